From an optimization exercise on the open Yosys and OpenROAD flow, aimed at small area and a short achievable clock period; shortcuts taken in it are not production practice.
In this exercise RTL edits were held to simulation tests only and were not proved equivalent to the original.
Runs are listed by start time; runs that overlapped did not see each other's results, and the first one shown may already differ from the original design.
Not every run is shown, and edits may drop behaviour that the tests do not exercise.
Power figures rest on the tool's default switching activity, not on a simulated workload.

File: flow/constraint.sdc
create_clock -name core_clock -period 5.0 [get_ports {clk}]
set_input_delay 1.0000 -clock core_clock [delete_from_list [all_inputs] [get_ports {clk}]]
set_output_delay 1.0000 -clock core_clock [all_outputs]
set_load 0.01 [all_outputs]
File: flow/run.sh
#!/bin/bash
# synth_recipe.tcl (not shown) runs the flow's synth.tcl, then flattens the netlist and writes it again
# the make line also repeats each setting of config.mk as NAME=value (left out here)
make -C /OpenROAD-flow-scripts/flow DESIGN_CONFIG=/design/flow/config.mk WORK_HOME=/design/flow/orfs CLKGATE_MAP_FILE= SYNTH_SCRIPT=/design/flow/synth_recipe.tcl finish
File: flow/design.v
`timescale 1ns/10ps
module lc4_top (
   input  logic        clk,
   input  logic        rst,
   output logic [15:0] cur_pc,
   input  logic [15:0] insn0,
   input  logic [15:0] insn1,
   output logic [15:0] ret0_pc,
   output logic [15:0] ret0_insn,
   output logic        ret0_we,
   output logic [2:0]  ret0_wsel,
   output logic [15:0] ret0_data,
   output logic [1:0]  ret0_stall,
   output logic [15:0] ret1_pc,
   output logic [15:0] ret1_insn,
   output logic        ret1_we,
   output logic [2:0]  ret1_wsel,
   output logic [15:0] ret1_data,
   output logic [1:0]  ret1_stall
);
   function automatic logic writes(input logic [15:0] i);
      case (i[15:12])
         4'b0001: writes = i[5] | (i[5:3] == 3'b000) | (i[5:3] == 3'b010);
         4'b0101: writes = (i[5:3] == 3'b000) | (i[5:3] == 3'b010) | (i[5:3] == 3'b011);
         4'b1001: writes = 1'b1;
         default: writes = 1'b0;
      endcase
   endfunction
   logic [15:0] pc_q;
   logic [15:0] slot_a, slot_b;
   logic        d_empty;
   logic        a_we, b_rs_re, b_rt_re, split;
   always_comb begin
      a_we    = writes(slot_a);
      b_rs_re = writes(slot_b) && (slot_b[15:12] != 4'b1001);
      b_rt_re = b_rs_re && !((slot_b[15:12] == 4'b0001) && slot_b[5]);
      split   = !d_empty && a_we &&
                ((b_rs_re && (slot_b[8:6] == slot_a[11:9])) ||
                 (b_rt_re && (slot_b[2:0] == slot_a[11:9])));
   end
   always_ff @(posedge clk) begin
      if (rst) begin
         pc_q    <= 16'h8200;
         d_empty <= 1'b1;
      end else begin
         pc_q    <= pc_q + (split ? 16'd1 : 16'd2);
         d_empty <= 1'b0;
      end
   end
   always_ff @(posedge clk) begin
      if (split) begin
         slot_a <= slot_b;
         slot_b <= insn0;
      end else begin
         slot_a <= insn0;
         slot_b <= insn1;
      end
   end
   logic [15:0] x_insn0, x_insn1;
   logic        x_empty, x_split;
   always_ff @(posedge clk) begin
      if (rst) begin
         x_empty <= 1'b1;
         x_split <= 1'b0;
      end else begin
         x_empty <= d_empty;
         x_split <= split;
      end
   end
   always_ff @(posedge clk) begin
      x_insn0 <= slot_a;
      x_insn1 <= slot_b;
   end
   logic [15:0] regs [8];
   logic [7:0]  rvalid;
   function automatic logic [15:0] rd_reg(input logic [2:0] sel, input logic [7:0] vld,
                                          input logic [127:0] flat);
      logic [15:0] v;
      v = '0;
      for (int r = 0; r < 8; r++) begin
         v = v | (flat[r*16 +: 16] & {16{vld[r] && (sel == r[2:0])}});
      end
      rd_reg = v;
   endfunction
   logic [127:0] regs_flat;
   always_comb begin
      for (int r = 0; r < 8; r++) regs_flat[r*16 +: 16] = regs[r];
   end
   function automatic logic [15:0] alu(input logic [15:0] i, input logic [15:0] ra,
                                       input logic [15:0] rb);
      logic [15:0] b;
      logic        sub;
      b   = i[5] ? {{11{i[4]}}, i[4:0]} : rb;
      sub = !i[5] && i[4];
      if (i[15]) begin
         alu = {{7{i[8]}}, i[8:0]};
      end else if (i[14]) begin
         if (i[3])      alu = ra ^ rb;
         else if (i[4]) alu = ra | rb;
         else           alu = ra & rb;
      end else begin
         alu = ra + (sub ? ~b : b) + {15'd0, sub};
      end
   endfunction
   logic [15:0] res0, res1;
   logic        xwe0, xwe1;
   always_comb begin
      res0 = alu(x_insn0, rd_reg(x_insn0[8:6], rvalid, regs_flat),
                 rd_reg(x_insn0[2:0], rvalid, regs_flat));
      res1 = alu(x_insn1, rd_reg(x_insn1[8:6], rvalid, regs_flat),
                 rd_reg(x_insn1[2:0], rvalid, regs_flat));
      xwe0 = !x_empty && writes(x_insn0);
      xwe1 = !x_empty && !x_split && writes(x_insn1);
   end
   always_ff @(posedge clk) begin
      for (int r = 0; r < 8; r++) begin
         if (xwe1 && (x_insn1[11:9] == r[2:0])) begin
            regs[r] <= res1;
         end else if (xwe0 && (x_insn0[11:9] == r[2:0])) begin
            regs[r] <= res0;
         end
      end
   end
   always_ff @(posedge clk) begin
      for (int r = 0; r < 8; r++) begin
         if (rst) begin
            rvalid[r] <= 1'b0;
         end else if ((xwe1 && (x_insn1[11:9] == r[2:0])) ||
                      (xwe0 && (x_insn0[11:9] == r[2:0]))) begin
            rvalid[r] <= 1'b1;
         end
      end
   end
   logic [15:0] w_pc0, w_insn0, w_insn1, w_data0, w_data1;
   logic        w_we0, w_we1, w_empty, w_split;
   always_ff @(posedge clk) begin
      if (rst) begin
         w_empty <= 1'b1;
         w_split <= 1'b0;
         w_we0   <= 1'b0;
         w_we1   <= 1'b0;
      end else begin
         w_empty <= x_empty;
         w_split <= x_split;
         w_we0   <= xwe0;
         w_we1   <= xwe1;
      end
   end
   always_ff @(posedge clk) begin
      w_pc0   <= pc_q - (x_split ? 16'd3 : 16'd4);
      w_insn0 <= x_insn0;
      w_insn1 <= x_insn1;
      w_data0 <= res0;
      w_data1 <= res1;
   end
   assign cur_pc     = pc_q;
   assign ret0_pc    = w_pc0;
   assign ret0_insn  = w_insn0;
   assign ret0_we    = w_we0;
   assign ret0_wsel  = w_insn0[11:9];
   assign ret0_data  = w_data0;
   assign ret0_stall = {w_empty, 1'b0};
   assign ret1_pc    = w_pc0 + 16'd1;
   assign ret1_insn  = w_insn1;
   assign ret1_we    = w_we1;
   assign ret1_wsel  = w_insn1[11:9];
   assign ret1_data  = w_data1;
   assign ret1_stall = {w_empty, w_split};
endmodule
File: flow/config.mk
export PLATFORM = sky130hd
export DESIGN_NAME = lc4_top
export DESIGN_NICKNAME = lc4_top
export VERILOG_FILES = /design/flow/design.v
export SDC_FILE = /design/flow/constraint.sdc
export NUM_CORES = 4
export LEC_CHECK = 0
export CAP_MARGIN = 20
export CORE_MARGIN = 2
export CORE_UTILIZATION = 40
export SLEW_MARGIN = 20
==> results of run 1 <==
-- critical path, cell delays in order, from the launching register on --
cell	delay (ps)
dfxtp_2	520
and4b_1	360
buf_4	240
a222oi_1	290
nand2_1	80
a221oi_1	640
buf_4	260
nor2_1	60
xor2_1	160
ha_1	380
a21o_1	200
a21o_1	180
a21oi_1	270
o21ai_0	200
a211o_1	330
a31oi_4	320
mux2i_1	120
-- sequential cells by signal (all words and copies together) (netlist names), 16 cells and up --
name and flops:
w_insn1 16, w_data1 16, w_insn0 16, w_pc0 16
slot_a 16, x_insn1 16, regs 128, x_insn0 16
w_data0 16, pc_q 16, slot_b 16
-- cell families (layout without fill, tap and decap cells) --
kind of cell / Yosys count / after routing / synth area share
muxes: 145 / 145 / 0.0823
AOI/OAI and AO/OA: 488 / 488 / 0.197
xor gates and xnor gates: 93 / 93 / 0.0443
buffers and inverters: 282 / 496 / 0.0615
other: 1 / 1 / 0.000204
DFF: 303 / 303 / 0.400
adders and majority gates: 102 / 102 / 0.0710
and+or+nand+nor: 537 / 537 / 0.144
-- per-stage QoR --
stage	instances	total power [uW]	hold slack (ps)	area, sq um	worst slack [ps]
CTS	2758	6310	325	22500	29.2
global route	2765	6480	330	22700	-8.18
floorplan	1951	3180	310	18400	185
finish	2765	6290	327	22700	99.1
detailed placement	2694	3540	314	21300	-171
global placement	2694	3530	313	21300	-26.2
-- area by class of cell --
cell class	instances	area [sq um]
Tap cell	600	751
Multi-Input combinational cell	1366	10100
Inverter	134	503
Timing Repair Buffer	298	2690
Sequential cell	303	7360
Clock buffer	45	998
Fill cell	4133	22700
Clock inverter	19	238
-- per-layer routing --
| layer | global-route usage | vias up | part of all wire | wire length, um |
|---|---|---|---|---|
| li1 | - | 7510 | - | - |
| met1 | 0.375 | 8072 | 0.41 | 28300 |
| met2 | 0.449 | 930 | 0.45 | 30900 |
| met3 | 0.0642 | 196 | 0.098 | 6720 |
| met4 | 0.117 | 0 | 0.040 | 2720 |
| met5 | 0 | - | 0 | 0 |
-- worst paths after layout --
check / cells after the start / from / slack [ps] / end
worst max-delay path: 16 / x_insn0[2] / 100 / regs[4][13]
worst min-delay path: 0 / slot_a[6] / 330 / x_insn0[6]
worst max register to register: 16 / x_insn0[2] / 100 / regs[4][13]
worst min register to register: 0 / slot_a[6] / 330 / x_insn0[6]
-- what timing repair did --
| action | 4_1_cts | 5_1_grt |
|---|---|---|
| pin swaps | 0 | 8 |
| gates resized for setup | 9 | 23 |
| setup buffers | 0 | 7 |
| setup endpoints to repair | 25 | 75 |
-- layout by cell type, fill, tap and decap left out, types with 15 or more instances in the layout --
cell type,n
edfxtp_1,128
or2_2,19
nor2_1,127
a21oi_2,16
xor2_1,52
o21ai_1,22
a21oi_1,72
and3_1,20
a211oi_1,17
nor2b_1,16
mux2_2,37
xnor2_1,41
clkdlybuf4s50_1,155
a221o_1,26
a221oi_1,15
ha_1,98
nand3_1,43
clkbuf_16,39
mux2i_1,106
dfxtp_1,164
a222oi_1,51
nand2_1,193
nor3_1,20
inv_1,129
a22oi_1,78
a22o_1,31
buf_4,136
o21ai_0,66
-- power by group --
group,internal [uW],leakage [uW],total (uW),switching (uW)
combinational,341,0.00663,737,396
clock,1650,0.000615,2780,1130
sequential,2680,0.00262,2770,89.0
total,4670,0.00986,6290,1620
==> reports/metrics.yaml, run 1 <==
worst_setup_path:
  worstPathRequired_ps: 5260
  worstSetupPathType: "flip-flop to flip-flop"
  cp_max_fo: 11
  worstSetupStartpointType: "flip-flop"
  crit_path_end_kind: "flip-flop"
  cp.arrival_ps: 5160
route:
  first_pass_iters: 10
  viasPerCell: 6.04
  drt_iter0_markers: 2233
  wirelength_um: 68700
  final_antenna_net_count: 0
  post_drt_wl_per_cell_um: 24.8
  drc: 0
  num_vias: 16700
synthesis:
  ys_ff_latch: 303
  synthTopCellsByCount: "193 x nand2_1, 175 x dfxtp_1, 129 x inv_1"
  yosysUniqueCellTypes: 80
  syn_area_per_cell_sq_um: 9.42
  ys.flop_type: "dfxtp_1"
  synth_top_area_share: 0.209
  synth_most_common_cell: "nand2_1"
  yosys_warnings: 2
  synth_edf_count: 128
  netlist_area_sq_um: 18400
  syn_nets: 2087
  synth-async-reset-ratio: 0
  ys_top_cells_by_area: "edfxtp_1 21%, dfxtp_1 19%, ha_1 6.7%, mux2i_1 5.8%, nand2_1 3.9%"
  yosys.area.top_type: "edfxtp_1"
  syn_inst: 1951
  ys_seq_area_frac: 0.400
die:
  num_rows: 78
  die_w_um: 218
  initial_utilization: 0.405
  coreArea_sq_um: 45400
  die_h_um: 218
  ios: 158
  fp.dieArea_sq_um: 47700
flow_run:
  cap_violations: 0
cts:
  root_buffer: "clkbuf_16"
  clk_pin_slew_worst_paths_ps: 60
  cts_max_level: 2
  cts_made_buffers: 36
  clk_path_buf_depth: 3
  insertion_delay_ps: 570
  cts.hold.buffers_added: 0
  cts_tree: "built"
  cts_sinks: 303
pwr:
  p_leak_uw: 0.00986
  power_density_nw_per_um2: 277
  ir_drop_mv: 0.253
grt:
  track_usage: 0.284
  antenna_found_initial: 0
  grt_max_degree: 40
  grt_first_pass_wirelength_um: 102000
  grt_overflow: 0
  grt_pass1_vias: 16200
timing:
  max-slew-margin-rel: 0.311
  drv_slew: 0
  rsz0062_at_grt: "yes"
  skew_ps: 25.6
  layout_min_cycle_time_ps: 4900
  totalNegativeSetupSlack_ps: 0
  setup_viol: 0
  max_clock_freq_mhz: 204
  hold_violations: 0
  worstMarginPinSlew_ps: 1030
  min_period_over_period: 0.980
layout:
  layout-drive-gt1-share: 0.157
  fin_util: 0.500
  final_net_count: 2275
  area_delta_synth_final_pct: 23.4
  diodes: 0
placed_design:
  dp_hpwl_um: 50600
  place.port_buffers: 156
  gp_congestion: 0.952
hold_path:
  hold_path_class: "flip-flop to flip-flop"
status:
  status: "complete, no violations"
==> run 2, diff against run 1 <==
--- a/flow/design.v
+++ b/flow/design.v
@@ -112,13 +112,17 @@
       xwe0 = !x_empty && writes(x_insn0);
       xwe1 = !x_empty && !x_split && writes(x_insn1);
    end
+   logic [7:0] wr0, wr1, hold;
+   always_comb begin
+      for (int r = 0; r < 8; r++) begin
+         wr1[r]  = xwe1 && (x_insn1[11:9] == r[2:0]);
+         wr0[r]  = xwe0 && (x_insn0[11:9] == r[2:0]) && !wr1[r];
+         hold[r] = !wr0[r] && !wr1[r];
+      end
+   end
    always_ff @(posedge clk) begin
       for (int r = 0; r < 8; r++) begin
-         if (xwe1 && (x_insn1[11:9] == r[2:0])) begin
-            regs[r] <= res1;
-         end else if (xwe0 && (x_insn0[11:9] == r[2:0])) begin
-            regs[r] <= res0;
-         end
+         regs[r] <= (regs[r] & {16{hold[r]}}) | (res0 & {16{wr0[r]}}) | (res1 & {16{wr1[r]}});
       end
    end
    always_ff @(posedge clk) begin
--- a/flow/config.mk
+++ b/flow/config.mk
@@ -5,7 +5,9 @@
 export SDC_FILE = /design/flow/constraint.sdc
 export NUM_CORES = 4
 export LEC_CHECK = 0
+export ABC_CLOCK_PERIOD_IN_PS = 2500
 export CAP_MARGIN = 20
 export CORE_MARGIN = 2
-export CORE_UTILIZATION = 40
+export CORE_UTILIZATION = 60
+export SETUP_SLACK_MARGIN = 2.6
 export SLEW_MARGIN = 20
==> reports/metrics.yaml, run 2 <==
synthesis:
  synth-async-reset-ratio: 0  # unchanged
  ys_top_cells_by_area: "dfxtp_1 34%, a22oi_1 7.9%, ha_1 6.9%, nand2_1 5.5%, a21oi_1 3.9%"  # was edfxtp_1 21%, dfxtp_1 19%, ha_1 6.7%, mux2i_1 5.8%, nand2_1 3.9%
  ys_seq_area_frac: 0.341  # was 0.400
  synth_top_area_share: 0.341  # was 0.209
  yosys_warnings: 2  # unchanged
  syn_nets: 2291  # was 2087
  syn_area_per_cell_sq_um: 8.26  # was 9.42 sq um
  synthTopCellsByCount: "303 x dfxtp_1, 261 x nand2_1, 187 x a22oi_1"  # was 193 x nand2_1, 175 x dfxtp_1, 129 x inv_1
  ys.flop_type: "dfxtp_1"  # unchanged
  yosys.area.top_type: "dfxtp_1"  # was edfxtp_1
  ys_ff_latch: 303  # unchanged
  synth_most_common_cell: "dfxtp_1"  # was nand2_1
  netlist_area_sq_um: 17800  # was 18400 sq um
  syn_inst: 2155  # was 1951
  synth_edf_count: 0  # was 128
  yosysUniqueCellTypes: 92  # was 80
die:
  num_rows: 63  # was 78
  die_h_um: 176  # was 218 um
  ios: 158  # unchanged
  die_w_um: 176  # was 218 um
  initial_utilization: 0.605  # was 0.405
placed_design:
  dp_hpwl_um: 52800  # was 50600 um
  gp_congestion: 1.05  # was 0.952
  dp_cells: 2622  # was 2694
  place.port_buffers: 156  # unchanged
cts:
  cts_made_buffers: 34  # was 36
  cts_max_level: 2  # unchanged
  root_buffer: "clkbuf_16"  # unchanged
  clk_path_buf_depth: 3  # unchanged
  cts_sinks: 303  # unchanged
  cts.hold.buffers_added: 0  # unchanged
grt:
  track_usage: 0.773
  grt_max_degree: 37
  grt_overflow: 22
status:
  tool.error: "[ERROR GRT-0232] Routing congestion too high. Check the congestion heatmap in the GUI."
  failed_stage: "global routing"
  status: "stopped before the end"  # was complete, no violations
## run 2: what timing repair did
action                     CTS
setup endpoints to repair  275
hold endpoints to repair     0
gates resized for setup    486
pin swaps                  139
cloned                      11
setup buffers              200
## run 2: metal layers
layer	overflow	global-route usage
met5	0	0.410
met2	10	0.940
met4	10	0.751
met3	1	0.616
met1	1	0.772
## run 2: power by group through the flow
| stage | logic [uW] | registers (uW) | clock network, uW |
|---|---|---|---|
| CTS | 1060 | 3140 | 2700 |
| floorplan | 560 | 3010 | 0 |
| global placement | 819 | 3190 | 0 |
| detailed placement | 857 | 3180 | 0 |
## run 2: cell families after synthesis
family	count (synthesis)	synth area share
other cells	1	0.000211
compound gates	661	0.263
flops	303	0.341
simple gates	650	0.177
xor+xnor	96	0.0473
mux	53	0.0326
fa+ha+maj	102	0.0734
buf+inv	289	0.0658
## run 2: how the worst max path moves through the flow
stage,start,slack [ps],cells past startpoint,endpoint
after CTS,x_insn0[0],770,19,regs[5][14]
after detailed placement,x_insn0[2],90,18,regs[5][14]
after floorplan,x_insn0[0],850,20,regs[0][14]
after global placement,x_insn0[2],210,18,regs[5][14]
## run 2: through the flow
| step | worst slack (ps) | total power [uW] | area [sq um] |
|---|---|---|---|
| after detailed placement | 86.9 | 4040 | 20300 |
| after CTS | 770 | 6900 | 24500 |
| after global placement | 209 | 4010 | 20300 |
| after floorplan | 850 | 3570 | 18300 |
==> run 3, diff against run 2 <==
--- a/flow/design.v
+++ b/flow/design.v
@@ -25,6 +25,12 @@
          4'b1001: writes = 1'b1;
          default: writes = 1'b0;
       endcase
+   endfunction
+   function automatic logic [7:0] sel_rs(input logic [15:0] i);
+      for (int r = 0; r < 8; r++) sel_rs[r] = !i[15] && (i[8:6] == r[2:0]);
+   endfunction
+   function automatic logic [7:0] sel_rt(input logic [15:0] i);
+      for (int r = 0; r < 8; r++) sel_rt[r] = !i[15] && !i[5] && (i[2:0] == r[2:0]);
    endfunction
    logic [15:0] pc_q;
    logic [15:0] slot_a, slot_b;
@@ -57,6 +63,7 @@
       end
    end
    logic [15:0] x_insn0, x_insn1;
+   logic [7:0]  x_sa0, x_sb0, x_sa1, x_sb1;
    logic        x_empty, x_split;
    always_ff @(posedge clk) begin
       if (rst) begin
@@ -70,69 +77,70 @@
    always_ff @(posedge clk) begin
       x_insn0 <= slot_a;
       x_insn1 <= slot_b;
+      x_sa0   <= sel_rs(slot_a);
+      x_sb0   <= sel_rt(slot_a);
+      x_sa1   <= sel_rs(slot_b);
+      x_sb1   <= sel_rt(slot_b);
    end
    logic [15:0] regs [8];
-   logic [7:0]  rvalid;
-   function automatic logic [15:0] rd_reg(input logic [2:0] sel, input logic [7:0] vld,
-                                          input logic [127:0] flat);
+   function automatic logic [15:0] rd_reg(input logic [7:0] oh, input logic [127:0] flat);
       logic [15:0] v;
       v = '0;
-      for (int r = 0; r < 8; r++) begin
-         v = v | (flat[r*16 +: 16] & {16{vld[r] && (sel == r[2:0])}});
-      end
+      for (int r = 0; r < 8; r++) v = v | (flat[r*16 +: 16] & {16{oh[r]}});
       rd_reg = v;
    endfunction
    logic [127:0] regs_flat;
    always_comb begin
       for (int r = 0; r < 8; r++) regs_flat[r*16 +: 16] = regs[r];
    end
-   function automatic logic [15:0] alu(input logic [15:0] i, input logic [15:0] ra,
+   function automatic logic [15:0] alu(input logic [15:0] i, input logic [15:0] a,
                                        input logic [15:0] rb);
-      logic [15:0] b;
-      logic        sub;
-      b   = i[5] ? {{11{i[4]}}, i[4:0]} : rb;
-      sub = !i[5] && i[4];
-      if (i[15]) begin
-         alu = {{7{i[8]}}, i[8:0]};
-      end else if (i[14]) begin
-         if (i[3])      alu = ra ^ rb;
-         else if (i[4]) alu = ra | rb;
-         else           alu = ra & rb;
-      end else begin
-         alu = ra + (sub ? ~b : b) + {15'd0, sub};
+      logic [15:0] imm, b, g, p, x;
+      logic        sub, en_c, en_p, en_g;
+      logic [16:0] gg, pp, gn, pn;
+      imm  = i[15] ? {{7{i[8]}}, i[8:0]} : (i[5] ? {{11{i[4]}}, i[4:0]} : 16'd0);
+      sub  = !i[15] && !i[14] && !i[5] && i[4];
+      en_c = !i[14];
+      en_p = !i[14] || i[4] || i[3];
+      en_g = i[14] && !i[3];
+      b    = (rb | imm) ^ {16{sub}};
+      g    = a & b;
+      p    = a ^ b;
+      x    = (p & {16{en_p}}) | (g & {16{en_g}});
+      gg   = {g & {16{en_c}}, sub};
+      pp   = {p, 1'b0};
+      for (int d = 1; d < 17; d = d * 2) begin
+         gn = gg;
+         pn = pp;
+         for (int k = d; k < 17; k++) begin
+            gn[k] = gg[k] | (pp[k] & gg[k-d]);
+            pn[k] = pp[k] & pp[k-d];
+         end
+         gg = gn;
+         pp = pn;
       end
+      alu = x ^ gg[15:0];
    endfunction
    logic [15:0] res0, res1;
    logic        xwe0, xwe1;
    always_comb begin
-      res0 = alu(x_insn0, rd_reg(x_insn0[8:6], rvalid, regs_flat),
-                 rd_reg(x_insn0[2:0], rvalid, regs_flat));
-      res1 = alu(x_insn1, rd_reg(x_insn1[8:6], rvalid, regs_flat),
-                 rd_reg(x_insn1[2:0], rvalid, regs_flat));
+      res0 = alu(x_insn0, rd_reg(x_sa0, regs_flat), rd_reg(x_sb0, regs_flat));
+      res1 = alu(x_insn1, rd_reg(x_sa1, regs_flat), rd_reg(x_sb1, regs_flat));
       xwe0 = !x_empty && writes(x_insn0);
       xwe1 = !x_empty && !x_split && writes(x_insn1);
    end
    logic [7:0] wr0, wr1, hold;
    always_comb begin
       for (int r = 0; r < 8; r++) begin
-         wr1[r]  = xwe1 && (x_insn1[11:9] == r[2:0]);
-         wr0[r]  = xwe0 && (x_insn0[11:9] == r[2:0]) && !wr1[r];
-         hold[r] = !wr0[r] && !wr1[r];
+         wr1[r]  = !rst && xwe1 && (x_insn1[11:9] == r[2:0]);
+         wr0[r]  = !rst && xwe0 && (x_insn0[11:9] == r[2:0]) && !wr1[r];
+         hold[r] = !rst && !(xwe0 && (x_insn0[11:9] == r[2:0])) &&
+                   !(xwe1 && (x_insn1[11:9] == r[2:0]));
       end
    end
    always_ff @(posedge clk) begin
       for (int r = 0; r < 8; r++) begin
          regs[r] <= (regs[r] & {16{hold[r]}}) | (res0 & {16{wr0[r]}}) | (res1 & {16{wr1[r]}});
-      end
-   end
-   always_ff @(posedge clk) begin
-      for (int r = 0; r < 8; r++) begin
-         if (rst) begin
-            rvalid[r] <= 1'b0;
-         end else if ((xwe1 && (x_insn1[11:9] == r[2:0])) ||
-                      (xwe0 && (x_insn0[11:9] == r[2:0]))) begin
-            rvalid[r] <= 1'b1;
-         end
       end
    end
    logic [15:0] w_pc0, w_insn0, w_insn1, w_data0, w_data1;
==> flow/config.mk (replaced) <==
export PLATFORM = sky130hd
export DESIGN_NAME = lc4_top
export DESIGN_NICKNAME = lc4_top
export VERILOG_FILES = /design/flow/design.v
export SDC_FILE = /design/flow/constraint.sdc
export NUM_CORES = 4
export LEC_CHECK = 0
export CAP_MARGIN = 20
export CORE_MARGIN = 2
export CORE_UTILIZATION = 50
export SETUP_SLACK_MARGIN = 1.5
export SLEW_MARGIN = 20
==> reports/metrics.yaml, run 3 <==
status:
  status: "complete, no violations"  # was stopped before the end
pwr:
  seq_power_share: 0.438
  power_density_nw_per_um2: 316
  switching_power_uw: 1690
  p_leak_uw: 0.00752
  swShare: 0.262
  ir_drop_mv: 0.249
  power_frac_comb: 0.123
  p_int_uw: 4760
  total_power_uw: 6450
  clock_power_share: 0.440
grt:
  antenna_found_initial: 1
  grt_max_degree: 32
  grt_first_pass_wirelength_um: 96900
  grt_util_met2: 0.561
  track_usage: 0.379
  grt_overflow: 0
  grt_busiest_layer: "met2"
  grt_use_met1: 0.497
  use_met3: 0.0997
  grt_pass1_vias: 15800
cts:
  cts_sinks: 327  # was 303
  cts_max_level: 2  # unchanged
  cts_tree: "built"
  clk_pin_slew_worst_paths_ps: 60
  insertion_delay_ps: 550
  root_buffer: "clkbuf_16"  # unchanged
  cts_made_buffers: 36  # was 34
  clk_path_buf_depth: 3  # unchanged
worst_setup_path:
  cp_max_fo: 11
  reg2reg_depth: 13
  r2r_start: "x_sa0[4]"
  worstSetupStartpointType: "flip-flop"
  worstSetupPathType: "flip-flop to flip-flop"
  cp-startpoint: "x_sa0[4]"
  cp.arrival_ps: 3990
  ff2ff_setup_slack_ps: 1390
  crit_path_end_kind: "flip-flop"
  r2r_end: "regs[2][15]"
  endpoint: "regs[2][15]"
  worstPathRequired_ps: 5380
timing:
  max_clock_freq_mhz: 277
  worst_slack_ps: 1390
  max-slew-margin-rel: 0.177
  layout_min_cycle_time_ps: 3610
  setup_viol: 0
  hold_ws_ps: 338
  totalNegativeSetupSlack_ps: 0
  rsz0062_at_grt: "yes"
  hold_violations: 0
  drv_slew: 0
  skew_ps: 26.8
  min_period_over_period: 0.723
  worstMarginPinSlew_ps: 1230
synthesis:
  syn_nets: 1853  # was 2291
  syn_area_per_cell_sq_um: 8.98  # was 8.26 sq um
  yosys.area.top_type: "dfxtp_1"  # unchanged
  ys.flop_type: "dfxtp_1"  # unchanged
  syn_inst: 1779  # was 2155
  yosys_warnings: 2  # unchanged
  yosysUniqueCellTypes: 82  # was 92
  synth-async-reset-ratio: 0  # unchanged
  ys_ff_latch: 327  # was 303
  netlist_area_sq_um: 16000  # was 17800 sq um
  synth_edf_count: 0  # unchanged
  ys_seq_area_frac: 0.410  # was 0.341
  synthTopCellsByCount: "327 x dfxtp_1, 317 x a22oi_1, 115 x nor2_1"  # was 303 x dfxtp_1, 261 x nand2_1, 187 x a22oi_1
  synth_most_common_cell: "dfxtp_1"  # unchanged
  ys_top_cells_by_area: "dfxtp_1 41%, a22oi_1 15%, xnor2_1 3.6%, ha_1 3.0%, nor2_1 2.7%"  # was dfxtp_1 34%, a22oi_1 7.9%, ha_1 6.9%, nand2_1 5.5%, a21oi_1 3.9%
  synth_top_area_share: 0.410  # was 0.341
route:
  post_drt_wl_per_cell_um: 27.7
  num_vias: 16600
  drc: 0
  final_antenna_net_count: 0
  first_pass_iters: 9
  wirelength_um: 66000
  viasPerCell: 6.96
  drt_iter0_markers: 2623
hold_path:
  worstHoldStart: "x_insn0[13]"
  hold_path_class: "flip-flop to flip-flop"
  whs_path_depth: 0
placed_design:
  place.port_buffers: 156  # unchanged
  dp_hpwl_um: 44700  # was 52800 um
  dp_cells: 2259  # was 2622
  gp_congestion: 1.02  # was 1.05
  place_ws_ps: 974  # was 86.9 ps
layout:
  area_delta_synth_final_pct: 27.9
  mostFrequentLayoutCell: "a22oi_1"
  diodes: 0
  final_cell_mix: "309 x a22oi_1, 292 x dfxtp_1, 152 x clkdlybuf4s50_1"
  regMostFlops: "regs"
  layout-drive-gt1-share: 0.180
  final_cells: 2386
  fillers: 2592
  final_net_count: 2031
  largest_reg_flops: 128
die:
  initial_utilization: 0.506  # was 0.605
  fp.dieArea_sq_um: 33400
  num_rows: 65  # was 63
  coreArea_sq_um: 31600
  die_w_um: 183  # was 176 um
  ios: 158  # unchanged
  die_h_um: 183  # was 176 um
flow_run:
  cap_violations: 0
run 3: changes by cell type after synthesis, moves of 24 or more:
cell | previous run | this run
a22oi_1 | 187 | 317
ha_1 | 98 | 38
inv_1 | 125 | 43
a21oi_1 | 137 | 52
o221ai_1 | 14 | 45
o21ai_0 | 94 | 66
clkbuf_1 | 135 | 103
dfxtp_1 | 303 | 327
nand4_1 | 29 | 61
a222oi_1 | 32 | 5
nor2_1 | 151 | 115
a211oi_1 | 34 | 3
nand2_1 | 261 | 106
run 3: final cells by class:
type                    instances  area [sq um]  area share
repair buffers                279          2590       0.127
multi-input cells            1270          9280       0.454
flip-flops and latches        327          6620       0.324
inverters                      43           161     0.00790
well taps                     402           503      0.0246
clock inverters                16           274      0.0134
clock buffers                  49          1010      0.0494
run 3: how the worst min path moves through the flow:
| stage | end | slack (ps) |
|---|---|---|
| 6_report | w_insn0[13] | 340 |
| 5_1_grt | w_insn0[13] | 350 |
| 4_1_cts | w_insn0[13] | 340 |
| 3_5_place_dp | x_insn0[12] | 330 |
| 3_3_place_gp | x_insn1[9] | 330 |
| 2_1_floorplan | w_insn0[13] | 320 |
run 3: cells by family after synthesis:
| family | count (synthesis) | synth area share |
|---|---|---|
| other | 1 | 0.000235 |
| XOR/XNOR | 96 | 0.0526 |
| multiplexers | 31 | 0.0217 |
| flip-flops | 327 | 0.410 |
| buffers and inverters | 182 | 0.0489 |
| AND/OR/NAND/NOR | 478 | 0.152 |
| adder cells (fa/ha/maj) | 40 | 0.0323 |
| AO/OA/AOI/OAI | 624 | 0.283 |
run 3: per-stage QoR:
stage	instance area [sq um]	utilization
2_1_floorplan	16000	-
3_3_place_gp	17900	0.569
3_5_place_dp	17900	0.569
4_1_cts	19600	0.620
5_1_grt	20400	0.648
6_report	20400	0.648
run 3: what timing repair did:
| item | 4_1_cts | 5_1_grt |
|---|---|---|
| cloned | 0 | 3 |
| endpoints found under the setup margin | 127 | 104 |
| resized for setup | 65 | 121 |
| hold buffers | 0 | 0 |
| pin swaps | 14 | 48 |
| setup buffers | 14 | 41 |
run 3: metal layers:
layer | vias to the layer above | wire length, um
li1 | 7115 | -
met1 | 7812 | 25400
met2 | 1373 | 27700
met3 | 317 | 8110
met4 | 0 | 4800
met5 | - | 0
run 3: power groups by stage:
| stage | combinational [uW] | sequential [uW] | clock [uW] |
|---|---|---|---|
| 5_1_grt | 836 | 2830 | 2950 |
| 2_1_floorplan | 356 | 2840 | 0 |
| 3_3_place_gp | 680 | 2870 | 0 |
| 6_report | 792 | 2820 | 2840 |
| 3_5_place_dp | 681 | 2870 | 0 |
| 4_1_cts | 712 | 2810 | 2850 |
run 3: worst max-delay path, cell delays in order (launching register included):
cell and delay [ps]:
dfxtp_1 860, buf_4 300, a22oi_1 80, nand4_1 240
ha_4 260, a21oi_4 150, nor2_1 90, a2111o_1 370
a311oi_2 290, o32ai_2 130, xor2_1 200, buf_4 170
buf_2 160, o221ai_1 120
==> run 4, diff against run 3 <==
==> flow/design.v (replaced) <==
`timescale 1ns/10ps
module lc4_top (
   input  logic        clk,
   input  logic        rst,
   output logic [15:0] cur_pc,
   input  logic [15:0] insn0,
   input  logic [15:0] insn1,
   output logic [15:0] ret0_pc,
   output logic [15:0] ret0_insn,
   output logic        ret0_we,
   output logic [2:0]  ret0_wsel,
   output logic [15:0] ret0_data,
   output logic [1:0]  ret0_stall,
   output logic [15:0] ret1_pc,
   output logic [15:0] ret1_insn,
   output logic        ret1_we,
   output logic [2:0]  ret1_wsel,
   output logic [15:0] ret1_data,
   output logic [1:0]  ret1_stall
);
   function automatic logic writes(input logic [15:0] i);
      case (i[15:12])
         4'b0001: writes = i[5] | (i[5:3] == 3'b000) | (i[5:3] == 3'b010);
         4'b0101: writes = (i[5:3] == 3'b000) | (i[5:3] == 3'b010) | (i[5:3] == 3'b011);
         4'b1001: writes = 1'b1;
         default: writes = 1'b0;
      endcase
   endfunction
   function automatic logic [3:0] ctl_of(input logic [15:0] i);
      ctl_of[3] = !i[15] && !i[14] && !i[5] && i[4];
      ctl_of[2] = !i[14];
      ctl_of[1] = !i[14] || i[4] || i[3];
      ctl_of[0] = i[14] && !i[3];
   endfunction
   logic [15:0] pc_q;
   logic [15:0] slot_a, slot_b;
   logic        d_empty;
   logic [15:0] x_insn0, x_insn1;
   logic        x_empty, x_split;
   logic        xwe0, xwe1;
   logic [15:0] w_pc0, w_pc1, w_insn0, w_insn1, w_data0, w_data1;
   logic        w_we0, w_we1, w_empty, w_split;
   logic [15:0] regs [8];
   function automatic logic splits(input logic [15:0] a, input logic [15:0] b);
      logic rs_re, rt_re;
      rs_re  = writes(b) && (b[15:12] != 4'b1001);
      rt_re  = rs_re && !((b[15:12] == 4'b0001) && b[5]);
      splits = writes(a) && ((rs_re && (b[8:6] == a[11:9])) ||
                             (rt_re && (b[2:0] == a[11:9])));
   endfunction
   logic split;
   always_ff @(posedge clk) begin
      if (rst) split <= 1'b0;
      else if (split) split <= splits(slot_b, insn0);
      else split <= splits(insn0, insn1);
   end
   always_ff @(posedge clk) begin
      if (rst) begin
         pc_q    <= 16'h8200;
         d_empty <= 1'b1;
      end else begin
         pc_q    <= pc_q + (split ? 16'd1 : 16'd2);
         d_empty <= 1'b0;
      end
   end
   always_ff @(posedge clk) begin
      if (split) begin
         slot_a <= slot_b;
         slot_b <= insn0;
      end else begin
         slot_a <= insn0;
         slot_b <= insn1;
      end
   end
   function automatic logic [9:0] sel_of(input logic [2:0] s, input logic en);
      logic t1, t0;
      t1 = en && xwe1 && (x_insn1[11:9] == s);
      t0 = en && xwe0 && (x_insn0[11:9] == s) && !t1;
      sel_of[9] = t1;
      sel_of[8] = t0;
      for (int r = 0; r < 8; r++) sel_of[r] = en && !t1 && !t0 && (s == r[2:0]);
   endfunction
   logic [9:0] x_sa0, x_sb0, x_sa1, x_sb1;
   logic [3:0] x_ctl0, x_ctl1;
   always_ff @(posedge clk) begin
      if (rst) begin
         x_empty <= 1'b1;
         x_split <= 1'b0;
      end else begin
         x_empty <= d_empty;
         x_split <= split;
      end
   end
   always_ff @(posedge clk) begin
      x_insn0 <= slot_a;
      x_insn1 <= slot_b;
      x_sa0   <= sel_of(slot_a[8:6], !slot_a[15]);
      x_sb0   <= sel_of(slot_a[2:0], !slot_a[15] && !slot_a[5]);
      x_sa1   <= sel_of(slot_b[8:6], !slot_b[15]);
      x_sb1   <= sel_of(slot_b[2:0], !slot_b[15] && !slot_b[5]);
      x_ctl0  <= ctl_of(slot_a);
      x_ctl1  <= ctl_of(slot_b);
   end
   function automatic logic [15:0] rd(input logic [9:0] oh, input logic [127:0] flat,
                                      input logic [15:0] d0, input logic [15:0] d1);
      logic [15:0] v;
      v = (d1 & {16{oh[9]}}) | (d0 & {16{oh[8]}});
      for (int r = 0; r < 8; r++) v = v | (flat[r*16 +: 16] & {16{oh[r]}});
      rd = v;
   endfunction
   logic [127:0] regs_flat;
   always_comb begin
      for (int r = 0; r < 8; r++) regs_flat[r*16 +: 16] = regs[r];
   end
   function automatic logic [15:0] alu(input logic [15:0] i, input logic [3:0] c,
                                       input logic [15:0] a, input logic [15:0] rb);
      logic [15:0] imm, b, g, p, x;
      logic [16:0] gg, pp, gn, pn;
      imm  = i[15] ? {{7{i[8]}}, i[8:0]} : (i[5] ? {{11{i[4]}}, i[4:0]} : 16'd0);
      b    = (rb | imm) ^ {16{c[3]}};
      p    = a ^ b;
      x    = (p & {16{c[1]}}) | (a & (b & {16{c[0]}}));
      g    = a & (b & {16{c[2]}});
      gg   = {g, c[3]};
      pp   = {p, 1'b0};
      for (int d = 1; d < 17; d = d * 2) begin
         gn = gg;
         pn = pp;
         for (int k = d; k < 17; k++) begin
            gn[k] = gg[k] | (pp[k] & gg[k-d]);
            pn[k] = pp[k] & pp[k-d];
         end
         gg = gn;
         pp = pn;
      end
      alu = x ^ gg[15:0];
   endfunction
   logic [15:0] res0, res1;
   always_comb begin
      res0 = alu(x_insn0, x_ctl0, rd(x_sa0, regs_flat, w_data0, w_data1),
                 rd(x_sb0, regs_flat, w_data0, w_data1));
      res1 = alu(x_insn1, x_ctl1, rd(x_sa1, regs_flat, w_data0, w_data1),
                 rd(x_sb1, regs_flat, w_data0, w_data1));
      xwe0 = !x_empty && writes(x_insn0);
      xwe1 = !x_empty && !x_split && writes(x_insn1);
   end
   always_ff @(posedge clk) begin
      if (rst) begin
         w_empty <= 1'b1;
         w_split <= 1'b0;
         w_we0   <= 1'b0;
         w_we1   <= 1'b0;
      end else begin
         w_empty <= x_empty;
         w_split <= x_split;
         w_we0   <= xwe0;
         w_we1   <= xwe1;
      end
   end
   always_ff @(posedge clk) begin
      w_pc0   <= pc_q - (x_split ? 16'd3 : 16'd4);
      w_pc1   <= pc_q - (x_split ? 16'd2 : 16'd3);
      w_insn0 <= x_insn0;
      w_insn1 <= x_insn1;
      w_data0 <= res0;
      w_data1 <= res1;
   end
   logic [7:0] wr0, wr1, hold;
   always_comb begin
      for (int r = 0; r < 8; r++) begin
         wr1[r]  = !rst && w_we1 && (w_insn1[11:9] == r[2:0]);
         wr0[r]  = !rst && w_we0 && (w_insn0[11:9] == r[2:0]) && !wr1[r];
         hold[r] = !rst && !(w_we0 && (w_insn0[11:9] == r[2:0])) &&
                   !(w_we1 && (w_insn1[11:9] == r[2:0]));
      end
   end
   always_ff @(posedge clk) begin
      for (int r = 0; r < 8; r++) begin
         regs[r] <= (regs[r] & {16{hold[r]}}) | (w_data0 & {16{wr0[r]}}) | (w_data1 & {16{wr1[r]}});
      end
   end
   assign cur_pc     = pc_q;
   assign ret0_pc    = w_pc0;
   assign ret0_insn  = w_insn0;
   assign ret0_we    = w_we0;
   assign ret0_wsel  = w_insn0[11:9];
   assign ret0_data  = w_data0;
   assign ret0_stall = {w_empty, 1'b0};
   assign ret1_pc    = w_pc1;
   assign ret1_insn  = w_insn1;
   assign ret1_we    = w_we1;
   assign ret1_wsel  = w_insn1[11:9];
   assign ret1_data  = w_data1;
   assign ret1_stall = {w_empty, w_split};
endmodule
==> flow/flow/run.sh (new file) <==
#!/bin/bash
# The standard layout (synthesis through routing, unchanged), except that the
# buffers ORFS puts on every input and output port are the smallest buffer cell
# instead of the delay buffer buffer_ports picks on its own; timing repair still
# sizes them up where a path needs it. Make's full output goes to standard.log,
# and ORFS keeps each step's own log under orfs/logs/.
set -euo pipefail
export BUFFER_PORTS_ARGS="-buffer_cell sky130_fd_sc_hd__buf_1"
bash standard.sh > standard.log 2>&1
==> flow/standard.sh (new file) <==
#!/bin/bash
# synth_recipe.tcl (not shown) runs the flow's synth.tcl, then flattens the netlist and writes it again
# the make line also repeats each setting of config.mk as NAME=value (left out here)
make -C /OpenROAD-flow-scripts/flow DESIGN_CONFIG=/design/flow/config.mk WORK_HOME=/design/flow/orfs CLKGATE_MAP_FILE= SYNTH_SCRIPT=/design/flow/synth_recipe.tcl "${@:-finish}"
--- a/flow/config.mk
+++ b/flow/config.mk
@@ -7,6 +7,6 @@
 export LEC_CHECK = 0
 export CAP_MARGIN = 20
 export CORE_MARGIN = 2
-export CORE_UTILIZATION = 50
-export SETUP_SLACK_MARGIN = 1.5
+export CORE_UTILIZATION = 40
+export SETUP_SLACK_MARGIN = 2.2
 export SLEW_MARGIN = 20
removed: flow/run.sh
==> reports/metrics.yaml, run 4 <==
synthesis:
  syn_inst: 2201  # was 1779
  yosys.area.top_type: "dfxtp_1"  # unchanged
  ys_ff_latch: 360  # was 327
  synth-async-reset-ratio: 0  # unchanged
  netlist_area_sq_um: 19300  # was 16000 sq um
  synth_top_area_share: 0.373  # was 0.410
  ys_top_cells_by_area: "dfxtp_1 37%, a22oi_1 8.9%, a222oi_1 6.9%, xnor2_1 5.1%, inv_1 3.1%"  # was dfxtp_1 41%, a22oi_1 15%, xnor2_1 3.6%, ha_1 3.0%, nor2_1 2.7%
  syn_area_per_cell_sq_um: 8.77  # was 8.98 sq um
  yosys_warnings: 2  # unchanged
  ys.flop_type: "dfxtp_1"  # unchanged
  syn_nets: 2244  # was 1853
  synth_edf_count: 0  # unchanged
  synth_most_common_cell: "dfxtp_1"  # unchanged
  synthTopCellsByCount: "360 x dfxtp_1, 230 x a22oi_1, 157 x inv_1"  # was 327 x dfxtp_1, 317 x a22oi_1, 115 x nor2_1
  yosysUniqueCellTypes: 89  # was 82
  ys_seq_area_frac: 0.373  # was 0.410
grt:
  grt_max_degree: 54  # was 32
  antenna_found_initial: 0  # was 1
  grt_first_pass_wirelength_um: 114000  # was 96900 um
  grt_overflow: 0  # unchanged
  track_usage: 0.296  # was 0.379
  grt_pass1_vias: 18400  # was 15800
cts:
  cts_made_buffers: 41  # was 36
  cts.hold.buffers_added: 0  # unchanged
  insertion_delay_ps: 580  # was 550 ps
  root_buffer: "clkbuf_16"  # unchanged
  cts_sinks: 360  # was 327
  clk_pin_slew_worst_paths_ps: 60  # about the same
  cts_max_level: 2  # unchanged
  clk_path_buf_depth: 3  # unchanged
  cts_tree: "built"  # unchanged
die:
  die_w_um: 224  # was 183 um
  num_rows: 80  # was 65
  coreArea_sq_um: 47600  # was 31600 sq um
  fp.dieArea_sq_um: 50000  # was 33400 sq um
  initial_utilization: 0.405  # was 0.506
  ios: 158  # unchanged
  die_h_um: 224  # was 183 um
timing:
  min_period_over_period: 0.572  # was 0.723
  worstMarginPinSlew_ps: 1190  # was 1230 ps
  hold_ws_ps: 327  # was 338 ps
  rsz0062_at_grt: "yes"  # unchanged
  setup_viol: 0  # unchanged
  max-slew-margin-rel: 0.206  # was 0.177
  max_clock_freq_mhz: 350  # was 277 MHz
  skew_ps: 33.1  # was 26.8 ps
  drv_slew: 0  # unchanged
  totalNegativeSetupSlack_ps: 0  # unchanged
  hold_violations: 0  # unchanged
  layout_min_cycle_time_ps: 2860  # was 3610 ps
worst_setup_path:
  path_buf_inv: 2  # was 3
  r2r_end: "w_data1[14]"  # was regs[2][15]
  worstSetupStartpointType: "flip-flop"  # unchanged
  crit_path_end_kind: "flip-flop"  # unchanged
  worstPathRequired_ps: 5460  # was 5380 ps
  worstSetupPathType: "flip-flop to flip-flop"  # unchanged
  critPathMaxStageDelay_ps: 370  # was 860 ps
  ff2ff_setup_slack_ps: 2140  # was 1390 ps
  cp_max_fo: 11  # unchanged
  cpLargestDelayFamily: "compound AO/OA/AOI/OAI gates"  # unchanged
  cp_slowest_cell: "dfxtp_2"  # was dfxtp_1
  cp.arrival_ps: 3320  # was 3990 ps
  r2r_start: "w_data1[0]"  # was x_sa0[4]
  crit_chain: "buf_6 > a22oi_1 > nand4_1 > or2_4 > a22o_1 > a222oi_1 > buf_4 > o221a_4 > or3_4 > a41o_1 > o211ai_1 > a311oi_1"  # was buf_4 > a22oi_1 > nand4_1 > ha_4 > a21oi_4 > nor2_1 > a2111o_1 > a311oi_2 > o32ai_2 > xor2_1 > buf_4 > buf_2 > o221ai_1
  reg2reg_depth: 12  # was 13
route:
  first_pass_iters: 14  # was 9
  viasPerCell: 6.69  # was 6.96
  post_drt_wl_per_cell_um: 26.7  # was 27.7 um
  wirelength_um: 78400  # was 66000 um
  final_antenna_net_count: 0  # unchanged
  num_vias: 19600  # was 16600
  drt_iter0_markers: 3634  # was 2623
  drc: 0  # unchanged
pwr:
  p_leak_uw: 0.00898  # was 0.00752 uW
  ir_drop_mv: 0.280  # was 0.249 mV
  power_density_nw_per_um2: 311  # was 316 nW/um^2
layout:
  largest_reg_flops: 128  # unchanged
  final_net_count: 2332  # was 2031
  final_cell_mix: "286 x dfxtp_1, 220 x a22oi_1, 155 x inv_1, 155 x buf_1, 134 x a222oi_1"  # was 309 x a22oi_1, 292 x dfxtp_1, 152 x clkdlybuf4s50_1
  multi_input_area_sq_um: 11300  # was 9280 sq um
  mostFrequentLayoutCell: "dfxtp_1"  # was a22oi_1
  regArea_sq_um: 7400  # was 6620 sq um
  regMostFlops: "regs"  # unchanged
  diodes: 0  # unchanged
  fillers: 4508  # was 2592
  area_delta_synth_final_pct: 18.6  # was 27.9%
  layout-drive-gt1-share: 0.192  # was 0.180
placed_design:
  gp_congestion: 0.947  # was 1.02
  dp_hpwl_um: 53900  # was 44700 um
  place.port_buffers: 156  # unchanged
hold_path:
  hold_path_class: "flip-flop to flip-flop"  # unchanged
  worstHoldEndpoint: "x_insn0[10]"  # was w_insn0[13]
  whs_path_depth: 0  # unchanged
  worstHoldStart: "slot_a[10]"  # was x_insn0[13]
status:
  status: "complete, no violations"  # unchanged
flow_run:
  cap_violations: 0  # unchanged
run 4: per-stage QoR:
stage          worst slack [ps]  std cells  total power [uW]  instance area (sq um)   util
2_1_floorplan              2270       2201              3610                  19300      -
3_3_place_gp               1440       2783              3870                  20000  0.420
3_5_place_dp               1480       2783              3880                  20000  0.420
4_1_cts                    2190       2892              7100                  22100  0.464
5_1_grt                    2070       2933              7350                  22900  0.481
6_report                   2140       2933              7130                  22900  0.481
run 4: area by class of cell:
type / instances / area share
clock inverters: 18 / 0.0119
repair inverters: 1 / 0.000219
multi-input cells: 1467 / 0.492
clock buffers: 54 / 0.0509
inverters: 160 / 0.0267
repair buffers: 258 / 0.0611
well taps: 615 / 0.0336
flip-flops and latches: 360 / 0.323
run 4: cell families (layout without fill, tap and decap cells):
logic type | Yosys count | after routing | synth area share
and+or+nand+nor | 552 | 552 | 0.149
AOI/OAI and AO/OA | 696 | 696 | 0.287
DFF | 360 | 360 | 0.373
buffers and inverters | 374 | 491 | 0.0826
adders and majority gates | 22 | 22 | 0.0135
xor gates and xnor gates | 160 | 160 | 0.0730
other | 1 | 1 | 0.000194
muxes | 36 | 36 | 0.0209
run 4: worst max-delay path by stage:
stage | startpoint | endpoint | slack (ps) | depth (start not counted)
2_1_floorplan | x_sa0[2] | w_data0[9] | 2270 | 11
3_3_place_gp | x_insn0[15] | w_data0[14] | 1440 | 10
3_5_place_dp | x_insn0[15] | w_data0[14] | 1480 | 10
4_1_cts | x_insn0[15] | w_data0[14] | 2190 | 9
5_1_grt | x_sa0[9] | w_data0[10] | 2070 | 10
6_report | w_data1[0] | w_data1[14] | 2140 | 12
run 4: power by group:
part	leakage [uW]	switching (uW)	total, uW	internal [uW]
Clock	0.000682	1260	3220	1950
Sequential	0.00299	266	3240	2970
Combinational	0.00531	407	675	268
run 4: routing by layer:
metal	GRT usage	wire, um	share of wire	vias to the layer above
li1	-	-	-	8524
met1	0.371	29500	0.38	9352
met2	0.467	35000	0.45	1380
met3	0.0630	8390	0.11	363
met4	0.179	5460	0.070	0
met5	0.00196	0	0	-
run 4: worst reg2reg max path: stages (launching register included):
cell and delay [ps]:
dfxtp_2 370, buf_6 170, a22oi_1 180, nand4_1 200, or2_4 320, a22o_1 210
a222oi_1 220, buf_4 190, o221a_4 210, or3_4 160, a41o_1 210, o211ai_1 110
a311oi_1 210
run 4: timing repair:
item	in CTS	in global routing
setup buffers	36	40
endpoints found under the hold margin	0	0
pin swaps	28	45
resized for setup	147	120
endpoints found under the setup margin	21	17
cloned	1	0
==> run 5, diff against run 4 <==
--- a/flow/config.mk
+++ b/flow/config.mk
@@ -8,5 +8,7 @@
 export CAP_MARGIN = 20
 export CORE_MARGIN = 2
 export CORE_UTILIZATION = 40
+export CTS_CLUSTER_DIAMETER = 100
+export CTS_CLUSTER_SIZE = 25
 export SETUP_SLACK_MARGIN = 2.2
 export SLEW_MARGIN = 20
==> reports/metrics.yaml, run 5 <==
route:
  final_antenna_net_count: 0  # unchanged
  viasPerCell: 6.77  # was 6.69
  num_vias: 19700  # was 19600
  drc: 0  # unchanged
  drt_iter0_markers: 3464  # was 3634
  post_drt_wl_per_cell_um: 27.0  # was 26.7 um
  wirelength_um: 78500  # was 78400 um
  first_pass_iters: 14  # unchanged
worst_setup_path:
  critPathMaxStageDelay_ps: 430  # was 370 ps
  cp.arrival_ps: 3330  # was 3320 ps
  crit_chain: "a22o_1 > a221oi_2 > nand4_1 > a22o_1 > a222oi_1 > buf_4 > o221a_4 > or3_4 > a41o_1 > o211ai_1 > a311oi_1"  # was buf_6 > a22oi_1 > nand4_1 > or2_4 > a22o_1 > a222oi_1 > buf_4 > o221a_4 > or3_4 > a41o_1 > o211ai_1 > a311oi_1
  crit_path_end_kind: "flip-flop"  # unchanged
  worstPathRequired_ps: 5460  # about the same
  cpLargestDelayFamily: "compound AO/OA/AOI/OAI gates"  # unchanged
  cp_max_fo: 5  # was 11
  path_buf_inv: 1  # was 2
  worstSetupPathType: "flip-flop to flip-flop"  # unchanged
  worstSetupStartpointType: "flip-flop"  # unchanged
  path_common_cell: "a22o_1"
  cp_slowest_cell: "dfxtp_1"  # was dfxtp_2
timing:
  totalNegativeSetupSlack_ps: 0  # unchanged
  hold_violations: 0  # unchanged
  rsz0062_at_grt: "yes"  # unchanged
  max_clock_freq_mhz: 349  # was 350 MHz
  skew_ps: 29.1  # was 33.1 ps
  setup_viol: 0  # unchanged
  max-slew-margin-rel: 0.128  # was 0.206
  drv_slew: 0  # unchanged
  min_period_over_period: 0.573  # was 0.572
  worstMarginPinSlew_ps: 1310  # was 1190 ps
  layout_min_cycle_time_ps: 2870  # was 2860 ps
synthesis:
  synth_most_common_cell: "dfxtp_1"  # unchanged
  ys.flop_type: "dfxtp_1"  # unchanged
  yosys_warnings: 2  # unchanged
  synth-async-reset-ratio: 0  # unchanged
  yosys.area.top_type: "dfxtp_1"  # unchanged
  ys_top_cells_by_area: "dfxtp_1 37%, a22oi_1 8.9%, a222oi_1 6.9%, xnor2_1 5.1%, inv_1 3.1%"  # unchanged
  netlist_area_sq_um: 19300  # unchanged
  syn_area_per_cell_sq_um: 8.77  # unchanged
  synth_top_area_share: 0.373  # unchanged
  ys_ff_latch: 360  # unchanged
  syn_inst: 2201  # unchanged
  ys_seq_area_frac: 0.373  # unchanged
  yosysUniqueCellTypes: 89  # unchanged
  synth_edf_count: 0  # unchanged
  synthTopCellsByCount: "360 x dfxtp_1, 230 x a22oi_1, 157 x inv_1"  # unchanged
  syn_nets: 2244  # unchanged
pwr:
  power_frac_comb: 0.119  # was 0.095
  switching_power_uw: 1730  # was 1940 uW
  power_density_nw_per_um2: 259  # was 311 nW/um^2
  clock_power_share: 0.323  # was 0.451
  swShare: 0.299  # was 0.271
  ir_drop_mv: 0.246  # was 0.280 mV
  p_int_uw: 4050  # was 5200 uW
  seq_power_share: 0.557  # was 0.454
  p_leak_uw: 0.00874  # was 0.00898 uW
  total_power_uw: 5780  # was 7130 uW
layout:
  multi_input_area_sq_um: 11300  # about the same
  regMostFlops: "regs"  # unchanged
  fin_area_sq_um: 22300  # was 22900 sq um
  final_net_count: 2328  # was 2332
  fillers: 4564  # was 4508
  area_delta_synth_final_pct: 15.6  # was 18.6%
  layout-drive-gt1-share: 0.189  # was 0.192
  diodes: 0  # unchanged
  final_cell_mix: "282 x dfxtp_1, 222 x a22oi_1, 155 x inv_1, 155 x buf_1, 134 x a222oi_1"  # was 286 x dfxtp_1, 220 x a22oi_1, 155 x inv_1, 155 x buf_1, 134 x a222oi_1
  mostFrequentLayoutCell: "dfxtp_1"  # unchanged
  largest_reg_flops: 128  # unchanged
  regArea_sq_um: 7430  # was 7400 sq um
grt:
  track_usage: 0.291  # was 0.296
  grt_pass1_vias: 18100  # was 18400
  grt_overflow: 0  # unchanged
  grt_first_pass_wirelength_um: 112000  # was 114000 um
  grt_max_degree: 54  # unchanged
  antenna_found_initial: 0  # unchanged
cts:
  clk_path_buf_depth: 3  # unchanged
  insertion_delay_ps: 570  # was 580 ps
  root_buffer: "clkbuf_16"  # unchanged
  cts_made_buffers: 20  # was 41
  cts_max_level: 1  # was 2
  clk_pin_slew_worst_paths_ps: 100  # was 60 ps
  cts_tree: "built"  # unchanged
  cts_sinks: 360  # unchanged
die:
  ios: 158  # unchanged
  num_rows: 80  # unchanged
  die_h_um: 224  # unchanged
  initial_utilization: 0.405  # unchanged
  die_w_um: 224  # unchanged
  coreArea_sq_um: 47600  # unchanged
  fp.dieArea_sq_um: 50000  # unchanged
placed_design:
  gp_congestion: 0.947  # unchanged
  placed_area_sq_um: 20000  # unchanged
  place.port_buffers: 156  # unchanged
  dp_hpwl_um: 53900  # unchanged
flow_run:
  cap_violations: 0  # unchanged
hold_path:
  hold_path_class: "flip-flop to flip-flop"  # unchanged
status:
  status: "complete, no violations"  # unchanged
## run 5: changes by cell type in the layout (fill, tap and decap cells not counted), sizes merged
cell and change:
clkinvlp -6, clkinv -4, inv +4, clkbuf -32, buf +15, bufinv -5
## run 5: metrics by stage
step	util	worst slack, ps	hold slack, ps	std cells
6_report	0.468	2130	334	2905
2_1_floorplan	-	2270	310	2201
3_5_place_dp	0.420	1480	313	2783
4_1_cts	0.448	2200	334	2848
3_3_place_gp	0.420	1440	311	2783
5_1_grt	0.468	2060	350	2905
## run 5: worst paths after layout
kind	from	to	slack, ps	cells after the start
worst max register to register	regs[0][0]	w_data1[14]	2130	11
worst min-delay path	slot_a[10]	x_insn0[10]	330	0
worst max-delay path	regs[0][0]	w_data1[14]	2130	11
worst min register to register	slot_a[10]	x_insn0[10]	330	0
## run 5: cell families after synthesis
logic type      Yosys count  share of synthesized area
mux                      36                     0.0209
simple gates            552                      0.149
flops                   360                      0.373
xor+xnor                160                     0.0730
other cells               1                   0.000194
fa+ha+maj                22                     0.0135
compound gates          696                      0.287
buf+inv                 374                     0.0826
## run 5: cell type report
class | instances | share of cell area
Clock buffer | 20 | 0.0224
Sequential cell | 360 | 0.333
Tap cell | 615 | 0.0345
Timing Repair inverter | 1 | 0.000224
Clock inverter | 7 | 0.00510
Multi-Input combinational cell | 1467 | 0.506
Timing Repair Buffer | 275 | 0.0714
Inverter | 160 | 0.0274
## run 5: repair_timing
action | 4_1_cts | 5_1_grt
pin swaps | 28 | 52
setup buffers | 37 | 56
hold buffers | 0 | 0
resized for setup | 165 | 128
gates cloned | 1 | 0
endpoints found under the setup margin | 21 | 18
## run 5: routing by layer
metal  vias to the layer above  track usage  share of wire
met4                         0        0.168          0.074
li1                       8490            -              -
met1                      9348        0.373           0.37
met2                      1449        0.463           0.44
met5                         -            0              0
met3                       376       0.0472           0.11
## run 5: power groups by stage
stage          sequential (uW)  combinational [uW]  clock (uW)
3_3_place_gp              3300                 573           0
5_1_grt                   3230                 741        2000
2_1_floorplan             3130                 474           0
4_1_cts                   3220                 621        1900
6_report                  3220                 690        1870
3_5_place_dp              3300                 584           0
==> run 6, diff against run 5 <==
--- a/flow/design.v
+++ b/flow/design.v
@@ -81,7 +81,6 @@
       for (int r = 0; r < 8; r++) sel_of[r] = en && !t1 && !t0 && (s == r[2:0]);
    endfunction
    logic [9:0] x_sa0, x_sb0, x_sa1, x_sb1;
-   logic [3:0] x_ctl0, x_ctl1;
    always_ff @(posedge clk) begin
       if (rst) begin
          x_empty <= 1'b1;
@@ -98,8 +97,6 @@
       x_sb0   <= sel_of(slot_a[2:0], !slot_a[15] && !slot_a[5]);
       x_sa1   <= sel_of(slot_b[8:6], !slot_b[15]);
       x_sb1   <= sel_of(slot_b[2:0], !slot_b[15] && !slot_b[5]);
-      x_ctl0  <= ctl_of(slot_a);
-      x_ctl1  <= ctl_of(slot_b);
    end
    function automatic logic [15:0] rd(input logic [9:0] oh, input logic [127:0] flat,
                                       input logic [15:0] d0, input logic [15:0] d1);
@@ -137,9 +134,9 @@
    endfunction
    logic [15:0] res0, res1;
    always_comb begin
-      res0 = alu(x_insn0, x_ctl0, rd(x_sa0, regs_flat, w_data0, w_data1),
+      res0 = alu(x_insn0, ctl_of(x_insn0), rd(x_sa0, regs_flat, w_data0, w_data1),
                  rd(x_sb0, regs_flat, w_data0, w_data1));
-      res1 = alu(x_insn1, x_ctl1, rd(x_sa1, regs_flat, w_data0, w_data1),
+      res1 = alu(x_insn1, ctl_of(x_insn1), rd(x_sa1, regs_flat, w_data0, w_data1),
                  rd(x_sb1, regs_flat, w_data0, w_data1));
       xwe0 = !x_empty && writes(x_insn0);
       xwe1 = !x_empty && !x_split && writes(x_insn1);
==> reports/metrics.yaml, run 6 <==
status:
  status: "complete, no violations"  # unchanged
worst_setup_path:
  critPathMaxStageDelay_ps: 360  # was 430 ps
  ff2ff_setup_slack_ps: 2110  # was 2130 ps
  cpLargestDelayFamily: "compound AO/OA/AOI/OAI gates"  # unchanged
  crit_path_end_kind: "flip-flop"  # unchanged
  worstSetupPathType: "flip-flop to flip-flop"  # unchanged
  crit_chain: "buf_4 > a22o_1 > a221oi_2 > nand4_2 > buf_4 > a21oi_1 > nor2_1 > a311oi_2 > o221a_2 > nor2_1 > o32ai_1 > a221oi_1"  # was a22o_1 > a221oi_2 > nand4_1 > a22o_1 > a222oi_1 > buf_4 > o221a_4 > or3_4 > a41o_1 > o211ai_1 > a311oi_1
  worstSetupStartpointType: "flip-flop"  # unchanged
  cp.arrival_ps: 3290  # was 3330 ps
  path_buf_inv: 2  # was 1
  r2r_start: "w_data0[3]"  # was regs[0][0]
  r2r_end: "w_data0[5]"  # was w_data1[14]
  reg2reg_depth: 12  # was 11
  cp_slowest_cell: "a311oi_2"  # was dfxtp_1
  worstPathRequired_ps: 5410  # was 5460 ps
  cp_max_fo: 13  # was 5
route:
  wirelength_um: 80000  # was 78500 um
  first_pass_iters: 17  # was 14
  final_antenna_net_count: 0  # unchanged
  drt_iter0_markers: 3400  # was 3464
  drc: 0  # unchanged
  post_drt_wl_per_cell_um: 28.1  # was 27.0 um
  num_vias: 19400  # was 19700
  viasPerCell: 6.81  # was 6.77
timing:
  drv_slew: 0  # unchanged
  worstMarginPinSlew_ps: 1220  # was 1310 ps
  totalNegativeSetupSlack_ps: 0  # unchanged
  setup_viol: 0  # unchanged
  skew_ps: 18.4  # was 29.1 ps
  hold_violations: 0  # unchanged
  max_clock_freq_mhz: 347  # was 349 MHz
  layout_min_cycle_time_ps: 2890  # was 2870 ps
  rsz0062_at_grt: "yes"  # unchanged
  max-slew-margin-rel: 0.186  # was 0.128
  worst_slack_ps: 2110  # was 2130 ps
  min_period_over_period: 0.577  # was 0.573
pwr:
  power_density_nw_per_um2: 259  # about the same
  swShare: 0.306  # was 0.299
  p_int_uw: 3930  # was 4050 uW
  seq_power_share: 0.557  # about the same
  p_leak_uw: 0.00856  # was 0.00874 uW
  power_frac_comb: 0.120  # was 0.119
  clock_power_share: 0.323  # about the same
  total_power_uw: 5660  # was 5780 uW
  ir_drop_mv: 0.262  # was 0.246 mV
  switching_power_uw: 1730  # about the same
layout:
  layout-drive-gt1-share: 0.180  # was 0.189
  regArea_sq_um: 7230  # was 7430 sq um
  diodes: 0  # unchanged
  final_cell_mix: "287 x dfxtp_1, 225 x a22oi_1, 160 x inv_1"  # was 282 x dfxtp_1, 222 x a22oi_1, 155 x inv_1, 155 x buf_1, 134 x a222oi_1
  mostFrequentLayoutCell: "dfxtp_1"  # unchanged
  fillers: 4503  # was 4564
  largest_reg_flops: 128  # unchanged
  final_net_count: 2280  # was 2328
  area_delta_synth_final_pct: 16.0  # was 15.6%
  regMostFlops: "regs"  # unchanged
  multi_input_area_sq_um: 11100  # was 11300 sq um
die:
  initial_utilization: 0.405  # about the same
  num_rows: 79  # was 80
  die_w_um: 221  # was 224 um
  ios: 158  # unchanged
  coreArea_sq_um: 46500  # was 47600 sq um
  fp.dieArea_sq_um: 48800  # was 50000 sq um
  die_h_um: 221  # was 224 um
cts:
  clk_pin_slew_worst_paths_ps: 100  # about the same
  root_buffer: "clkbuf_16"  # unchanged
  cts_tree: "built"  # unchanged
  cts.hold.buffers_added: 0  # unchanged
  cts_sinks: 352  # was 360
  cts_max_level: 1  # unchanged
  insertion_delay_ps: 570  # about the same
  clk_path_buf_depth: 3  # unchanged
  cts_made_buffers: 20  # unchanged
synthesis:
  synth_most_common_cell: "dfxtp_1"  # unchanged
  yosysUniqueCellTypes: 86  # was 89
  syn_area_per_cell_sq_um: 8.71  # was 8.77 sq um
  syn_inst: 2161  # was 2201
  ys_seq_area_frac: 0.374  # was 0.373
  synth-async-reset-ratio: 0  # unchanged
  netlist_area_sq_um: 18800  # was 19300 sq um
  synth_edf_count: 0  # unchanged
  synthTopCellsByCount: "352 x dfxtp_1, 229 x a22oi_1, 160 x inv_1"  # was 360 x dfxtp_1, 230 x a22oi_1, 157 x inv_1
  ys.flop_type: "dfxtp_1"  # unchanged
  yosys.area.top_type: "dfxtp_1"  # unchanged
  yosys_warnings: 2  # unchanged
  ys_top_cells_by_area: "dfxtp_1 37%, a22oi_1 9.1%, a222oi_1 7.2%, xnor2_1 4.3%, inv_1 3.2%"  # was dfxtp_1 37%, a22oi_1 8.9%, a222oi_1 6.9%, xnor2_1 5.1%, inv_1 3.1%
  synth_top_area_share: 0.374  # was 0.373
  ys_ff_latch: 352  # was 360
  syn_nets: 2204  # was 2244
hold_path:
  whs_path_depth: 0  # unchanged
  hold_path_class: "flip-flop to flip-flop"  # unchanged
  worstHoldEndpoint: "x_insn0[12]"  # was x_insn0[10]
  worstHoldStart: "slot_a[12]"  # was slot_a[10]
grt:
  grt_pass1_vias: 18600  # was 18100
  track_usage: 0.308  # was 0.291
  antenna_found_initial: 1  # was 0
  grt_max_degree: 43  # was 54
  grt_first_pass_wirelength_um: 117000  # was 112000 um
  grt_overflow: 0  # unchanged
flow_run:
  cap_violations: 0  # unchanged
placed_design:
  place.port_buffers: 156  # unchanged
  dp_hpwl_um: 54100  # was 53900 um
  gp_congestion: 1.02  # was 0.947
  place_ws_ps: 1580  # was 1480 ps
==> run 6: area by class of cell <==
type / instances / share of cell area
multi-input cells: 1438 / 0.506
flip-flops and latches: 352 / 0.331
repair buffers: 264 / 0.0724
well taps: 607 / 0.0348
inverters: 161 / 0.0277
clock buffers: 20 / 0.0229
clock inverters: 8 / 0.00476
==> run 6: timing repair <==
| action | CTS | global route |
|---|---|---|
| pin swaps | 24 | 52 |
| endpoints found under the setup margin | 42 | 26 |
| hold endpoints to repair | 0 | 0 |
| setup buffers | 24 | 51 |
| gates cloned | 0 | 1 |
| gates resized for setup | 138 | 133 |
==> run 6: layer usage <==
| layer | wire length (um) | up-vias | track usage |
|---|---|---|---|
| met5 | 0 | - | 0 |
| met4 | 5210 | 0 | 0.170 |
| met3 | 9570 | 374 | 0.0728 |
| met2 | 36100 | 1449 | 0.491 |
| met1 | 29200 | 9291 | 0.382 |
| li1 | - | 8303 | - |
==> run 6: cells by family after synthesis <==
logic type	Yosys count	share of synthesized area
compound gates	684	0.288
simple gates	553	0.152
buf+inv	372	0.0846
flops	352	0.374
xor+xnor	146	0.0691
mux	38	0.0224
fa+ha+maj	15	0.0101
other cells	1	0.000199
==> run 6: power by group through the flow <==
stage | registers (uW) | logic [uW] | clock network [uW]
2_1_floorplan | 3070 | 450 | 0
6_report | 3150 | 680 | 1830
5_1_grt | 3150 | 732 | 1950
3_5_place_dp | 3220 | 587 | 0
3_3_place_gp | 3220 | 577 | 0
4_1_cts | 3150 | 611 | 1850
==> run 6: how the worst max path moves through the flow <==
stage                startpoint          end  slack, ps  cells past startpoint
floorplan            w_data0[7]  w_data1[15]       2360                     11
finish               w_data0[3]   w_data0[5]       2110                     12
detailed placement  x_insn1[14]  w_data1[14]       1580                      9
global route        x_insn0[14]  w_data0[14]       2020                     12
global placement            rst  regs[3][12]       1610                      5
CTS                 x_insn1[15]  w_data1[14]       2170                      9
==> run 6: per-stage QoR <==
step                hold WS [ps]  cells  area [sq um]   util
floorplan                    310   2161         18800      -
global placement             312   2741         19500  0.420
detailed placement           313   2746         19700  0.423
CTS                          331   2798         20800  0.448
global route                 337   2850         21800  0.470
finish                       335   2850         21800  0.470
==> run 7, diff against run 6 <==
--- a/flow/config.mk
+++ b/flow/config.mk
@@ -10,5 +10,5 @@
 export CORE_UTILIZATION = 40
 export CTS_CLUSTER_DIAMETER = 100
 export CTS_CLUSTER_SIZE = 25
-export SETUP_SLACK_MARGIN = 2.2
+export SETUP_SLACK_MARGIN = 2.3
 export SLEW_MARGIN = 20
==> reports/metrics.yaml, run 7 <==
status:
  status: "complete, no violations"  # unchanged
timing:
  max-slew-margin-rel: 0.151  # was 0.186
  skew_ps: 18.0  # was 18.4 ps
  layout_min_cycle_time_ps: 2790  # was 2890 ps
  totalNegativeSetupSlack_ps: 0  # unchanged
  max_clock_freq_mhz: 358  # was 347 MHz
  hold_violations: 0  # unchanged
  worst_slack_ps: 2210  # was 2110 ps
  worstMarginPinSlew_ps: 1270  # was 1220 ps
  drv_slew: 0  # unchanged
  min_period_over_period: 0.558  # was 0.577
  rsz0062_at_grt: "yes"  # unchanged
  setup_viol: 0  # unchanged
  hold_ws_ps: 335  # about the same
die:
  die_h_um: 221  # unchanged
  num_rows: 79  # unchanged
  die_w_um: 221  # unchanged
  initial_utilization: 0.405  # unchanged
  fp.dieArea_sq_um: 48800  # unchanged
  coreArea_sq_um: 46500  # unchanged
  ios: 158  # unchanged
worst_setup_path:
  cp_slowest_cell: "dfxtp_2"  # was a311oi_2
  path_buf_inv: 1  # was 2
  crit_chain: "o21ai_1 > nand4_1 > buf_4 > o21ai_1 > nor4_2 > o32ai_2 > o221a_2 > nor2_2 > o32ai_1 > a221oi_1"  # was buf_4 > a22o_1 > a221oi_2 > nand4_2 > buf_4 > a21oi_1 > nor2_1 > a311oi_2 > o221a_2 > nor2_1 > o32ai_1 > a221oi_1
  worstSetupPathType: "flip-flop to flip-flop"  # unchanged
  cpLargestDelayFamily: "compound AO/OA/AOI/OAI gates"  # unchanged
  worstSetupStartpointType: "flip-flop"  # unchanged
  path_common_cell: "o21ai_1"
  ff2ff_setup_slack_ps: 2210  # was 2110 ps
  r2r_start: "x_insn0[5]"  # was w_data0[3]
  critPathMaxStageDelay_ps: 430  # was 360 ps
  crit_path_end_kind: "flip-flop"  # unchanged
  cp_max_fo: 11  # was 13
  worstPathRequired_ps: 5410  # about the same
  r2r_end: "w_data0[5]"  # unchanged
  reg2reg_depth: 10  # was 12
  cp.arrival_ps: 3200  # was 3290 ps
placed_design:
  gp_congestion: 1.02  # unchanged
  dp_hpwl_um: 54100  # unchanged
  place.port_buffers: 156  # unchanged
  place_ws_ps: 1580  # unchanged
grt:
  grt_pass1_vias: 18900  # was 18600
  track_usage: 0.310  # was 0.308
  grt_max_degree: 43  # unchanged
  antenna_found_initial: 3  # was 1
  grt_first_pass_wirelength_um: 118000  # was 117000 um
  grt_overflow: 0  # unchanged
pwr:
  switching_power_uw: 1740  # was 1730 uW
  power_density_nw_per_um2: 254  # was 259 nW/um^2
  total_power_uw: 5690  # was 5660 uW
  p_int_uw: 3950  # was 3930 uW
  seq_power_share: 0.553  # was 0.557
  ir_drop_mv: 0.266  # was 0.262 mV
  swShare: 0.306  # about the same
  clock_power_share: 0.322  # was 0.323
  p_leak_uw: 0.00891  # was 0.00856 uW
  power_frac_comb: 0.126  # was 0.120
synthesis:
  syn_inst: 2161  # unchanged
  yosysUniqueCellTypes: 86  # unchanged
  ys_top_cells_by_area: "dfxtp_1 37%, a22oi_1 9.1%, a222oi_1 7.2%, xnor2_1 4.3%, inv_1 3.2%"  # unchanged
  syn_area_per_cell_sq_um: 8.71  # unchanged
  netlist_area_sq_um: 18800  # unchanged
  synth_edf_count: 0  # unchanged
  synth_most_common_cell: "dfxtp_1"  # unchanged
  ys_ff_latch: 352  # unchanged
  ys_seq_area_frac: 0.374  # unchanged
  synthTopCellsByCount: "352 x dfxtp_1, 229 x a22oi_1, 160 x inv_1"  # unchanged
  synth_top_area_share: 0.374  # unchanged
  syn_nets: 2204  # unchanged
  ys.flop_type: "dfxtp_1"  # unchanged
  yosys_warnings: 2  # unchanged
  synth-async-reset-ratio: 0  # unchanged
  yosys.area.top_type: "dfxtp_1"  # unchanged
layout:
  fillers: 4464  # was 4503
  final_net_count: 2340  # was 2280
  diodes: 0  # unchanged
  area_delta_synth_final_pct: 19.1  # was 16.0%
  mostFrequentLayoutCell: "dfxtp_1"  # unchanged
  multi_input_area_sq_um: 11100  # about the same
  layout-drive-gt1-share: 0.208  # was 0.180
  regMostFlops: "regs"  # unchanged
  regArea_sq_um: 7260  # was 7230 sq um
  fin_util: 0.483  # was 0.470
  final_cell_mix: "278 x dfxtp_1, 226 x a22oi_1, 160 x inv_1"  # was 287 x dfxtp_1, 225 x a22oi_1, 160 x inv_1
  largest_reg_flops: 128  # unchanged
cts:
  cts_made_buffers: 20  # unchanged
  insertion_delay_ps: 570  # about the same
  clk_pin_slew_worst_paths_ps: 100  # about the same
  cts_sinks: 352  # unchanged
  root_buffer: "clkbuf_16"  # unchanged
  cts_tree: "built"  # unchanged
  clk_path_buf_depth: 3  # unchanged
  cts_max_level: 1  # unchanged
route:
  wirelength_um: 80800  # was 80000 um
  num_vias: 19900  # was 19400
  first_pass_iters: 14  # was 17
  post_drt_wl_per_cell_um: 27.8  # was 28.1 um
  drt_iter0_markers: 3367  # was 3400
  drc: 0  # unchanged
  viasPerCell: 6.83  # was 6.81
  final_antenna_net_count: 0  # unchanged
hold_path:
  hold_path_class: "flip-flop to flip-flop"  # unchanged
  worstHoldEndpoint: "x_insn0[12]"  # unchanged
  whs_path_depth: 0  # unchanged
  worstHoldStart: "slot_a[12]"  # unchanged
flow_run:
  cap_violations: 0  # unchanged
## run 7: cell types whose count changed in the layout (fill, tap and decap cells not counted), sizes merged
cell and change:
buf +59, clkbuf +2, or3 -1
## run 7: cell families (layout without fill, tap and decap cells)
| family | Yosys count | in the layout | share of synthesized area |
|---|---|---|---|
| and+or+nand+nor | 553 | 553 | 0.152 |
| muxes | 38 | 38 | 0.0224 |
| adders and majority gates | 15 | 15 | 0.0101 |
| xor gates and xnor gates | 146 | 146 | 0.0691 |
| buffers and inverters | 372 | 514 | 0.0846 |
| other | 1 | 1 | 0.000199 |
| AOI/OAI and AO/OA | 684 | 684 | 0.288 |
| DFF | 352 | 352 | 0.374 |
## run 7: repair_timing
item / 4_1_cts / 5_1_grt
hold buffers: 0 / 0
setup endpoints to repair: 50 / 39
gates cloned: 0 / 2
pin swaps: 57 / 59
resized for setup: 220 / 85
setup buffers: 57 / 77
## run 7: power groups by stage
stage	Clock (uW)	Combinational, uW	Sequential, uW
4_1_cts	1850	640	3140
3_5_place_dp	0	587	3220
3_3_place_gp	0	577	3220
6_report	1830	714	3150
2_1_floorplan	0	450	3070
5_1_grt	1950	767	3150
## run 7: stage by stage
stage	area [sq um]	cells
2_1_floorplan	18800	2161
3_3_place_gp	19500	2741
3_5_place_dp	19700	2746
4_1_cts	21400	2831
5_1_grt	22400	2910
6_report	22400	2910
## run 7: area by class of cell
| type | instances | area share |
|---|---|---|
| sequential | 352 | 0.324 |
| tap | 607 | 0.0339 |
| timing repair buffer | 325 | 0.0933 |
| clock buffer | 20 | 0.0223 |
| multi-input combinational | 1437 | 0.495 |
| inverter | 161 | 0.0269 |
| clock inverter | 8 | 0.00463 |
## run 7: worst max path at each step
stage / start / endpoint / slack, ps / depth (start not counted)
after global placement: rst / regs[3][12] / 1610 / 5
after floorplan: w_data0[7] / w_data1[15] / 2360 / 11
after detailed placement: x_insn1[14] / w_data1[14] / 1580 / 9
final: x_insn0[5] / w_data0[5] / 2210 / 10
after CTS: x_insn1[15] / w_data1[14] / 2240 / 10
after global routing: regs[0][0] / w_data0[14] / 2090 / 12
## run 7: routing by layer
layer	global-route usage	part of all wire	up-vias	wire length, um
met5	0	0.00025	-	20
met4	0.171	0.066	2	5340
met3	0.0683	0.12	401	9440
met2	0.499	0.45	1549	36500
met1	0.385	0.37	9490	29600
li1	-	-	8422	-
==> run 8, diff against run 7 <==
==> flow/config.mk (replaced) <==
export PLATFORM = sky130hd
export DESIGN_NAME = lc4_top
export DESIGN_NICKNAME = lc4_top
export VERILOG_FILES = /design/flow/design.v
export SDC_FILE = /design/flow/constraint.sdc
export NUM_CORES = 4
export LEC_CHECK = 0
export CAP_MARGIN = 10
export CORE_MARGIN = 2
export CORE_UTILIZATION = 40
export CTS_CLUSTER_DIAMETER = 100
export CTS_CLUSTER_SIZE = 25
export GPL_ROUTABILITY_DRIVEN = 0
export SETUP_SLACK_MARGIN = 2.2
export SLEW_MARGIN = 10
==> reports/metrics.yaml, run 8 <==
die:
  coreArea_sq_um: 46500  # unchanged
  ios: 158  # unchanged
  die_w_um: 221  # unchanged
  fp.dieArea_sq_um: 48800  # unchanged
  initial_utilization: 0.405  # unchanged
  die_h_um: 221  # unchanged
  num_rows: 79  # unchanged
worst_setup_path:
  cp_slowest_cell: "dfxtp_4"  # was dfxtp_2
  critPathMaxStageDelay_ps: 430  # about the same
  cp-startpoint: "w_data0[0]"  # was x_insn0[5]
  cp_max_fo: 13  # was 11
  ff2ff_setup_slack_ps: 2190  # was 2210 ps
  crit_chain: "a22oi_1 > nand4_1 > nor2_4 > o22ai_2 > a222oi_1 > buf_4 > a21boi_2 > a222oi_1 > buf_4 > o211ai_4 > a21oi_1 > xor2_1"  # was o21ai_1 > nand4_1 > buf_4 > o21ai_1 > nor4_2 > o32ai_2 > o221a_2 > nor2_2 > o32ai_1 > a221oi_1
  r2r_start: "w_data0[0]"  # was x_insn0[5]
  worstPathRequired_ps: 5460  # was 5410 ps
  crit_path_end_kind: "flip-flop"  # unchanged
  cp.arrival_ps: 3280  # was 3200 ps
  worstSetupPathType: "flip-flop to flip-flop"  # unchanged
  worstSetupStartpointType: "flip-flop"  # unchanged
route:
  final_antenna_net_count: 0  # unchanged
  viasPerCell: 6.87  # was 6.83
  drc: 0  # unchanged
  post_drt_wl_per_cell_um: 27.5  # was 27.8 um
  first_pass_iters: 15  # was 14
  drt_iter0_markers: 3799  # was 3367
  num_vias: 19700  # was 19900
  wirelength_um: 78900  # was 80800 um
grt:
  track_usage: 0.300  # was 0.310
  grt_overflow: 0  # unchanged
  grt_first_pass_wirelength_um: 114000  # was 118000 um
  grt_pass1_vias: 18200  # was 18900
  antenna_found_initial: 1  # was 3
  grt_max_degree: 43  # unchanged
cts:
  clk_path_buf_depth: 3  # unchanged
  root_buffer: "clkbuf_16"  # unchanged
  cts_made_buffers: 19  # was 20
  cts.hold.buffers_added: 0  # unchanged
  cts_sinks: 352  # unchanged
  clk_pin_slew_worst_paths_ps: 110  # was 100 ps
  cts_tree: "built"  # unchanged
  cts_max_level: 1  # unchanged
  insertion_delay_ps: 590  # was 570 ps
timing:
  worstMarginPinSlew_ps: 1360  # was 1270 ps
  layout_min_cycle_time_ps: 2810  # was 2790 ps
  max-slew-margin-rel: 0.0903  # was 0.151
  rsz0062_at_grt: "yes"  # unchanged
  totalNegativeSetupSlack_ps: 0  # unchanged
  skew_ps: 40.1  # was 18.0 ps
  min_period_over_period: 0.563  # was 0.558
  hold_ws_ps: 331  # was 335 ps
  hold_violations: 0  # unchanged
  max_clock_freq_mhz: 356  # was 358 MHz
  drv_slew: 0  # unchanged
  setup_viol: 0  # unchanged
pwr:
  seq_power_share: 0.564  # was 0.553
  swShare: 0.303  # was 0.306
  switching_power_uw: 1710  # was 1740 uW
  clock_power_share: 0.317  # was 0.322
  p_leak_uw: 0.00859  # was 0.00891 uW
  power_frac_comb: 0.118  # was 0.126
  p_int_uw: 3930  # was 3950 uW
  power_density_nw_per_um2: 258  # was 254 nW/um^2
  ir_drop_mv: 0.245  # was 0.266 mV
hold_path:
  hold_path_class: "flip-flop to flip-flop"  # unchanged
  worstHoldStart: "slot_a[4]"  # was slot_a[12]
layout:
  diodes: 0  # unchanged
  regMostFlops: "regs"  # unchanged
  area_delta_synth_final_pct: 16.0  # was 19.1%
  final_cell_mix: "280 x dfxtp_1, 225 x a22oi_1, 159 x inv_1"  # was 278 x dfxtp_1, 226 x a22oi_1, 160 x inv_1
  fin_util: 0.470  # was 0.483
  regArea_sq_um: 7260  # about the same
  layout-drive-gt1-share: 0.187  # was 0.208
  fillers: 4438  # was 4464
  mostFrequentLayoutCell: "dfxtp_1"  # unchanged
  multi_input_area_sq_um: 11000  # was 11100 sq um
  largest_reg_flops: 128  # unchanged
  final_net_count: 2296  # was 2340
synthesis:
  ys_ff_latch: 352  # unchanged
  syn_area_per_cell_sq_um: 8.71  # unchanged
  synthTopCellsByCount: "352 x dfxtp_1, 229 x a22oi_1, 160 x inv_1"  # unchanged
  yosys_warnings: 2  # unchanged
  yosys.area.top_type: "dfxtp_1"  # unchanged
  yosysUniqueCellTypes: 86  # unchanged
  ys.flop_type: "dfxtp_1"  # unchanged
  synth_edf_count: 0  # unchanged
  synth-async-reset-ratio: 0  # unchanged
  syn_inst: 2161  # unchanged
  netlist_area_sq_um: 18800  # unchanged
  ys_seq_area_frac: 0.374  # unchanged
  synth_most_common_cell: "dfxtp_1"  # unchanged
  synth_top_area_share: 0.374  # unchanged
  ys_top_cells_by_area: "dfxtp_1 37%, a22oi_1 9.1%, a222oi_1 7.2%, xnor2_1 4.3%, inv_1 3.2%"  # unchanged
  syn_nets: 2204  # unchanged
status:
  status: "complete, no violations"  # unchanged
placed_design:
  place.port_buffers: 156  # unchanged
  dp_hpwl_um: 51800  # was 54100 um
flow_run:
  cap_violations: 0  # unchanged
[run 8: layout make-up]
class / instances / area share
timing repair buffer: 282 / 0.0748
sequential: 352 / 0.332
clock inverter: 6 / 0.00269
inverter: 161 / 0.0277
clock buffer: 22 / 0.0237
tap: 607 / 0.0348
multi-input combinational: 1437 / 0.504
[run 8: power groups by stage]
stage                     combinational (uW)  clock, uW  sequential [uW]
after floorplan                          450          0             3070
after global placement                   545          0             3240
after detailed placement                 554          0             3240
after CTS                                578       1800             3180
after global routing                     716       1900             3180
final                                    666       1790             3180
[run 8: final timing paths]
kind	end	cells past startpoint
worst min register to register	x_insn0[4]	0
worst min-delay path	x_insn0[4]	0
worst max-delay path	w_data0[12]	12
worst max register to register	w_data0[12]	12
[run 8: repair_timing]
item,in CTS,in global routing
setup buffers,23,83
pin swaps,13,61
endpoints found under the setup margin,33,34
gates resized for setup,130,147
[run 8: cells by family (layout without fill, tap and decap cells)]
group / after synthesis / after routing / share of synthesized area
multiplexers: 38 / 38 / 0.0224
buffers and inverters: 372 / 471 / 0.0846
other: 1 / 1 / 0.000199
AND/OR/NAND/NOR: 553 / 553 / 0.152
adder cells (fa/ha/maj): 15 / 15 / 0.0101
AO/OA/AOI/OAI: 684 / 684 / 0.288
XOR/XNOR: 146 / 146 / 0.0691
flip-flops: 352 / 352 / 0.374
[run 8: per-layer routing]
metal | vias up | track usage | routed length (um)
li1 | 8344 | - | -
met1 | 9271 | 0.371 | 28300
met2 | 1554 | 0.467 | 34300
met3 | 509 | 0.0939 | 10400
met4 | 4 | 0.158 | 5770
met5 | - | 0 | 44
[run 8: per-stage QoR]
step / power [uW] / setup WS [ps] / std cells / cell area, sq um
final: 5630 / 2190 / 2867 / 21800
after global routing: 5800 / 2040 / 2867 / 21800
after CTS: 5560 / 2160 / 2781 / 20600
after detailed placement: 3800 / 1610 / 2730 / 19500
after global placement: 3790 / 1660 / 2730 / 19500
after floorplan: 3520 / 2360 / 2161 / 18800
[run 8: critical path, delay by kind of cell, from the launching register on]
family / cells / cell delay (ps)
buffers and inverters: 2 / 360
DFF: 1 / 430
AOI/OAI and AO/OA: 7 / 1210
and+or+nand+nor: 2 / 480
xor gates and xnor gates: 1 / 170

[afterwards: timing with drivers on the ports]
In the flow no input, the clock included, has a driving cell. The finished layouts below were timed again as built, in two steps. Step 1 assumes that a clkbuf_16 drives the clock port and a buf_2 every other input. Step 2 times the ports against the registers' clock, not the clock port: input delays grow and output delays shrink by t, the midpoint of the rising clock arrivals with the driver on. Three values: ideal, step 1, step 2; two values: the first two.
run | t, ns | setup slack, ns | clock arrival spread, ns | worst register clock-pin slew, ns | worst slew at a driven data input, ns
run 1 | 0.607 | 0.099 / 0.099 / 0.099 | 0.026 / 0.025 | 0.07 / 0.07 | 0.06
run 3 | 0.597 | 1.387 / 1.387 / 1.117 | 0.027 / 0.027 | 0.06 / 0.06 | 0.04
run 4 | 0.622 | 2.139 / 2.139 / 1.896 | 0.040 / 0.040 | 0.06 / 0.06 | 0.04
run 5 | 0.618 | 2.134 / 2.134 / 1.790 | 0.030 / 0.030 | 0.11 / 0.11 | 0.04
run 6 | 0.621 | 2.114 / 2.114 / 1.983 | 0.021 / 0.021 | 0.11 / 0.11 | 0.03
run 7 | 0.619 | 2.210 / 2.210 / 1.946 | 0.022 / 0.022 | 0.11 / 0.11 | 0.03
run 8 | 0.629 | 2.187 / 2.187 / 1.718 | 0.042 / 0.042 | 0.11 / 0.11 | 0.04
After both steps setup and hold are still met in every run listed. The setup slack of run 8, which loses most, moves by 0.000 ns with the drivers and by -0.469 ns with both steps.
